Context: an optimization exercise on an open-source flow, tuned for small area, a short achievable clock period and few clock cycles per item. The choices shown serve that exercise and are no tape-out recipe. Function was checked by simulation only, so behaviour that the tests miss may differ from the original. Order is by start time. A run may have started before the one above it ended, and the first run may already hold edits. Some runs may be left out. An edit can pass the tests and still lose a function that they never use. Power is estimated from default activity; no workload was simulated.

### design/flow/design.v
`timescale 1ns / 1ps
package fwrt_pkg;
  localparam int CMD_W    = 2;
  localparam int ADDR_W   = 32;
  localparam int PORT_W   = 16;
  localparam int STATUS_W = 3;
  localparam int COUNT_W  = 7;
  localparam logic [CMD_W-1:0] CMD_ADD    = 2'd0;
  localparam logic [CMD_W-1:0] CMD_DELETE = 2'd1;
  localparam logic [CMD_W-1:0] CMD_CHECK  = 2'd2;
  localparam logic [STATUS_W-1:0] ST_ADDED    = 3'd0;
  localparam logic [STATUS_W-1:0] ST_FULL     = 3'd1;
  localparam logic [STATUS_W-1:0] ST_DELETED  = 3'd2;
  localparam logic [STATUS_W-1:0] ST_NOTFOUND = 3'd3;
  localparam logic [STATUS_W-1:0] ST_ACCEPTED = 3'd4;
  localparam logic [STATUS_W-1:0] ST_REJECTED = 3'd5;
  localparam logic [STATUS_W-1:0] ST_INVALID  = 3'd6;
  typedef struct packed {
    logic [ADDR_W-1:0] addr_low;
    logic [ADDR_W-1:0] addr_high;
    logic [PORT_W-1:0] port_low;
    logic [PORT_W-1:0] port_high;
  } rule_t;
  typedef struct packed {
    logic  valid;
    rule_t rule;
  } entry_t;
  typedef struct packed {
    logic hit;
    logic slot_valid;
  } match_t;
endpackage
`timescale 1ns / 1ps
module fwrt_ram #(
  parameter int WIDTH = 97,
  parameter int DEPTH = 64
) (
  input  logic                     clk,
  input  logic                     we,
  input  logic [$clog2(DEPTH)-1:0] waddr,
  input  logic [WIDTH-1:0]         wdata,
  input  logic                     re,
  input  logic [$clog2(DEPTH)-1:0] raddr,
  output logic [WIDTH-1:0]         rdata
);
  logic [WIDTH-1:0] mem [DEPTH];
  always_ff @(posedge clk) begin
    if (we) begin
      mem[waddr] <= wdata;
    end
    if (re) begin
      rdata <= mem[raddr];
    end
  end
endmodule
`timescale 1ns / 1ps
import fwrt_pkg::*;
module fwrt_match
(
  input  logic [fwrt_pkg::CMD_W-1:0] cmd,
  input  fwrt_pkg::rule_t            item,
  input  fwrt_pkg::entry_t           entry,
  output fwrt_pkg::match_t           result
);
  logic exact;
  logic covers;
  assign exact = (entry.rule == item);
  assign covers = (item.addr_low >= entry.rule.addr_low) &&
                  (item.addr_low <= entry.rule.addr_high) &&
                  (item.port_low >= entry.rule.port_low) &&
                  (item.port_low <= entry.rule.port_high);
  always_comb begin
    result.slot_valid = entry.valid;
    case (cmd)
      CMD_ADD:    result.hit = !entry.valid;
      CMD_DELETE: result.hit = entry.valid && exact;
      CMD_CHECK:  result.hit = entry.valid && covers;
      default:    result.hit = 1'b0;
    endcase
  end
endmodule
`timescale 1ns / 1ps
import fwrt_pkg::*;
module firewall_rule_table
#(
  parameter int RULE_SLOTS = 64
) (
  input  logic                          clk,
  input  logic                          rst_n,
  input  logic                          in_valid,
  output logic                          in_ready,
  input  logic [fwrt_pkg::CMD_W-1:0]    in_cmd,
  input  logic [fwrt_pkg::ADDR_W-1:0]   in_addr_low,
  input  logic [fwrt_pkg::ADDR_W-1:0]   in_addr_high,
  input  logic [fwrt_pkg::PORT_W-1:0]   in_port_low,
  input  logic [fwrt_pkg::PORT_W-1:0]   in_port_high,
  output logic                          out_valid,
  input  logic                          out_ready,
  output logic [fwrt_pkg::STATUS_W-1:0] out_status,
  output logic [fwrt_pkg::COUNT_W-1:0]  out_rule_count
);
  localparam int IDX_W = (RULE_SLOTS > 1) ? $clog2(RULE_SLOTS) : 1;
  localparam int CNT_W = $clog2(RULE_SLOTS + 1);
  localparam logic [IDX_W-1:0] LAST_IDX = IDX_W'(RULE_SLOTS - 1);
  localparam logic [CNT_W-1:0] CNT_MAX  = CNT_W'(RULE_SLOTS);
  localparam logic [1:0] S_CLEAR = 2'd0;
  localparam logic [1:0] S_IDLE  = 2'd1;
  localparam logic [1:0] S_SCAN  = 2'd2;
  localparam logic [1:0] S_DONE  = 2'd3;
  logic [1:0]          state_r, state_nxt;
  logic [IDX_W-1:0]    clr_idx_r, clr_idx_nxt;
  logic [IDX_W-1:0]    rd_idx_r, rd_idx_nxt;
  logic                issue_r, issue_nxt;
  logic                pend_v_r, pend_v_nxt;
  logic [IDX_W-1:0]    pend_idx_r, pend_idx_nxt;
  logic [CNT_W-1:0]    total_r, total_nxt;
  logic [CMD_W-1:0]    cmd_r, cmd_nxt;
  fwrt_pkg::rule_t               item_r, item_nxt;
  logic [STATUS_W-1:0] res_status_r, res_status_nxt;
  logic                out_valid_r, out_valid_nxt;
  logic [STATUS_W-1:0] out_status_r, out_status_nxt;
  logic [COUNT_W-1:0]  out_count_r, out_count_nxt;
  logic             ram_we;
  logic [IDX_W-1:0] ram_waddr;
  fwrt_pkg::entry_t           ram_wdata;
  fwrt_pkg::entry_t           ram_rdata;
  fwrt_pkg::match_t           match;
  logic                 in_fire;
  logic                 reversed;
  logic                 out_free;
  logic [CNT_W+COUNT_W-1:0] count_ext;
  fwrt_ram #(
    .WIDTH(1 + 2*ADDR_W + 2*PORT_W),
    .DEPTH(RULE_SLOTS)
  ) u_ram (
    .clk  (clk),
    .we   (ram_we),
    .waddr(ram_waddr),
    .wdata(ram_wdata),
    .re   (1'b1),
    .raddr(rd_idx_r),
    .rdata(ram_rdata)
  );
  fwrt_match u_match (
    .cmd   (cmd_r),
    .item  (item_r),
    .entry (ram_rdata),
    .result(match)
  );
  assign in_ready = (state_r == S_IDLE);
  assign in_fire     = in_valid && in_ready;
  assign reversed    = (in_addr_low > in_addr_high) ||
                       (in_port_low > in_port_high);
  assign out_free    = !out_valid_r || out_ready;
  assign count_ext = {{COUNT_W{1'b0}}, total_r};
  assign out_valid      = out_valid_r;
  assign out_status     = out_status_r;
  assign out_rule_count = out_count_r;
  always_comb begin
    state_nxt      = state_r;
    clr_idx_nxt    = clr_idx_r;
    rd_idx_nxt     = rd_idx_r;
    issue_nxt      = 1'b0;
    pend_v_nxt     = 1'b0;
    pend_idx_nxt   = pend_idx_r;
    total_nxt      = total_r;
    cmd_nxt        = cmd_r;
    item_nxt       = item_r;
    res_status_nxt = res_status_r;
    out_valid_nxt  = out_valid_r && !out_ready;
    out_status_nxt = out_status_r;
    out_count_nxt  = out_count_r;
    ram_we         = 1'b0;
    ram_waddr      = pend_idx_r;
    ram_wdata      = {1'b0, item_r};
    case (state_r)
      S_CLEAR: begin
        ram_we      = 1'b1;
        ram_waddr   = clr_idx_r;
        clr_idx_nxt = clr_idx_r + 1'b1;
        if (clr_idx_r == LAST_IDX) begin
          state_nxt = S_IDLE;
        end
      end
      S_IDLE: begin
        if (in_fire) begin
          cmd_nxt  = in_cmd;
          item_nxt = {in_addr_low, in_addr_high, in_port_low, in_port_high};
          if ((in_cmd == CMD_CHECK) ||
              (((in_cmd == CMD_ADD) || (in_cmd == CMD_DELETE)) && !reversed)) begin
            rd_idx_nxt = '0;
            issue_nxt  = 1'b1;
            state_nxt  = S_SCAN;
          end else begin
            res_status_nxt = ST_INVALID;
            state_nxt      = S_DONE;
          end
        end
      end
      S_SCAN: begin
        if (issue_r) begin
          pend_v_nxt   = 1'b1;
          pend_idx_nxt = rd_idx_r;
          if (rd_idx_r == LAST_IDX) begin
            issue_nxt = 1'b0;
          end else begin
            issue_nxt  = 1'b1;
            rd_idx_nxt = rd_idx_r + 1'b1;
          end
        end
        if (pend_v_r && match.hit) begin
          issue_nxt  = 1'b0;
          pend_v_nxt = 1'b0;
          state_nxt  = S_DONE;
          case (cmd_r)
            CMD_ADD: begin
              ram_we         = 1'b1;
              ram_wdata      = {1'b1, item_r};
              total_nxt      = total_r + 1'b1;
              res_status_nxt = ST_ADDED;
            end
            CMD_DELETE: begin
              ram_we         = 1'b1;
              total_nxt      = total_r - 1'b1;
              res_status_nxt = ST_DELETED;
            end
            default: begin
              res_status_nxt = ST_ACCEPTED;
            end
          endcase
        end else if (pend_v_r && (pend_idx_r == LAST_IDX)) begin
          issue_nxt  = 1'b0;
          pend_v_nxt = 1'b0;
          state_nxt  = S_DONE;
          case (cmd_r)
            CMD_ADD:    res_status_nxt = ST_FULL;
            CMD_DELETE: res_status_nxt = ST_NOTFOUND;
            default:    res_status_nxt = ST_REJECTED;
          endcase
        end
      end
      default: begin
        if (out_free) begin
          out_valid_nxt  = 1'b1;
          out_status_nxt = res_status_r;
          out_count_nxt  = count_ext[COUNT_W-1:0];
          state_nxt      = S_IDLE;
        end
      end
    endcase
  end
  always_ff @(posedge clk) begin
    if (!rst_n) begin
      state_r     <= S_CLEAR;
      clr_idx_r   <= '0;
      issue_r     <= 1'b0;
      pend_v_r    <= 1'b0;
      total_r     <= '0;
      out_valid_r <= 1'b0;
    end else begin
      state_r     <= state_nxt;
      clr_idx_r   <= clr_idx_nxt;
      issue_r     <= issue_nxt;
      pend_v_r    <= pend_v_nxt;
      total_r     <= total_nxt;
      out_valid_r <= out_valid_nxt;
    end
  end
  always_ff @(posedge clk) begin
    rd_idx_r     <= rd_idx_nxt;
    pend_idx_r   <= pend_idx_nxt;
    cmd_r        <= cmd_nxt;
    item_r       <= item_nxt;
    res_status_r <= res_status_nxt;
    out_status_r <= out_status_nxt;
    out_count_r  <= out_count_nxt;
  end
endmodule
### design/flow/run.sh
#!/bin/bash
# synth_recipe.tcl (not shown) runs the flow's synth.tcl, then flattens the netlist and writes it again
# the make line also repeats each setting of config.mk as NAME=value (left out here)
make -C /OpenROAD-flow-scripts/flow DESIGN_CONFIG=/design/flow/config.mk WORK_HOME=/design/flow/orfs CLKGATE_MAP_FILE= SYNTH_SCRIPT=/design/flow/synth_recipe.tcl finish
### design/flow/config.mk
export PLATFORM = sky130hd
export DESIGN_NAME = firewall_rule_table
export DESIGN_NICKNAME = firewall_rule_table
export VERILOG_FILES = /design/flow/design.v
export SDC_FILE = /design/flow/constraint.sdc
export NUM_CORES = 4
export LEC_CHECK = 0
export CAP_MARGIN = 20
export CORE_MARGIN = 2
export CORE_UTILIZATION = 40
export PLACE_DENSITY = 0.6
export SLEW_MARGIN = 20
export SYNTH_MEMORY_MAX_BITS = 8192
### design/flow/constraint.sdc
create_clock -name core_clock -period 10.0 [get_ports {clk}]
set_input_delay 2.0000 -clock core_clock [delete_from_list [all_inputs] [get_ports {clk}]]
set_output_delay 2.0000 -clock core_clock [all_outputs]
set_load 0.01 [all_outputs]
==> results of run 1 <==
==> layout make-up <==
class / instances / area share (%)
Antenna cell: 17 / 0.0151
Clock buffer: 852 / 6.24
Clock inverter: 343 / 1.25
Inverter: 168 / 0.234
Multi-Input combinational cell: 3673 / 18.5
Sequential cell: 6446 / 68.3
Tap cell: 8120 / 3.61
Timing Repair Buffer: 529 / 1.82
==> per-stage QoR <==
stage                     std cells  worst slack, ps  util [%]  power (µW)
after floorplan               10900             -691         -       34900
after global placement        18900             2430      42.3       37000
after detailed placement      18900             2870      42.3       37100
after CTS                     20100             3390      45.8       61100
after global routing          20100             2930      45.8       62400
final                         20100             2810      45.8       60900
==> cells in the mapped netlist, types with 21 or more instances <==
cell type / number / area [µm²]
a211oi_1: 64 / 480
nor2_1: 96 / 360
ha_1: 159 / 1990
a31oi_1: 53 / 332
inv_1: 165 / 619
mux2i_1: 457 / 4570
xor2_1: 35 / 307
a21oi_1: 170 / 851
a21o_1: 21 / 158
nand4_1: 31 / 194
buf_2: 112 / 561
nand2_1: 280 / 1050
o22ai_1: 136 / 851
buf_1: 147 / 552
o221ai_1: 174 / 1520
nor3_1: 112 / 561
nand3_1: 29 / 145
a32oi_1: 28 / 245
clkbuf_1: 301 / 1130
edfxtp_1: 6331 / 190000
mux4_2: 1618 / 36400
dfxtp_1: 115 / 2300
o21ai_0: 50 / 250
==> cells by family (layout without fill, tap and decap cells) <==
| logic type | after synthesis | after routing |
|---|---|---|
| AND/OR/NAND/NOR | 629 | 629 |
| other | 0 | 17 |
| adder cells (fa/ha/maj) | 160 | 160 |
| XOR/XNOR | 46 | 46 |
| flip-flops | 6446 | 6446 |
| multiplexers | 2078 | 2078 |
| AO/OA/AOI/OAI | 760 | 760 |
| buffers and inverters | 735 | 1892 |
==> per-layer routing <==
layer,GRT usage [%],routed length (µm)
met1,32.6,289000
met2,36.8,349000
met3,4.36,75200
met4,8.08,28900
met5,0,56
==> power groups by stage <==
| stage | clock network, µW | logic (µW) | registers [µW] |
|---|---|---|---|
| floorplan | 0 | 2580 | 32300 |
| global placement | 0 | 5120 | 31800 |
| detailed placement | 0 | 5220 | 31900 |
| CTS | 24500 | 5240 | 31300 |
| global route | 25500 | 5440 | 31400 |
| finish | 24300 | 5250 | 31400 |
==> sequential cells by signal, summed over array words and instances (netlist names), 3 cells and up <==
register      cells
u_ram.mem      6208
total_r           7
item_r           96
out_status_r      3
out_count_r       7
pend_idx_r        6
res_status_r      3
rd_idx_r          6
u_ram.rdata      97
clr_idx_r         6
==> final timing paths <==
kind	cells after the start	to	startpoint	slack, ps
worst max-delay path	14	u_ram.mem[34][91]	item_r[31]	2810
worst min-delay path	2	pend_v_r	issue_r	460
worst max register to register	14	u_ram.mem[34][91]	item_r[31]	2810
worst min register to register	2	pend_v_r	issue_r	460
==> critical path: stages (launching register included) <==
cell and delay [ps]:
edfxtp_1 330, buf_4 540, ha_1 270, nand4_1 140, nor2_1 700, o311ai_0 510, o211ai_1 350, o2111ai_1 420
a211oi_1 390, nor2_2 110, buf_4 240, o41a_4 700, nor3_2 330, buf_12 440, buf_4 690
==> summary.txt, run 1 <==
----------------------------------------------------
[Yosys]
  Xor and xnor area share after synthesis ... 0.163%
  Syn. warnings ... 3
  Number of nets in the synthesized netlist ... 11100
  Part of the Yosys area used for sequential elements ... 77.9%
  Portion of netlist area occupied by mux cells ... 16.6%
  Post-synthesis share of cell area spent on full adders, half adders and majority gates ... 0.814%
  Compound-Gate Fraction of Synth Area ... 2.13%
  Post-Synthesis Cells ... 10900
  Simple-gate portion of the synthesized area ... 1.16%
  Count of cell types in the netlist ... 67
  Most frequently used flop master after synthesis ... edfxtp_1
  Mean instance size in the synthesized netlist ... 22.7 µm²
  Async S/R FF share, synth ... 0%
  Combinational family with the most area after synthesis ... multiplexers
  Post-synth EDFFs ... 6331
  Register bit total from synthesis ... 6446
  Synthesized cell area ... 247000 µm²

[Power and ir drop]
  Clock share of power ... 39.9%
  Sw Ratio ... 23.7%
  Static leakage ... 0.0901 µW
  Sequential group share of total power ... 51.5%
  Internal power contribution ... 46500 µW
  Power density over cell area ... 216 nW/µm²
  Peak VDD IR ... 0.221 mV
  Comb pwr share ... 8.6%
  Net switching power ... 14400 µW

[GRT]
  Number of antenna violations at the first check in global routing ... 26
  Via count of the first global-routing pass ... 123000
  Largest net degree at the start of global routing ... 141
  Global-route wire length before repair ... 1010000 µm
  GRT Total Usage ... 23.2%
  Leftover overflow at the end of global routing ... 0

[Clock tree]
  TritonCTS clock tree ... done
  Level count of the clock H-tree ... 6
  Clock transition at the register clock pins on the worst setup and hold paths after CTS ... 60 ps
  CTS resizes ... 0
  Post-CTS setup buffer count ... 0
  Worst skew pair latency ... 1150 ps
  Clock tree root buffer cell ... clkbuf_16
  Number of clock sinks ... 6446
  Longest Clk Path Bufs ... 4
  Number of buffers created by CTS ... 651
  Hold_buf cts ... 0

[Drt]
  Routed vias ... 124000
  Drt first pass iters ... 6
  DRC violations left ... 0
  Final ANT Viol Nets ... 0
  Detailed router's first-iteration violation count ... 19000
  Mean number of vias per cell ... 6.16
  Total wirelength of the detailed-routed design ... 743000 µm
  Post-detailed-route wirelength per cell ... 36.9 µm

[Setup path]
  Crit path kind ... reg2reg
  Startpoint kind of the worst setup timing path ... flop
  Data required time at the worst endpoint ... 10680 ps
  Worst Path Arrival ... 7870 ps
  Kind of capture point of the worst setup path ... flop
  Crit Path Max Fanout ... 70

[Timing]
  Final number of hold-violating endpoints ... 0
  Hold WS ... 460 ps
  Worst Clk Skew ... 110 ps
  Worst rel slew slack ... 15.0%
  Total negative slack ... 0 ps
  Final setup violating endpoints ... 0
  Total count of max-transition violations in the final report ... 0
  Post-route minimum period ... 7190 ps
  Period Utilization, post-route ... 71.9%
  Fmax ... 139 MHz
  RSZ-0062 raised after global routing ... no
  Measured slew at the worst slew-check pin ... 1270 ps

[Floorplan]
  Number of ports placed on the die boundary ... 114
  Full die area ... 624000 µm²
  Initial core utilization ... 40.1%
  Floorplan die height ... 790 µm
  Die width ... 790 µm
  Number of standard-cell rows in the floorplan ... 288
  Area inside the core boundary ... 615000 µm²

[Placement]
  Total half-perimeter wirelength after legalization and detailed placement ... 378000 µm
  Final Wtd Congestion ... 0.844
  Post-placement cell area ... 260000 µm²
  PortBufs ... 113

[Finish]
  Most used cells in the layout excluding fill and tap cells ... 6331 x edfxtp_1, 1618 x mux4_2, 664 x clkbuf_16
  Most common library cell in the layout ignoring fill and taps ... edfxtp_1
  Final cell area excluding filler cells ... 282000 µm²
  Count of filler cells inserted in the layout ... 50000
  Fin nets ... 11700
  Ratio of cells with drive above 1 in the final layout ... 25.2%
  Footprint of the flip-flops and latches ... 192000 µm²
  Area delta synth->final ... 14.0%
  Area used by multi-input combinational logic ... 52000 µm²

[Worst hold path]
  Hold crit path type ... reg2reg

[Status]
  Result of the run ... timing/DRC/antenna clean

[Job]
  MaxCap Viol Count ... 0

----------------------------------------------------
Testbench counts, summed over its fixed seeds: cycles 431,264, items 9,832.
==> inputs of run 2 (changes only) <==
==> design/flow/design.v (replaced) <==
`timescale 1ns / 1ps
package fwrt_pkg;
  localparam int CMD_W    = 2;
  localparam int ADDR_W   = 32;
  localparam int PORT_W   = 16;
  localparam int STATUS_W = 3;
  localparam int COUNT_W  = 7;
  localparam int RULE_W   = 2*ADDR_W + 2*PORT_W;
  localparam int RINGS    = 16;
  localparam logic [CMD_W-1:0] CMD_ADD    = 2'd0;
  localparam logic [CMD_W-1:0] CMD_DELETE = 2'd1;
  localparam logic [CMD_W-1:0] CMD_CHECK  = 2'd2;
  localparam logic [STATUS_W-1:0] ST_ADDED    = 3'd0;
  localparam logic [STATUS_W-1:0] ST_FULL     = 3'd1;
  localparam logic [STATUS_W-1:0] ST_DELETED  = 3'd2;
  localparam logic [STATUS_W-1:0] ST_NOTFOUND = 3'd3;
  localparam logic [STATUS_W-1:0] ST_ACCEPTED = 3'd4;
  localparam logic [STATUS_W-1:0] ST_REJECTED = 3'd5;
  localparam logic [STATUS_W-1:0] ST_INVALID  = 3'd6;
  typedef struct packed {
    logic [ADDR_W-1:0] addr_low;
    logic [ADDR_W-1:0] addr_high;
    logic [PORT_W-1:0] port_low;
    logic [PORT_W-1:0] port_high;
  } rule_t;
  typedef struct packed {
    logic  valid;
    rule_t rule;
  } entry_t;
  typedef struct packed {
    logic hit;
    logic slot_valid;
  } match_t;
endpackage
`timescale 1ns / 1ps
import fwrt_pkg::*;
module fwrt_ram #(
  parameter int RINGS = 8,
  parameter int LEN   = 8
) (
  input  logic                              clk,
  input  logic                              rst_n,
  input  logic [RINGS-1:0]                  ins_en,
  input  logic                              ins_valid,
  input  logic [RULE_W-1:0]                 wdata,
  input  logic [RINGS*LEN-1:0]              del_en,
  output logic [RINGS*LEN-1:0]              valid,
  output logic [RINGS*LEN-1:0][RULE_W-1:0]  rules,
  output logic [RINGS-1:0]                  head_free
);
  for (genvar r = 0; r < RINGS; r++) begin : g_ring
    localparam int B = r * LEN;
    assign head_free[r] = !valid[B];
    for (genvar p = 0; p < LEN - 1; p++) begin : g_slot
      always_ff @(posedge clk) begin
        if (!rst_n) valid[B+p] <= 1'b0;
        else        valid[B+p] <= valid[B+p+1] && !del_en[B+p+1];
        rules[B+p] <= rules[B+p+1];
      end
    end
    always_ff @(posedge clk) begin
      if (!rst_n)         valid[B+LEN-1] <= 1'b0;
      else if (ins_en[r]) valid[B+LEN-1] <= ins_valid;
      else                valid[B+LEN-1] <= valid[B] && !del_en[B];
      rules[B+LEN-1] <= ins_en[r] ? wdata : rules[B];
    end
  end
endmodule
`timescale 1ns / 1ps
import fwrt_pkg::*;
module fwrt_cmp #(
  parameter int W = 32
) (
  input  logic [W-1:0] a_n,
  input  logic [W-1:0] b,
  output logic         lt,
  output logic         eq
);
  logic [2*W-2:0] l, e;
  for (genvar k = 0; k < W; k++) begin : g_leaf
    assign l[W-1+k] = a_n[k] & b[k];
    assign e[W-1+k] = a_n[k] ^ b[k];
  end
  for (genvar j = 0; j < W - 1; j++) begin : g_node
    assign l[j] = l[2*j+2] | (e[2*j+2] & l[2*j+1]);
    assign e[j] = e[2*j+2] & e[2*j+1];
  end
  assign lt = l[0];
  assign eq = e[0];
endmodule
module fwrt_match
(
  input  fwrt_pkg::rule_t item_n,
  input  fwrt_pkg::rule_t rule,
  output logic            covers,
  output logic            exact
);
  logic xa_lt, xa_eq, ya_lt, ya_eq, xp_lt, xp_eq, yp_lt, yp_eq;
  fwrt_cmp #(.W(ADDR_W)) u_xa (.a_n(item_n.addr_low),  .b(rule.addr_low),
                               .lt(xa_lt), .eq(xa_eq));
  fwrt_cmp #(.W(ADDR_W)) u_ya (.a_n(item_n.addr_high), .b(rule.addr_high),
                               .lt(ya_lt), .eq(ya_eq));
  fwrt_cmp #(.W(PORT_W)) u_xp (.a_n(item_n.port_low),  .b(rule.port_low),
                               .lt(xp_lt), .eq(xp_eq));
  fwrt_cmp #(.W(PORT_W)) u_yp (.a_n(item_n.port_high), .b(rule.port_high),
                               .lt(yp_lt), .eq(yp_eq));
  assign covers = !xa_lt && (ya_lt || ya_eq) && !xp_lt && (yp_lt || yp_eq);
  assign exact  = xa_eq && ya_eq && xp_eq && yp_eq;
endmodule
`timescale 1ns / 1ps
import fwrt_pkg::*;
module firewall_rule_table
#(
  parameter int RULE_SLOTS = 64
) (
  input  logic                          clk,
  input  logic                          rst_n,
  input  logic                          in_valid,
  output logic                          in_ready,
  input  logic [fwrt_pkg::CMD_W-1:0]    in_cmd,
  input  logic [fwrt_pkg::ADDR_W-1:0]   in_addr_low,
  input  logic [fwrt_pkg::ADDR_W-1:0]   in_addr_high,
  input  logic [fwrt_pkg::PORT_W-1:0]   in_port_low,
  input  logic [fwrt_pkg::PORT_W-1:0]   in_port_high,
  output logic                          out_valid,
  input  logic                          out_ready,
  output logic [fwrt_pkg::STATUS_W-1:0] out_status,
  output logic [fwrt_pkg::COUNT_W-1:0]  out_rule_count
);
  localparam int N = RULE_SLOTS;
  localparam int M = RINGS;
  localparam int L = RULE_SLOTS / RINGS;
  logic             a_v_r;
  logic [CMD_W-1:0] a_cmd_r;
  fwrt_pkg::rule_t  a_item_n_r;
  fwrt_pkg::rule_t  a_item;
  logic             is_check;
  logic             pb_v_r;
  fwrt_pkg::rule_t  pb_rule_r;
  logic [COUNT_W-1:0] total_r, total_nxt;
  logic                out_v_r;
  logic [STATUS_W-1:0] out_status_r;
  logic [COUNT_W-1:0]  out_count_r;
  logic                skid_v_r;
  logic [STATUS_W-1:0] skid_status_r;
  logic [COUNT_W-1:0]  skid_count_r;
  logic [N-1:0]             valid;
  logic [N-1:0][RULE_W-1:0] rules;
  logic [M-1:0]             head_free, ins_first, ins_en;
  logic [N-1:0]             covers, exact;
  logic [N-1:0]             covers_v, del_hit;
  logic [N-1:0]             del_first, del_en;
  logic                     pb_covers, pb_exact, pb_del_hit;
  logic ins_any, ins_item, ins_valid;
  fwrt_pkg::rule_t wdata;
  logic commit, stall, drain, reversed, hit_any, found, full;
  logic do_add, do_del, del_pb;
  logic [STATUS_W-1:0] res_status;
  logic in_fire;
  fwrt_ram #(.RINGS(M), .LEN(L)) u_ram (
    .clk      (clk),
    .rst_n    (rst_n),
    .ins_en   (ins_en),
    .ins_valid(ins_valid),
    .wdata    (wdata),
    .del_en   (del_en),
    .valid    (valid),
    .rules    (rules),
    .head_free(head_free)
  );
  for (genvar i = 0; i < N; i++) begin : g_cmp
    fwrt_match u_match (
      .item_n(a_item_n_r),
      .rule  (rules[i]),
      .covers(covers[i]),
      .exact (exact[i])
    );
  end
  fwrt_match u_match_pb (
    .item_n(a_item_n_r),
    .rule  (pb_rule_r),
    .covers(pb_covers),
    .exact (pb_exact)
  );
  function automatic logic [N-1:0] first_one(input logic [N-1:0] v);
    logic [N-1:0] seen;
    seen = v;
    for (int s = 1; s < N; s = s * 2) begin
      seen = seen | (seen << s);
    end
    first_one = v & ~(seen << 1);
  endfunction
  function automatic logic [M-1:0] first_one_m(input logic [M-1:0] v);
    logic [M-1:0] seen;
    seen = v;
    for (int s = 1; s < M; s = s * 2) begin
      seen = seen | (seen << s);
    end
    first_one_m = v & ~(seen << 1);
  endfunction
  assign covers_v   = covers & valid;
  assign del_hit    = exact & valid;
  assign pb_del_hit = pb_exact && pb_v_r;
  assign del_first  = first_one(del_hit);
  assign hit_any  = (|covers_v) || (pb_covers && pb_v_r);
  assign found    = (|del_hit) || pb_del_hit;
  assign full     = total_r[COUNT_W-1];
  assign a_item   = ~a_item_n_r;
  assign reversed = (a_item.addr_low > a_item.addr_high) ||
                    (a_item.port_low > a_item.port_high);
  assign ins_first = first_one_m(head_free);
  assign ins_any   = |head_free;
  assign ins_item  = commit && (a_cmd_r == CMD_ADD) && !pb_v_r;
  assign ins_en    = (pb_v_r || ins_item) ? ins_first : '0;
  assign ins_valid = pb_v_r ? !del_pb : do_add;
  assign wdata     = pb_v_r ? pb_rule_r : a_item;
  assign drain     = pb_v_r && ins_any;
  assign stall  = (a_cmd_r == CMD_ADD) && pb_v_r && !ins_any;
  assign commit = a_v_r && !skid_v_r && !stall;
  assign do_add = commit && (a_cmd_r == CMD_ADD) && !reversed && !full;
  assign do_del = commit && (a_cmd_r == CMD_DELETE) && !reversed && found;
  assign del_pb = do_del && pb_del_hit;
  assign del_en = (do_del && !pb_del_hit) ? del_first : '0;
  always_comb begin
    total_nxt = total_r;
    case (a_cmd_r)
      CMD_ADD: begin
        if (reversed)  res_status = ST_INVALID;
        else if (full) res_status = ST_FULL;
        else begin
          res_status = ST_ADDED;
          total_nxt  = total_r + 1'b1;
        end
      end
      CMD_DELETE: begin
        if (reversed) res_status = ST_INVALID;
        else if (found) begin
          res_status = ST_DELETED;
          total_nxt  = total_r - 1'b1;
        end else res_status = ST_NOTFOUND;
      end
      CMD_CHECK: res_status = hit_any ? ST_ACCEPTED : ST_REJECTED;
      default:   res_status = ST_INVALID;
    endcase
  end
  assign in_ready = !a_v_r || (!skid_v_r && !stall);
  assign in_fire  = in_valid && in_ready;
  assign is_check = (in_cmd == CMD_CHECK);
  assign out_valid      = out_v_r;
  assign out_status     = out_status_r;
  assign out_rule_count = out_count_r;
  always_ff @(posedge clk) begin
    if (in_ready) begin
      a_cmd_r            <= in_cmd;
      a_item_n_r.addr_low  <= ~in_addr_low;
      a_item_n_r.addr_high <= ~(is_check ? in_addr_low : in_addr_high);
      a_item_n_r.port_low  <= ~in_port_low;
      a_item_n_r.port_high <= ~(is_check ? in_port_low : in_port_high);
    end
    if (do_add && (pb_v_r || !ins_any)) begin
      pb_rule_r <= a_item;
    end
  end
  always_ff @(posedge clk) begin
    if (!rst_n) begin
      a_v_r    <= 1'b0;
      pb_v_r   <= 1'b0;
      total_r  <= '0;
      out_v_r  <= 1'b0;
      skid_v_r <= 1'b0;
    end else begin
      a_v_r  <= in_fire || (a_v_r && !commit);
      pb_v_r <= (do_add && (pb_v_r || !ins_any)) || (pb_v_r && !drain && !del_pb);
      if (commit) total_r <= total_nxt;
      if (!out_v_r || out_ready) begin
        out_v_r  <= skid_v_r || commit;
        skid_v_r <= 1'b0;
      end else if (commit) begin
        skid_v_r <= 1'b1;
      end
    end
  end
  always_ff @(posedge clk) begin
    if (!out_v_r || out_ready) begin
      out_status_r <= skid_v_r ? skid_status_r : res_status;
      out_count_r  <= skid_v_r ? skid_count_r  : total_nxt;
    end
    if (commit) begin
      skid_status_r <= res_status;
      skid_count_r  <= total_nxt;
    end
  end
endmodule
==> run 2 against run 1 <==
Against the previous run: the layout now fails its checks (antenna violations); wire length up 59%; worst setup slack worse by 150 ps; cell count up 87%; flip-flop and latch count down 13; utilization up 0.38 points; largest cell class is now multi-input combinational cells; highest routed layer unchanged.
==> summary.txt, run 2 <==
----------------------------------------------------
[Yosys]
  Biggest area contributors in the synthesized netlist ... dfxtp_1 44%, ha_1 28%, o21ai_0 4.2%
  Post-synth EDFFs ... 214 (-97%)
  Top post-synthesis cells by count ... 6290 x ha_1, 6219 x dfxtp_1, 2497 x nand2_1
  Part of the Yosys area used for sequential elements ... 46.1% (-32 points)
  Count of cell types in the netlist ... 90 (+34%)
  Number of nets in the synthesized netlist ... 33000 (+200%)
  Largest area contributor in the synthesized netlist ... dfxtp_1
  Register bit total from synthesis ... 6433 (-0.20%)
  Syn. warnings ... 2 (-1)
  Most frequently used flop master after synthesis ... dfxtp_1
  Synthesized cell area ... 284000 µm² (+15%)
  Mean instance size in the synthesized netlist ... 10.7 µm² (-53%)
  Most numerous cell in the Yosys netlist ... ha_1
  Area share of the largest cell type after synthesis ... 43.9% (-33 points)
  Post-Synthesis Cells ... 26600 (+150%)
  Async S/R FF share, synth ... 0% (unchanged)

[Timing]
  Final number of hold-violating endpoints ... 0 (unchanged)
  Total negative slack ... 0 ps (unchanged)
  Worst Clk Skew ... 89.3 ps (-20.9 ps)
  Measured slew at the worst slew-check pin ... 1380 ps (+115 ps)
  RSZ-0062 raised after global routing ... no
  Period Utilization, post-route ... 73.4% (+1.5 points)
  Fmax ... 136 MHz (-2.0%)
  Worst rel slew slack ... 6.91% (-8.0 points)
  Total count of max-transition violations in the final report ... 0 (unchanged)
  Final setup violating endpoints ... 0 (unchanged)
  Post-route minimum period ... 7340 ps (+147 ps)

[Setup path]
  Slowest stage cell, crit path ... nor4b_2
  Critical path's most frequent cell ... buf_4
  Delay contributed by the slowest stage of the critical path ... 1000 ps (+300 ps)
  Crit Path Max Fanout ... 30 (-57%)
  Worst Path Arrival ... 8440 ps (+570 ps)
  Kind of capture point of the worst setup path ... flop
  Data required time at the worst endpoint ... 11100 ps (+420 ps)
  Startpoint kind of the worst setup timing path ... flop
  Number of buffer and inverter instances along the worst setup path ... 3 (-1)
  Worst path cell trace ... buf_4, buf_4, ha_1, nand4_1, nor4_1, nand4_1, a2bb2oi_1, nor4b_2, nand3_1, nor2_1, a31oi_2, buf_4, nand3_1, o211a_1, mux2_2
  Worst setup path start ... a_item_n_r[81]
  Top Family by Delay on Critical Path ... simple AND/OR/NAND/NOR gates
  Crit path kind ... reg2reg
  FF-to-FF Start ... a_item_n_r[81]

[Clock tree]
  Level count of the clock H-tree ... 6 (unchanged)
  Number of buffers created by CTS ... 692 (+6.3%)
  Clock transition at the register clock pins on the worst setup and hold paths after CTS ... 70 ps (about the same)
  Post-CTS setup buffer count ... 0 (unchanged)
  CTS resizes ... 0 (unchanged)
  Longest Clk Path Bufs ... 4 (unchanged)
  Worst skew pair latency ... 1170 ps (+20 ps)
  Clock tree root buffer cell ... clkbuf_16
  TritonCTS clock tree ... done
  Number of clock sinks ... 6433 (-0.20%)
  Hold_buf cts ... 0 (unchanged)

[Drt]
  Routed vias ... 224000 (+81%)
  Post-detailed-route wirelength per cell ... 31.3 µm (-15%)
  Mean number of vias per cell ... 5.95 (-3.3%)
  Length of routed met2 wiring ... 493000 µm (+41%)
  DRC violations left ... 0 (unchanged)
  Total wirelength of the detailed-routed design ... 1180000 µm (+59%)
  Final ANT Viol Nets ... 1 (+1)
  Drt first pass iters ... 6 (unchanged)
  Wire length the detailed router placed on met1 ... 471000 µm (+63%)
  Sum of met3 wire segment lengths after detailed routing ... 106000 µm (+42%)
  Highest metal used ... met5
  Detailed router's first-iteration violation count ... 24300 (+27%)

[Power and ir drop]
  Static leakage ... 0.151 µW (+68%)
  Sw Ratio ... 26.2% (+2.6 points)
  Internal power contribution ... 43200 µW (-7.0%)
  Power density over cell area ... 179 nW/µm² (-17%)
  Comb pwr share ... 8.9% (+0.3 points)
  Sequential group share of total power ... 44.8% (-6.7 points)
  Net switching power ... 15300 µW (+6.6%)
  Peak VDD IR ... 0.180 mV (-19%)
  Total power of the final layout ... 58600 µW (-3.8%)
  Clock share of power ... 46.3% (+6.4 points)

[Status]
  Result of the run ... failed layout checks
  Violated checks ... antenna violations

[Finish]
  Most common library cell in the layout ignoring fill and taps ... ha_1
  Ratio of cells with drive above 1 in the final layout ... 7.00% (-18 points)
  Top register by number of flip-flops ... u_ram.rules
  Largest registers ... u_ram.rules: 6144 flops, a_item_n_r: 96 flops, pb_rule_r: 96 flops
  Flip-flop count of the largest register after layout ... 6144 (-1.0%)
  Fin nets ... 33900 (+190%)
  Area delta synth->final ... 15.0%
  Most used cells in the layout excluding fill and tap cells ... 6290 x ha_1, 6218 x dfxtp_1, 2497 x nand2_1
  Final Instance Count excl. Fillers ... 37700 (+87%)

[Floorplan]
  Area inside the core boundary ... 708000 µm² (+15%)
  Floorplan die height ... 846 µm (+7.2%)
  Initial core utilization ... 40.1% (about the same)
  Die width ... 846 µm (+7.2%)
  Number of standard-cell rows in the floorplan ... 309 (+7.3%)
  Number of ports placed on the die boundary ... 114 (unchanged)
  Full die area ... 716000 µm² (+15%)

[GRT]
  Global-route wire length before repair ... 1620000 µm (+60%)
  Largest net degree at the start of global routing ... 193 (+37%)
  Leftover overflow at the end of global routing ... 0 (unchanged)
  Number of antenna violations at the first check in global routing ... 224 (+760%)
  GRT Total Usage ... 31.8% (+8.5 points)
  Via count of the first global-routing pass ... 216000 (+76%)

[Placement]
  Post-placement cell count ... 36100 (+91%)
  Final Wtd Congestion ... 1.04 (+24%)
  Total half-perimeter wirelength after legalization and detailed placement ... 892000 µm (+140%)
  PortBufs ... 113 (unchanged)

[Worst hold path]
  Hold crit path type ... reg2reg
  Worst min-delay path startpoint ... u_ram.rules[4415]

[Job]
  MaxCap Viol Count ... 0 (unchanged)

----------------------------------------------------
## run 2: cell families (layout without fill, tap and decap cells)
| logic type | after synthesis | in the layout | synth area share (%) |
|---|---|---|---|
| and+or+nand+nor | 6366 | 6366 | 10.9 |
| xor gates and xnor gates | 6 | 6 | 0.0185 |
| AOI/OAI and AO/OA | 6775 | 6775 | 14.2 |
| adders and majority gates | 6290 | 6290 | 27.7 |
| buffers and inverters | 728 | 2178 | 0.964 |
| muxes | 20 | 20 | 0.0745 |
| other | 0 | 284 | 0 |
| DFF | 6433 | 6433 | 46.1 |
## run 2: routing by layer
layer	track usage, %	vias to the layer above
li1	-	102000
met1	40.5	109000
met3	5.76	2610
met4	26.0	48
met5	0	-
met2	47.0	10800
## run 2: metrics by stage
| stage | utilization [%] | instance area [µm²] | setup WS, ps | hold WS, ps |
|---|---|---|---|---|
| after global routing | 46.1 | 326000 | 3010 | 307 |
| after global placement | 42.6 | 301000 | 2470 | 336 |
| after floorplan | - | 284000 | 88.7 | 334 |
| final | 46.1 | 327000 | 2660 | 302 |
| after CTS | 46.0 | 326000 | 3080 | 303 |
| after detailed placement | 42.7 | 302000 | 3120 | 340 |
## run 2: power by group through the flow
stage / clock network [µW] / registers [µW] / logic (µW)
6_report: 27100 / 26200 / 5210
5_1_grt: 28200 / 26300 / 5500
4_1_cts: 27200 / 26200 / 5050
3_5_place_dp: 0 / 26800 / 5020
3_3_place_gp: 0 / 26800 / 4890
2_1_floorplan: 0 / 27100 / 2070
## run 2: worst paths after layout
check | depth (start not counted) | slack, ps | endpoint
max | 15 | 2660 | u_ram.valid[3]
min | 0 | 300 | u_ram.rules[4319]
max reg2reg | 15 | 2660 | u_ram.valid[3]
min reg2reg | 0 | 300 | u_ram.rules[4319]
## run 2: worst reg2reg max path, cell delays in order, from the launching register on
cell and delay, ps:
edfxtp_1 320, buf_4 430, buf_4 920, ha_1 560
nand4_1 150, nor4_1 120, nand4_1 130, a2bb2oi_1 990
nor4b_2 1010, nand3_1 200, nor2_1 580, a31oi_2 170
buf_4 280, nand3_1 150, o211a_1 950, mux2_2 330
## run 2: final cells by class
type	count	area, µm²
clock buffer	991	20400
tap	9330	11700
inverter	246	923
clock inverter	282	3460
antenna	284	711
multi-input combinational	19500	152000
sequential	6433	131000
timing repair buffer	659	6140
fill	65100	381000
Testbench counts for the RTL of run 2, summed over its fixed seeds: cycles 10,088, items 9,832.
==> inputs of run 3 (changes only) <==
--- a/design/flow/config.mk
+++ b/design/flow/config.mk
@@ -7,3 +7,3 @@
 export LEC_CHECK = 0
-export CAP_MARGIN = 20
+export CAP_MARGIN = 35
 export CORE_MARGIN = 2
@@ -11,3 +11,4 @@
 export PLACE_DENSITY = 0.6
-export SLEW_MARGIN = 20
+export SETUP_SLACK_MARGIN = 5
+export SLEW_MARGIN = 30
 export SYNTH_MEMORY_MAX_BITS = 8192
==> run 3 against run 2 <==
Against the previous run: now clean on timing, DRC and antenna; worst setup slack improved by 2100 ps; via count increased by 0.41%; sequential power about the same; critical endpoint is now out_status_r[0]; area after synthesis unchanged.
==> summary.txt, run 3 <==
----------------------------------------------------
[Timing]
  Fmax ... 190 MHz (+39%)
  Final number of hold-violating endpoints ... 0 (unchanged)
  Post-route minimum period ... 5270 ps (-2070 ps)
  Worst Clk Skew ... 89.2 ps (-0.0841 ps)
  Total count of max-transition violations in the final report ... 0 (unchanged)
  RSZ-0062 raised after global routing ... yes
  Worst rel slew slack ... 25.7% (+19 points)
  Period Utilization, post-route ... 52.7% (-21 points)
  Total negative slack ... 0 ps (unchanged)
  Final setup violating endpoints ... 0 (unchanged)
  Measured slew at the worst slew-check pin ... 1110 ps (-271 ps)

[Finish]
  Flip-flop count of the largest register after layout ... 6144 (unchanged)
  Most common library cell in the layout ignoring fill and taps ... ha_1
  Most used cells in the layout excluding fill and tap cells ... 6278 x ha_1, 6210 x dfxtp_1, 2489 x nand2_1
  Fin nets ... 34100 (+0.73%)
  Top register by number of flip-flops ... u_ram.rules
  Area delta synth->final ... 17.0%
  Final Instance Count excl. Fillers ... 37800 (+0.40%)
  Finished Core Util ... 46.9% (+0.78 points)
  Ratio of cells with drive above 1 in the final layout ... 8.51% (+1.5 points)
  Largest registers ... u_ram.rules: 6144 flops, a_item_n_r: 96 flops, pb_rule_r: 96 flops

[Yosys]
  Synthesized cell area ... 284000 µm² (unchanged)
  Combinational family with the most area after synthesis ... adder cells
  Top post-synthesis cells by count ... 6290 x ha_1, 6219 x dfxtp_1, 2497 x nand2_1
  Register bit total from synthesis ... 6433 (unchanged)
  Post-synth EDFFs ... 214 (unchanged)
  Area share of the largest cell type after synthesis ... 43.9% (unchanged)
  Biggest area contributors in the synthesized netlist ... dfxtp_1 44%, ha_1 28%, o21ai_0 4.2%
  Async S/R FF share, synth ... 0% (unchanged)
  Post-Synthesis Cells ... 26600 (unchanged)
  Count of cell types in the netlist ... 90 (unchanged)
  Post-synthesis share of cell area spent on full adders, half adders and majority gates ... 27.7% (unchanged)
  Mean instance size in the synthesized netlist ... 10.7 µm² (unchanged)
  Most numerous cell in the Yosys netlist ... ha_1
  Portion of netlist area occupied by mux cells ... 0.0745% (unchanged)
  Number of nets in the synthesized netlist ... 33000 (unchanged)
  Largest area contributor in the synthesized netlist ... dfxtp_1
  Part of the Yosys area used for sequential elements ... 46.1% (unchanged)
  Xor and xnor area share after synthesis ... 0.0185% (unchanged)
  Simple-gate portion of the synthesized area ... 10.9% (unchanged)
  Most frequently used flop master after synthesis ... dfxtp_1
  Syn. warnings ... 2 (unchanged)
  Compound-Gate Fraction of Synth Area ... 14.2% (unchanged)

[Clock tree]
  Worst skew pair latency ... 1180 ps (about the same)
  Clock tree root buffer cell ... clkbuf_16
  Level count of the clock H-tree ... 6 (unchanged)
  Longest Clk Path Bufs ... 4 (unchanged)
  TritonCTS clock tree ... done
  Clock transition at the register clock pins on the worst setup and hold paths after CTS ... 60 ps (about the same)
  Number of buffers created by CTS ... 685 (-1.0%)
  Number of clock sinks ... 6433 (unchanged)

[Setup path]
  Worst Path Arrival ... 6320 ps (-2120 ps)
  Crit path kind ... reg2reg
  Critical Path End ... out_status_r[0]
  Crit Path Max Fanout ... 67 (+120%)
  R2R setup slack ... 4730 ps (+2070 ps)
  Critical path's most frequent cell ... buf_4
  Startpoint kind of the worst setup timing path ... flop
  Worst path cell trace ... buf_12, ha_1, o21a_1, o211ai_1, a21boi_0, o31ai_4, a2111oi_2, buf_4, a41oi_4, nand4_1, or3_1, nor4_4, buf_4, o22a_1
  Worst setup path start ... a_item_n_r[32]
  Reg-to-reg endpoint ... out_status_r[0]
  Top Family by Delay on Critical Path ... compound AO/OA/AOI/OAI gates
  Worst-case reg-to-reg path depth ... 14 (-1)
  Slowest stage cell, crit path ... ha_1
  FF-to-FF Start ... a_item_n_r[32]
  Delay contributed by the slowest stage of the critical path ... 770 ps (-230 ps)
  Kind of capture point of the worst setup path ... flop
  Number of buffer and inverter instances along the worst setup path ... 3 (unchanged)
  Data required time at the worst endpoint ... 11050 ps (-50 ps)
  Logic depth of the worst setup path including buffers ... 14 (-1)

[Power and ir drop]
  Sw Ratio ... 26.1% (-0.083 points)
  Comb pwr share ... 9.3% (+0.4 points)
  Power density over cell area ... 177 nW/µm² (-1.4%)
  Net switching power ... 15300 µW (about the same)
  Clock share of power ... 46.0% (-0.3 points)
  Sequential group share of total power ... 44.7% (about the same)
  Static leakage ... 0.154 µW (+1.7%)
  Peak VDD IR ... 0.199 mV (+10%)
  Internal power contribution ... 43400 µW (+0.35%)

[Drt]
  Post-detailed-route wirelength per cell ... 31.4 µm (+0.31%)
  Routed vias ... 225000 (+0.41%)
  Total wirelength of the detailed-routed design ... 1190000 µm (+0.71%)
  Mean number of vias per cell ... 5.95 (about the same)
  DRC violations left ... 0 (unchanged)
  Drt first pass iters ... 6 (unchanged)
  Detailed router's first-iteration violation count ... 24200 (-0.33%)
  Final ANT Viol Nets ... 0 (-1)

[GRT]
  Global-route wire length before repair ... 1630000 µm (+0.27%)
  GRT Total Usage ... 31.8% (+0.042 points)
  Via count of the first global-routing pass ... 217000 (+0.58%)
  Leftover overflow at the end of global routing ... 0 (unchanged)
  Largest net degree at the start of global routing ... 188 (-2.6%)
  Number of antenna violations at the first check in global routing ... 202 (-9.8%)

[Floorplan]
  Die width ... 846 µm (unchanged)
  Number of ports placed on the die boundary ... 114 (unchanged)
  Floorplan die height ... 846 µm (unchanged)
  Initial core utilization ... 40.1% (unchanged)
  Full die area ... 716000 µm² (unchanged)
  Number of standard-cell rows in the floorplan ... 309 (unchanged)
  Area inside the core boundary ... 708000 µm² (unchanged)

[Job]
  MaxCap Viol Count ... 0 (unchanged)

[Placement]
  PortBufs ... 113 (unchanged)
  Post-placement cell count ... 36200 (+0.14%)
  Final Wtd Congestion ... 1.02 (-2.1%)
  Total half-perimeter wirelength after legalization and detailed placement ... 876000 µm (-1.8%)

[Worst hold path]
  Worst min-delay path startpoint ... u_ram.rules[678]
  Hold crit path type ... reg2reg

[Status]
  Result of the run ... timing/DRC/antenna clean

----------------------------------------------------
-- run 3: cell families (layout without fill, tap and decap cells) --
family                   Yosys count  count (layout)
AO/OA/AOI/OAI                   6775            6777
XOR/XNOR                           6               6
adder cells (fa/ha/maj)         6290            6290
buffers and inverters            728            2418
flip-flops                      6433            6433
multiplexers                      20              20
other                              0             190
AND/OR/NAND/NOR                 6366            6367
-- run 3: worst min-delay path by stage --
stage                        end  slack, ps  cells past startpoint
5_1_grt         u_ram.rules[582]        330                      0
4_1_cts         u_ram.rules[582]        300                      0
3_5_place_dp    u_ram.rules[123]        340                      0
3_3_place_gp   u_ram.rules[4472]        340                      0
6_report        u_ram.rules[582]        310                      0
2_1_floorplan     u_ram.rules[0]        330                      0
-- run 3: metrics by stage --
stage	setup WS (ps)	hold slack [ps]	power, µW	instance area (µm²)
2_1_floorplan	5100	334	29200	284000
3_3_place_gp	852	336	31600	301000
3_5_place_dp	2940	340	31800	303000
4_1_cts	4970	302	58600	330000
5_1_grt	4880	329	60200	332000
6_report	4730	315	58700	332000
-- run 3: layout make-up --
cell class	count	area, µm²
Clock buffer	994	20200
Multi-Input combinational cell	19500	154000
Fill cell	64600	375000
Inverter	246	923
Antenna cell	190	475
Tap cell	9330	11700
Clock inverter	266	3570
Timing Repair Buffer	912	10400
Sequential cell	6433	131000
-- run 3: repair_timing --
| action | in CTS | in global routing |
|---|---|---|
| hold buffers | 0 | 0 |
| pin swaps | 54 | 34 |
| gates resized for setup | 368 | 140 |
| setup endpoints to repair | 212 | 139 |
| setup buffers | 134 | 39 |
| gates cloned | 17 | 8 |
-- run 3: routing by layer --
layer	part of all wire, %	GRT usage, %
met5	0.015	0
met1	40	40.8
met4	9.5	24.9
met2	42	47.5
met3	9.0	5.41
-- run 3: power groups by stage --
stage          clock (µW)  combinational [µW]  sequential (µW)
3_3_place_gp            0                4780            26800
4_1_cts             27100                5220            26200
6_report            27000                5450            26200
3_5_place_dp            0                4970            26800
5_1_grt             28200                5740            26200
2_1_floorplan           0                2070            27100
-- run 3: worst reg2reg max path, delay by kind of cell, from the launching register on --
| family | cells | cell delay, ps |
|---|---|---|
| buf+inv | 3 | 630 |
| compound gates | 7 | 2070 |
| flops | 1 | 420 |
| simple gates | 3 | 940 |
| fa+ha+maj | 1 | 1100 |
==> inputs of run 4 (changes only) <==
--- a/design/flow/design.v
+++ b/design/flow/design.v
@@ -94,5 +94,6 @@
   input  fwrt_pkg::rule_t rule,
-  output logic            covers,
-  output logic            exact
+  input  logic            is_check,
+  output logic            hit
 );
+  logic covers, exact;
   logic xa_lt, xa_eq, ya_lt, ya_eq, xp_lt, xp_eq, yp_lt, yp_eq;
@@ -108,2 +109,3 @@
   assign exact  = xa_eq && ya_eq && xp_eq && yp_eq;
+  assign hit    = is_check ? covers : exact;
 endmodule
@@ -132,7 +134,16 @@
   localparam int L = RULE_SLOTS / RINGS;
-  logic             a_v_r;
-  logic [CMD_W-1:0] a_cmd_r;
-  fwrt_pkg::rule_t  a_item_n_r;
-  fwrt_pkg::rule_t  a_item;
-  logic             is_check;
+  localparam int RES_W = STATUS_W + COUNT_W;
+  logic             s1_v_r;
+  logic [CMD_W-1:0] s1_cmd_r;
+  fwrt_pkg::rule_t  s1_item_n_r;
+  fwrt_pkg::rule_t  s1_item;
+  logic             s1_check, s1_rev;
+  logic [N-1:0]     hit;
+  logic             pb_hit, fwd_hit;
+  logic             s2_v_r;
+  logic [CMD_W-1:0] s2_cmd_r;
+  fwrt_pkg::rule_t  s2_item_r;
+  logic             s2_rev_r;
+  logic [N-1:0]     hits_r;
+  logic             pbh_r;
   logic             pb_v_r;
@@ -141,7 +152,7 @@
   logic                out_v_r;
-  logic [STATUS_W-1:0] out_status_r;
-  logic [COUNT_W-1:0]  out_count_r;
-  logic                skid_v_r;
-  logic [STATUS_W-1:0] skid_status_r;
-  logic [COUNT_W-1:0]  skid_count_r;
+  logic [RES_W-1:0]    out_r;
+  logic [1:0]          qn_r;
+  logic [RES_W-1:0]    q_r [3];
+  logic [RES_W-1:0]    res;
+  logic                take;
   logic [N-1:0]             valid;
@@ -149,12 +160,15 @@
   logic [M-1:0]             head_free, ins_first, ins_en;
-  logic [N-1:0]             covers, exact;
-  logic [N-1:0]             covers_v, del_hit;
-  logic [N-1:0]             del_first, del_en;
-  logic                     pb_covers, pb_exact, pb_del_hit;
-  logic ins_any, ins_item, ins_valid;
+  logic [N-1:0]             hitv, del_first, del_en;
+  logic                     pb_hitv;
+  logic ins_any, ins_item, ins_valid, to_pb;
   fwrt_pkg::rule_t wdata;
-  logic commit, stall, drain, reversed, hit_any, found, full;
+  logic commit, stall, adv, drain, hit_any, full;
   logic do_add, do_del, del_pb;
   logic [STATUS_W-1:0] res_status;
-  logic in_fire;
+  logic in_fire, is_check;
+  logic [2:0] busy_nxt;
+  logic       in_ready_r, s1_v_nxt, s2_v_nxt, out_v_nxt, pb_v_fc, stall_fc;
+  logic [1:0] qn_nxt;
+  logic [CMD_W-1:0] s2_cmd_nxt;
+  logic [M-1:0] head_free_fc;
   fwrt_ram #(.RINGS(M), .LEN(L)) u_ram (
@@ -170,8 +184,12 @@
   );
+  assign s1_item  = ~s1_item_n_r;
+  assign s1_check = (s1_cmd_r == CMD_CHECK);
+  assign s1_rev   = (s1_item.addr_low > s1_item.addr_high) ||
+                    (s1_item.port_low > s1_item.port_high);
   for (genvar i = 0; i < N; i++) begin : g_cmp
     fwrt_match u_match (
-      .item_n(a_item_n_r),
-      .rule  (rules[i]),
-      .covers(covers[i]),
-      .exact (exact[i])
+      .item_n  (s1_item_n_r),
+      .rule    (rules[i]),
+      .is_check(s1_check),
+      .hit     (hit[i])
     );
@@ -179,6 +197,12 @@
   fwrt_match u_match_pb (
-    .item_n(a_item_n_r),
-    .rule  (pb_rule_r),
-    .covers(pb_covers),
-    .exact (pb_exact)
+    .item_n  (s1_item_n_r),
+    .rule    (pb_rule_r),
+    .is_check(s1_check),
+    .hit     (pb_hit)
+  );
+  fwrt_match u_match_fwd (
+    .item_n  (s1_item_n_r),
+    .rule    (s2_item_r),
+    .is_check(s1_check),
+    .hit     (fwd_hit)
   );
@@ -200,30 +224,27 @@
   endfunction
-  assign covers_v   = covers & valid;
-  assign del_hit    = exact & valid;
-  assign pb_del_hit = pb_exact && pb_v_r;
-  assign del_first  = first_one(del_hit);
-  assign hit_any  = (|covers_v) || (pb_covers && pb_v_r);
-  assign found    = (|del_hit) || pb_del_hit;
-  assign full     = total_r[COUNT_W-1];
-  assign a_item   = ~a_item_n_r;
-  assign reversed = (a_item.addr_low > a_item.addr_high) ||
-                    (a_item.port_low > a_item.port_high);
+  assign hitv      = hits_r & valid;
+  assign pb_hitv   = pbh_r && pb_v_r;
+  assign hit_any   = (|hitv) || pb_hitv;
+  assign del_first = first_one(hitv);
+  assign full      = total_r[COUNT_W-1];
   assign ins_first = first_one_m(head_free);
   assign ins_any   = |head_free;
-  assign ins_item  = commit && (a_cmd_r == CMD_ADD) && !pb_v_r;
+  assign ins_item  = commit && (s2_cmd_r == CMD_ADD) && !pb_v_r;
   assign ins_en    = (pb_v_r || ins_item) ? ins_first : '0;
   assign ins_valid = pb_v_r ? !del_pb : do_add;
-  assign wdata     = pb_v_r ? pb_rule_r : a_item;
+  assign wdata     = pb_v_r ? pb_rule_r : s2_item_r;
   assign drain     = pb_v_r && ins_any;
-  assign stall  = (a_cmd_r == CMD_ADD) && pb_v_r && !ins_any;
-  assign commit = a_v_r && !skid_v_r && !stall;
-  assign do_add = commit && (a_cmd_r == CMD_ADD) && !reversed && !full;
-  assign do_del = commit && (a_cmd_r == CMD_DELETE) && !reversed && found;
-  assign del_pb = do_del && pb_del_hit;
-  assign del_en = (do_del && !pb_del_hit) ? del_first : '0;
+  assign to_pb     = do_add && (pb_v_r || !ins_any);
+  assign stall  = (s2_cmd_r == CMD_ADD) && pb_v_r && !ins_any;
+  assign commit = s2_v_r && !stall;
+  assign adv    = s1_v_r && (!s2_v_r || commit);
+  assign do_add = commit && (s2_cmd_r == CMD_ADD) && !s2_rev_r && !full;
+  assign do_del = commit && (s2_cmd_r == CMD_DELETE) && !s2_rev_r && hit_any;
+  assign del_pb = do_del && pb_hitv;
+  assign del_en = (do_del && !pb_hitv) ? del_first : '0;
   always_comb begin
     total_nxt = total_r;
-    case (a_cmd_r)
+    case (s2_cmd_r)
       CMD_ADD: begin
-        if (reversed)  res_status = ST_INVALID;
+        if (s2_rev_r)  res_status = ST_INVALID;
         else if (full) res_status = ST_FULL;
@@ -235,4 +256,4 @@
       CMD_DELETE: begin
-        if (reversed) res_status = ST_INVALID;
-        else if (found) begin
+        if (s2_rev_r) res_status = ST_INVALID;
+        else if (hit_any) begin
           res_status = ST_DELETED;
@@ -245,37 +266,62 @@
   end
-  assign in_ready = !a_v_r || (!skid_v_r && !stall);
+  assign res = {res_status, total_nxt};
+  assign in_ready = in_ready_r;
   assign in_fire  = in_valid && in_ready;
   assign is_check = (in_cmd == CMD_CHECK);
+  assign take     = !out_v_r || out_ready;
   assign out_valid      = out_v_r;
-  assign out_status     = out_status_r;
-  assign out_rule_count = out_count_r;
+  assign out_status     = out_r[RES_W-1:COUNT_W];
+  assign out_rule_count = out_r[COUNT_W-1:0];
   always_ff @(posedge clk) begin
     if (in_ready) begin
-      a_cmd_r            <= in_cmd;
-      a_item_n_r.addr_low  <= ~in_addr_low;
-      a_item_n_r.addr_high <= ~(is_check ? in_addr_low : in_addr_high);
-      a_item_n_r.port_low  <= ~in_port_low;
-      a_item_n_r.port_high <= ~(is_check ? in_port_low : in_port_high);
+      s1_cmd_r              <= in_cmd;
+      s1_item_n_r.addr_low  <= ~in_addr_low;
+      s1_item_n_r.addr_high <= ~(is_check ? in_addr_low : in_addr_high);
+      s1_item_n_r.port_low  <= ~in_port_low;
+      s1_item_n_r.port_high <= ~(is_check ? in_port_low : in_port_high);
+    end
+    if (adv) begin
+      s2_cmd_r  <= s1_cmd_r;
+      s2_item_r <= s1_item;
+      s2_rev_r  <= s1_rev;
+      for (int r = 0; r < M; r++) begin
+        for (int p = 0; p < L - 1; p++) begin
+          hits_r[r*L+p] <= hit[r*L+p+1];
+        end
+        hits_r[r*L+L-1] <= ins_en[r] ? (pb_v_r ? pb_hit : fwd_hit) : hit[r*L];
+      end
+      pbh_r <= to_pb ? fwd_hit : pb_hit;
     end
-    if (do_add && (pb_v_r || !ins_any)) begin
-      pb_rule_r <= a_item;
+    if (to_pb) begin
+      pb_rule_r <= s2_item_r;
     end
   end
+  assign s1_v_nxt   = in_fire || (s1_v_r && !adv);
+  assign s2_v_nxt   = adv || (s2_v_r && !commit);
+  assign s2_cmd_nxt = adv ? s1_cmd_r : s2_cmd_r;
+  assign out_v_nxt  = take ? ((qn_r != 2'd0) || commit) : out_v_r;
+  assign qn_nxt     = take ? (qn_r - 2'((qn_r != 2'd0) && !commit)) : (qn_r + 2'(commit));
+  assign busy_nxt   = 3'(out_v_nxt) + 3'(qn_nxt) + 3'(s1_v_nxt) + 3'(s2_v_nxt);
+  for (genvar r = 0; r < M; r++) begin : g_fc
+    assign head_free_fc[r] = !valid[r*L+1];
+  end
+  assign pb_v_fc  = to_pb || (pb_v_r && !drain);
+  assign stall_fc = (s2_cmd_nxt == CMD_ADD) && pb_v_fc && !(|head_free_fc);
   always_ff @(posedge clk) begin
     if (!rst_n) begin
-      a_v_r    <= 1'b0;
-      pb_v_r   <= 1'b0;
-      total_r  <= '0;
-      out_v_r  <= 1'b0;
-      skid_v_r <= 1'b0;
+      in_ready_r <= 1'b0;
+      s1_v_r  <= 1'b0;
+      s2_v_r  <= 1'b0;
+      pb_v_r  <= 1'b0;
+      total_r <= '0;
+      out_v_r <= 1'b0;
+      qn_r    <= '0;
     end else begin
-      a_v_r  <= in_fire || (a_v_r && !commit);
-      pb_v_r <= (do_add && (pb_v_r || !ins_any)) || (pb_v_r && !drain && !del_pb);
+      in_ready_r <= (!s1_v_nxt || !s2_v_nxt || !stall_fc) && (busy_nxt != 3'd4);
+      s1_v_r <= s1_v_nxt;
+      s2_v_r <= s2_v_nxt;
+      pb_v_r <= to_pb || (pb_v_r && !drain && !del_pb);
       if (commit) total_r <= total_nxt;
-      if (!out_v_r || out_ready) begin
-        out_v_r  <= skid_v_r || commit;
-        skid_v_r <= 1'b0;
-      end else if (commit) begin
-        skid_v_r <= 1'b1;
-      end
+      out_v_r <= out_v_nxt;
+      qn_r    <= qn_nxt;
     end
@@ -283,9 +329,11 @@
   always_ff @(posedge clk) begin
-    if (!out_v_r || out_ready) begin
-      out_status_r <= skid_v_r ? skid_status_r : res_status;
-      out_count_r  <= skid_v_r ? skid_count_r  : total_nxt;
-    end
-    if (commit) begin
-      skid_status_r <= res_status;
-      skid_count_r  <= total_nxt;
+    if (take) begin
+      out_r  <= (qn_r != 2'd0) ? q_r[0] : res;
+      q_r[0] <= (qn_r == 2'd1) ? res : q_r[1];
+      q_r[1] <= (qn_r == 2'd2) ? res : q_r[2];
+      q_r[2] <= res;
+    end else if (commit) begin
+      if (qn_r == 2'd0) q_r[0] <= res;
+      if (qn_r == 2'd1) q_r[1] <= res;
+      if (qn_r == 2'd2) q_r[2] <= res;
     end
==> design/flow/flow/run.sh (new file) <==
#!/bin/bash
set -euo pipefail
bash standard.sh SETUP_SLACK_MARGIN=6.0 finish > run_standard.log 2>&1
==> design/flow/standard.sh (new file) <==
#!/bin/bash
# synth_recipe.tcl (not shown) runs the flow's synth.tcl, then flattens the netlist and writes it again
# the make line also repeats each setting of config.mk as NAME=value (left out here)
make -C /OpenROAD-flow-scripts/flow DESIGN_CONFIG=/design/flow/config.mk WORK_HOME=/design/flow/orfs CLKGATE_MAP_FILE= SYNTH_SCRIPT=/design/flow/synth_recipe.tcl "${@:-finish}"
--- a/design/flow/config.mk
+++ b/design/flow/config.mk
@@ -11,3 +11,2 @@
 export PLACE_DENSITY = 0.6
-export SETUP_SLACK_MARGIN = 5
 export SLEW_MARGIN = 30
removed: design/flow/run.sh
==> run 4 against run 3 <==
Against the previous run: still clean on timing, DRC and antenna; combinational power up about 80%; sequential power up 6%; utilization down 0.69 points; clock-buffer cell count up 3; first-iteration DRC count down 10%; highest routed layer unchanged.
==> summary.txt, run 4 <==
----------------------------------------------------
[Status]
  Result of the run ... timing/DRC/antenna clean

[Clock tree]
  Clock tree root buffer cell ... clkbuf_16
  Clock transition at the register clock pins on the worst setup and hold paths after CTS ... 70 ps (about the same)
  TritonCTS clock tree ... done
  Number of clock sinks ... 6620 (+2.9%)
  Level count of the clock H-tree ... 6 (unchanged)
  Worst skew pair latency ... 1190 ps (about the same)
  Longest Clk Path Bufs ... 4 (unchanged)
  Number of buffers created by CTS ... 685 (unchanged)

[Setup path]
  R2R setup slack ... 5510 ps (+780 ps)
  Startpoint kind of the worst setup timing path ... flop
  Data required time at the worst endpoint ... 11060 ps (about the same)
  Worst setup path start ... u_ram.valid[8]
  Crit Path Max Fanout ... 5 (-93%)
  Kind of capture point of the worst setup path ... flop
  Reg-to-reg endpoint ... in_ready_r
  Slowest stage cell, crit path ... nand4_1
  Crit path kind ... reg2reg
  Worst path cell trace ... nand4_1, nor2_4, buf_12, nand3_4, nor2_1, a22o_1, ha_2, nand4_1, nor4_2, buf_4, buf_6, a31oi_1
  Worst Path Arrival ... 5550 ps (-770 ps)
  Worst-case reg-to-reg path depth ... 12 (-2)
  FF-to-FF Start ... u_ram.valid[8]
  Critical path's most frequent cell ... nand4_1
  Delay contributed by the slowest stage of the critical path ... 670 ps (-100 ps)

[GRT]
  Via count of the first global-routing pass ... 224000 (+3.0%)
  Global-route wire length before repair ... 1550000 µm (-4.9%)
  Leftover overflow at the end of global routing ... 0 (unchanged)
  GRT Total Usage ... 28.5% (-3.3 points)
  Largest net degree at the start of global routing ... 196 (+4.3%)
  Number of antenna violations at the first check in global routing ... 137 (-32%)

[Drt]
  Total wirelength of the detailed-routed design ... 1100000 µm (-7.8%)
  Routed vias ... 224000 (-0.41%)
  DRC violations left ... 0 (unchanged)
  Final ANT Viol Nets ... 0 (unchanged)
  Post-detailed-route wirelength per cell ... 28.5 µm (-9.4%)
  Detailed router's first-iteration violation count ... 21800 (-10%)
  Drt first pass iters ... 6 (unchanged)
  Mean number of vias per cell ... 5.82 (-2.2%)

[Timing]
  Measured slew at the worst slew-check pin ... 1100 ps (-8.79 ps)
  Post-route minimum period ... 4490 ps (-776 ps)
  Total count of max-transition violations in the final report ... 0 (unchanged)
  Period Utilization, post-route ... 44.9% (-7.8 points)
  Final number of hold-violating endpoints ... 0 (unchanged)
  Final setup violating endpoints ... 0 (unchanged)
  Smallest setup slack after layout ... 5510 ps (+776 ps)
  RSZ-0062 raised after global routing ... yes
  Worst Clk Skew ... 85.7 ps (-3.54 ps)
  Worst rel slew slack ... 26.1% (+0.43 points)
  Total negative slack ... 0 ps (unchanged)
  Fmax ... 223 MHz (+17%)

[Floorplan]
  Floorplan die height ... 860 µm (+1.6%)
  Area inside the core boundary ... 730000 µm² (+3.2%)
  Initial core utilization ... 40.1% (about the same)
  Number of ports placed on the die boundary ... 114 (unchanged)
  Die width ... 860 µm (+1.6%)
  Number of standard-cell rows in the floorplan ... 314 (+1.6%)
  Full die area ... 739000 µm² (+3.2%)

[Yosys]
  Xor and xnor area share after synthesis ... 0.0295% (+0.011 points)
  Portion of netlist area occupied by mux cells ... 0.366% (+0.29 points)
  Simple-gate portion of the synthesized area ... 10.9% (-0.036 points)
  Number of nets in the synthesized netlist ... 33800 (+2.4%)
  Most numerous cell in the Yosys netlist ... ha_1
  Async S/R FF share, synth ... 0% (unchanged)
  Post-synthesis share of cell area spent on full adders, half adders and majority gates ... 27.3% (-0.43 points)
  Part of the Yosys area used for sequential elements ... 46.6% (+0.46 points)
  Most frequently used flop master after synthesis ... dfxtp_1
  Combinational family with the most area after synthesis ... adder cells
  Count of cell types in the netlist ... 92 (+2.2%)
  Top post-synthesis cells by count ... 6389 x ha_1, 6224 x dfxtp_1, 2556 x a21oi_1
  Mean instance size in the synthesized netlist ... 10.7 µm² (+0.59%)
  Syn. warnings ... 3 (+1)
  Area share of the largest cell type after synthesis ... 42.5% (-1.3 points)
  Post-synth EDFFs ... 396 (+85%)
  Post-Synthesis Cells ... 27300 (+2.6%)
  Largest area contributor in the synthesized netlist ... dfxtp_1
  Synthesized cell area ... 293000 µm² (+3.2%)
  Register bit total from synthesis ... 6620 (+2.9%)
  Compound-Gate Fraction of Synth Area ... 13.8% (-0.31 points)
  Biggest area contributors in the synthesized netlist ... dfxtp_1 43%, ha_1 27%, a21oi_1 4.4%

[Power and ir drop]
  Sw Ratio ... 29.1% (+3.0 points)
  Net switching power ... 18800 µW (+22%)
  Internal power contribution ... 45700 µW (+5.5%)
  Total power of the final layout ... 64500 µW (+9.9%)
  Power density over cell area ... 191 nW/µm² (+8.1%)
  Peak VDD IR ... 0.179 mV (-10%)
  Static leakage ... 0.155 µW (+1.1%)
  Comb pwr share ... 15.2% (+5.9 points)
  Clock share of power ... 41.8% (-4.2 points)
  Sequential group share of total power ... 43.0% (-1.7 points)

[Placement]
  PortBufs ... 113 (unchanged)
  Worst-case setup slack after placement ... 4220 ps (+1280 ps)
  Final Wtd Congestion ... 0.992 (-3.0%)
  Total half-perimeter wirelength after legalization and detailed placement ... 814000 µm (-7.0%)

[Finish]
  Count of filler cells inserted in the layout ... 66700 (+3.2%)
  Most used cells in the layout excluding fill and tap cells ... 6383 x ha_1, 6216 x dfxtp_1, 2543 x a21oi_1
  Fin nets ... 34700 (+1.7%)
  Area delta synth->final ... 15.3%
  Ratio of cells with drive above 1 in the final layout ... 7.44% (-1.1 points)
  Top register by number of flip-flops ... u_ram.rules
  Finished Core Util ... 46.2% (-0.69 points)
  Flip-flop count of the largest register after layout ... 6144 (unchanged)
  Most common library cell in the layout ignoring fill and taps ... ha_1

[Worst hold path]
  Hold Path Cell Cnt ... 0 (unchanged)
  Worst hold path endpoint ... u_ram.rules[972]
  Hold crit path type ... reg2reg
  Worst min-delay path startpoint ... u_ram.rules[1068]

[Job]
  MaxCap Viol Count ... 0 (unchanged)

----------------------------------------------------
## run 4: cell types whose count changed after synthesis, moves of 182 or more
cell	previous run	this run
nor2b_1	172	381
nor2_1	797	1802
a21oi_1	2136	2556
o21ai_0	2377	1878
nand2_1	2497	1597
edfxtp_1	214	396
## run 4: final cells by class
type | instances | area [µm²] | share of cell area, %
Tap cell | 9638 | 12100 | 3.57
Clock buffer | 997 | 20200 | 5.98
Clock inverter | 265 | 3490 | 1.03
Sequential cell | 6620 | 137000 | 40.4
Timing Repair Buffer | 731 | 7700 | 2.28
Inverter | 242 | 941 | 0.279
Multi-Input combinational cell | 20000 | 157000 | 46.4
Antenna cell | 63 | 158 | 0.0467
## run 4: repair_timing
item | in CTS | in global routing
hold buffers | 0 | 0
pin swaps | 27 | 24
endpoints found under the setup margin | 1358 | 521
resized for setup | 252 | 149
cloned | 6 | 8
setup buffers | 47 | 26
## run 4: worst max-delay path by stage
stage                 end  slack (ps)  cells after the start
4_1_cts        in_ready_r        5450                     16
5_1_grt        in_ready_r        5690                     17
6_report       in_ready_r        5510                     12
2_1_floorplan  in_ready_r        5660                     15
3_3_place_gp   in_ready_r        2350                      9
3_5_place_dp   in_ready_r        4220                     11
## run 4: critical path: cells and delay by family, from the launching register on
family	cells	cell delay, ps
flops	1	490
buf+inv	3	580
fa+ha+maj	1	570
compound gates	2	340
simple gates	6	2340
## run 4: cell families (layout without fill, tap and decap cells)
family / after synthesis / after routing
buffers and inverters: 751 / 2235
AOI/OAI and AO/OA: 6828 / 6828
muxes: 107 / 107
xor gates and xnor gates: 9 / 9
DFF: 6620 / 6620
and+or+nand+nor: 6609 / 6616
adders and majority gates: 6391 / 6391
other: 0 / 63
## run 4: layer usage
layer / share of wire (%) / track usage [%] / wire [µm]
met1: 40 / 35.4 / 439000
met2: 43 / 44.9 / 477000
met3: 7.3 / 4.27 / 80400
met4: 9.2 / 21.5 / 101000
met5: 0.0082 / 0 / 90
## run 4: power by group through the flow
stage	clock network, µW	registers (µW)	logic (µW)
5_1_grt	28200	27800	10600
3_5_place_dp	0	28300	9250
2_1_floorplan	0	29000	4190
6_report	27000	27700	9830
3_3_place_gp	0	28300	8970
4_1_cts	27100	27700	9510
## run 4: metrics by stage
stage | cell area [µm²] | std cells | hold slack (ps)
after floorplan | 293000 | 27300 | 334
after global placement | 310000 | 37000 | 336
after detailed placement | 311000 | 37100 | 340
after CTS | 337000 | 38400 | 298
after global routing | 338000 | 38500 | 310
final | 338000 | 38500 | 299
Testbench counts for the RTL of run 4, summed over its fixed seeds: cycles 10,100, items 9,832.
==> inputs of run 5 (changes only) <==
--- a/design/flow/config.mk
+++ b/design/flow/config.mk
@@ -9,4 +9,4 @@
 export CORE_MARGIN = 2
-export CORE_UTILIZATION = 40
-export PLACE_DENSITY = 0.6
+export CORE_UTILIZATION = 45
+export PLACE_DENSITY = 0.62
 export SLEW_MARGIN = 30
==> run 5 against run 4 <==
Against the previous run: combinational power is 0.9% higher; global-route usage is 3.6 points higher; critical endpoint is now hits_r[49]; still clean; largest power group unchanged; sequential share of layout area is 0.14 points higher; non-clock buffer count is 23 lower.
==> summary.txt, run 5 <==
----------------------------------------------------
[Power and ir drop]
  Peak VDD IR ... 0.191 mV (+6.6%)
  Power density over cell area ... 193 nW/µm² (+0.82%)
  Static leakage ... 0.155 µW (about the same)

[Drt]
  Routed vias ... 225000 (+0.19%)
  Post-detailed-route wirelength per cell ... 29.3 µm (+3.1%)
  Drt first pass iters ... 9 (+3)
  Detailed router's first-iteration violation count ... 21100 (-3.4%)
  DRC violations left ... 0 (unchanged)
  Wire length the detailed router placed on met1 ... 433000 µm (-1.2%)
  Mean number of vias per cell ... 5.99 (+2.8%)
  Sum of met3 wire segment lengths after detailed routing ... 84100 µm (+4.7%)
  Length of routed met2 wiring ... 478000 µm (+0.22%)
  Total wirelength of the detailed-routed design ... 1100000 µm (+0.41%)
  Final ANT Viol Nets ... 0 (unchanged)
  Highest metal used ... met5

[Yosys]
  Async S/R FF share, synth ... 0% (unchanged)
  Biggest area contributors in the synthesized netlist ... dfxtp_1 43%, ha_1 27%, a21oi_1 4.4%
  Combinational family with the most area after synthesis ... adder cells
  Most frequently used flop master after synthesis ... dfxtp_1
  Syn. warnings ... 3 (unchanged)
  Largest area contributor in the synthesized netlist ... dfxtp_1
  Number of nets in the synthesized netlist ... 33800 (unchanged)
  Compound-Gate Fraction of Synth Area ... 13.8% (unchanged)
  Register bit total from synthesis ... 6620 (unchanged)
  Part of the Yosys area used for sequential elements ... 46.6% (unchanged)
  Xor and xnor area share after synthesis ... 0.0295% (unchanged)
  Most numerous cell in the Yosys netlist ... ha_1
  Top post-synthesis cells by count ... 6389 x ha_1, 6224 x dfxtp_1, 2556 x a21oi_1
  Simple-gate portion of the synthesized area ... 10.9% (unchanged)
  Portion of netlist area occupied by mux cells ... 0.366% (unchanged)
  Post-synth EDFFs ... 396 (unchanged)
  Post-Synthesis Cells ... 27300 (unchanged)
  Synthesized cell area ... 293000 µm² (unchanged)
  Area share of the largest cell type after synthesis ... 42.5% (unchanged)
  Mean instance size in the synthesized netlist ... 10.7 µm² (unchanged)
  Post-synthesis share of cell area spent on full adders, half adders and majority gates ... 27.3% (unchanged)
  Count of cell types in the netlist ... 92 (unchanged)

[GRT]
  Via count of the first global-routing pass ... 224000 (-0.066%)
  Largest net degree at the start of global routing ... 196 (unchanged)
  GRT Total Usage ... 32.2% (+3.6 points)
  Leftover overflow at the end of global routing ... 0 (unchanged)
  Number of antenna violations at the first check in global routing ... 123 (-10%)
  Global-route wire length before repair ... 1550000 µm (-0.10%)

[Placement]
  PortBufs ... 113 (unchanged)
  Final Wtd Congestion ... 0.991 (about the same)
  Worst-case setup slack after placement ... 4560 ps (+334 ps)
  Total half-perimeter wirelength after legalization and detailed placement ... 810000 µm (-0.50%)

[Worst hold path]
  Hold Path Cell Cnt ... 0 (unchanged)
  Hold crit path type ... reg2reg
  Worst hold path endpoint ... u_ram.rules[181]
  Worst min-delay path startpoint ... u_ram.rules[277]

[Timing]
  Post-route minimum period ... 4300 ps (-196 ps)
  Fmax ... 233 MHz (+4.6%)
  Total count of max-transition violations in the final report ... 0 (unchanged)
  Smallest setup slack after layout ... 5700 ps (+196 ps)
  Total negative slack ... 0 ps (unchanged)
  Measured slew at the worst slew-check pin ... 1210 ps (+106 ps)
  Final setup violating endpoints ... 0 (unchanged)
  Hold WS ... 325 ps (+25.8 ps)
  Worst Clk Skew ... 67.2 ps (-18.5 ps)
  Worst rel slew slack ... 18.8% (-7.4 points)
  Final number of hold-violating endpoints ... 0 (unchanged)
  Period Utilization, post-route ... 43.0% (-2.0 points)
  RSZ-0062 raised after global routing ... yes

[Clock tree]
  Number of buffers created by CTS ... 688 (+0.44%)
  Worst skew pair latency ... 1180 ps (about the same)
  Number of clock sinks ... 6620 (unchanged)
  Level count of the clock H-tree ... 6 (unchanged)
  Hold_buf cts ... 0 (unchanged)
  TritonCTS clock tree ... done
  Longest Clk Path Bufs ... 4 (unchanged)
  Clock tree root buffer cell ... clkbuf_16
  Clock transition at the register clock pins on the worst setup and hold paths after CTS ... 60 ps (about the same)

[Setup path]
  Worst Path Arrival ... 5320 ps (-230 ps)
  FF-to-FF Start ... s1_item_n_r[63]
  R2R setup slack ... 5700 ps (+200 ps)
  Worst path cell trace ... buf_12, ha_4, nand4_1, nor3_4, nand4_1, or4_4, buf_6, nor3_4, nor3_1, nand2_2, o22a_1
  Top Family by Delay on Critical Path ... simple AND/OR/NAND/NOR gates
  Number of buffer and inverter instances along the worst setup path ... 2 (-1)
  Startpoint kind of the worst setup timing path ... flop
  Data required time at the worst endpoint ... 11020 ps (-40 ps)
  Slowest stage cell, crit path ... or4_4
  Delay contributed by the slowest stage of the critical path ... 710 ps (+40 ps)
  Kind of capture point of the worst setup path ... flop
  Crit Path Max Fanout ... 68 (+63)
  Worst-case reg-to-reg path depth ... 11 (-1)
  Crit path kind ... reg2reg
  Reg-to-reg endpoint ... hits_r[49]

[Finish]
  Top register by number of flip-flops ... u_ram.rules
  Count of filler cells inserted in the layout ... 56800 (-15%)
  Area delta synth->final ... 14.9%
  Area used by multi-input combinational logic ... 157000 µm² (about the same)
  Most used cells in the layout excluding fill and tap cells ... 6374 x ha_1, 6217 x dfxtp_1, 2554 x a21oi_1
  Flip-flop count of the largest register after layout ... 6144 (unchanged)
  Ratio of cells with drive above 1 in the final layout ... 7.36% (-0.082 points)
  Most common library cell in the layout ignoring fill and taps ... ha_1
  Footprint of the flip-flops and latches ... 137000 µm² (about the same)
  Fin nets ... 34700 (-0.063%)

[Status]
  Result of the run ... timing/DRC/antenna clean

[Floorplan]
  Area inside the core boundary ... 649000 µm² (-11%)
  Initial core utilization ... 45.1% (+5.0 points)
  Full die area ... 658000 µm² (-11%)
  Number of standard-cell rows in the floorplan ... 296 (-5.7%)
  Number of ports placed on the die boundary ... 114 (unchanged)
  Die width ... 811 µm (-5.7%)
  Floorplan die height ... 811 µm (-5.7%)

[Job]
  MaxCap Viol Count ... 0 (unchanged)

----------------------------------------------------
==> run 5: cell count changes in the layout (fill, tap and decap cells not counted), moves of 11 or more <==
cell,before,now
buf_4,396,361
diode_2,63,86
clkbuf_8,152,128
a21oi_1,2543,2554
clkinv_2,114,142
clkbuf_1,142,129
clkinvlp_4,38,22
clkbuf_16,710,724
==> run 5: how the worst max path moves through the flow <==
stage	start	to	cells after the start
CTS	s1_item_n_r[33]	hits_r[23]	13
finish	s1_item_n_r[63]	hits_r[49]	11
global route	u_ram.valid[8]	pb_v_r	10
detailed placement	out_ready	in_ready_r	14
floorplan	out_ready	in_ready_r	15
global placement	s1_item_n_r[23]	hits_r[37]	10
==> run 5: metal layers <==
metal  GRT usage [%]  up-vias
li1                -   105000
met1            39.6   109000
met2            50.6     8982
met3            4.76     2535
met4            25.2       24
met5               0        -
==> run 5: repair_timing <==
| action | in CTS | in global routing |
|---|---|---|
| setup buffers | 51 | 16 |
| gates resized for setup | 253 | 118 |
| pin swaps | 24 | 27 |
| gates cloned | 11 | 9 |
| endpoints found under the setup margin | 727 | 310 |
==> run 5: cell families (layout without fill, tap and decap cells) <==
logic type / after synthesis / after routing
fa+ha+maj: 6391 / 6391
mux: 107 / 107
compound gates: 6828 / 6828
flops: 6620 / 6620
xor+xnor: 9 / 9
buf+inv: 751 / 2218
other cells: 0 / 86
simple gates: 6609 / 6614
==> run 5: report_power, final <==
group	total [µW]	switching, µW	internal [µW]
registers	27800	484	27300
clock network	27100	11500	15700
logic	9920	6850	3060
==> run 5: cell type report <==
cell class | count | area share, %
Multi-Input combinational cell | 19900 | 46.5
Sequential cell | 6620 | 40.6
Clock buffer | 975 | 6.00
Tap cell | 8642 | 3.21
Timing Repair Buffer | 708 | 2.29
Clock inverter | 293 | 1.08
Inverter | 242 | 0.271
Antenna cell | 86 | 0.0639
==> run 5: stage by stage <==
| step | utilization, % | total power (µW) | instances | instance area (µm²) |
|---|---|---|---|---|
| detailed placement | 47.7 | 37600 | 36100 | 310000 |
| floorplan | - | 33200 | 27300 | 293000 |
| CTS | 51.6 | 64500 | 37400 | 335000 |
| global route | 51.8 | 66800 | 37500 | 336000 |
| global placement | 47.6 | 37300 | 36000 | 309000 |
| finish | 51.8 | 64800 | 37500 | 337000 |

## afterwards: timing with drivers on the ports
The results above use ideal ports. As a check the final layouts listed here were re-extracted and re-timed, cells and wires unchanged.
Step 1, drivers: a clkbuf_16 drives clk and a buf_2 each remaining input, both assumed.
Step 2 moves the port delays by t, midway between the first and last clock arrival at a register: inputs arrive t later, outputs are due t later. That takes back most of the time a late clock gives input paths.
Three values: ideal, step 1, step 2; two values: the first two.
run | t (ns) | setup WS [ns] | worst setup path at the end | worst slew at a driven data input, ns | cell pins on the clock port's net
run 1 | 1.227 | 2.806 / 2.806 / 2.662 | input to register | 0.30 | 1
run 2 | 1.272 | 2.659 / 2.659 / 2.659 | register to register | 0.06 | 1
run 3 | 1.296 | 4.731 / 4.684 / 4.731 | register to register | 0.05 | 1
run 4 | 1.298 | 5.507 / 5.507 / 4.778 | input to register | 0.12 | 1
run 5 | 1.277 | 5.703 / 5.703 / 4.921 | input to register | 0.27 | 1
The setup slack of run 5, which loses most, moves by 0.000 ns with the drivers and by -0.782 ns with both steps.
